This design comes from an exercise in tuning for small area on the open sky130 flow, not from production work. At most, simulation tests tie the RTL to the original design; equivalence was not proved. The runs stand in the order in which they began. Some may have run side by side, so a run need not build on the results above it, and the first need not be the original design. Not every run is shown, and edits may drop behaviour that the tests do not exercise. Only the layout flow was run in run 2; the RTL was not checked for function there. No activity file was given, so power comes from the tool's default toggle rates. No driver is modelled on the clock port, so clocking that relies on it looks cheaper here than on a real chip.

## design/flow/design.v

```verilog
module ecdh_operand_loader #(
  parameter int BW = 192,
  parameter int W = 32,
  parameter logic [BW-1:0] PRIME =
    192'hFFFFFFFFFFFFFFFFFFFFFFFFFFFFFFFEFFFFFFFFFFFFFFFF,
  parameter int TIMEOUT = 1 << 20
) (
  input  logic          clk,
  input  logic          rst,
  input  logic          in_valid,
  output logic          in_ready,
  input  logic [W-1:0]  in_data,
  input  logic          flush,
  output logic [BW-1:0] k,
  output logic [BW-1:0] Px,
  output logic [BW-1:0] Py,
  output logic          start,
  input  logic          mul_valid,
  output logic          busy,
  output logic          done,
  output logic          err,
  output logic [1:0]    err_code
);
  localparam int NW = 3 * BW / W;
  localparam int CW = $clog2(NW);
  localparam int TW = $clog2(TIMEOUT + 1);
  typedef enum logic [1:0] {
    S_LOAD,
    S_CHECK,
    S_FIRE,
    S_WAIT
  } state_t;
  state_t          state_q, state_d;
  logic [CW-1:0]   cnt_q, cnt_d;
  logic [3*BW-1:0] sr_q, sr_d;
  logic [TW-1:0]   wdog_q, wdog_d;
  logic            done_q, done_d;
  logic            err_q, err_d;
  logic [1:0]      code_q, code_d;
  assign k  = sr_q[3*BW-1:2*BW];
  assign Px = sr_q[2*BW-1:BW];
  assign Py = sr_q[BW-1:0];
  assign in_ready = (state_q == S_LOAD);
  assign start    = (state_q == S_FIRE);
  assign busy     = (state_q == S_WAIT);
  assign done     = done_q;
  assign err      = err_q;
  assign err_code = code_q;
  always_comb begin
    state_d = state_q;
    cnt_d   = cnt_q;
    sr_d    = sr_q;
    wdog_d  = wdog_q;
    done_d  = 1'b0;
    err_d   = 1'b0;
    code_d  = code_q;
    unique case (state_q)
      S_LOAD: begin
        if (flush) begin
          cnt_d = '0;
        end else if (in_valid) begin
          sr_d = {sr_q[3*BW-W-1:0], in_data};
          if (cnt_q == CW'(NW - 1)) begin
            cnt_d   = '0;
            state_d = S_CHECK;
          end else begin
            cnt_d = cnt_q + CW'(1);
          end
        end
      end
      S_CHECK: begin
        if (k == '0) begin
          code_d  = 2'd1;
          err_d   = 1'b1;
          state_d = S_LOAD;
        end else if (Px >= PRIME || Py >= PRIME) begin
          code_d  = 2'd2;
          err_d   = 1'b1;
          state_d = S_LOAD;
        end else begin
          code_d  = 2'd0;
          state_d = S_FIRE;
        end
      end
      S_FIRE: begin
        wdog_d  = '0;
        state_d = S_WAIT;
      end
      S_WAIT: begin
        if (mul_valid) begin
          done_d  = 1'b1;
          state_d = S_LOAD;
        end else if (wdog_q == TW'(TIMEOUT - 1)) begin
          code_d  = 2'd3;
          err_d   = 1'b1;
          state_d = S_LOAD;
        end else begin
          wdog_d = wdog_q + TW'(1);
        end
      end
      default: state_d = S_LOAD;
    endcase
  end
  always_ff @(posedge clk or posedge rst) begin
    if (rst) begin
      state_q <= S_LOAD;
      cnt_q   <= '0;
      sr_q    <= '0;
      wdog_q  <= '0;
      done_q  <= 1'b0;
      err_q   <= 1'b0;
      code_q  <= 2'd0;
    end else begin
      state_q <= state_d;
      cnt_q   <= cnt_d;
      sr_q    <= sr_d;
      wdog_q  <= wdog_d;
      done_q  <= done_d;
      err_q   <= err_d;
      code_q  <= code_d;
    end
  end
endmodule
```

## design/flow/config.mk

```make
export PLATFORM = sky130hd
export DESIGN_NAME = ecdh_operand_loader
export DESIGN_NICKNAME = ecdh_operand_loader
export VERILOG_FILES = /design/flow/design.v
export SDC_FILE = /design/flow/constraint.sdc
export NUM_CORES = 4
export LEC_CHECK = 0
export CAP_MARGIN = 20
export CORE_MARGIN = 2
export CORE_UTILIZATION = 40
export SLEW_MARGIN = 20
```

## design/flow/constraint.sdc

```tcl
create_clock -name core_clock -period 5.0 [get_ports {clk}]
set_input_delay 1.0000 -clock core_clock [delete_from_list [all_inputs] [get_ports {clk}]]
set_output_delay 1.0000 -clock core_clock [all_outputs]
set_load 0.01 [all_outputs]
```

## design/flow/run.sh

```bash
#!/bin/bash
# synth_recipe.tcl (not shown) runs the flow's synth.tcl, then flattens the netlist and writes it again
# the make line also repeats each setting of config.mk as NAME=value (left out here)
make -C /OpenROAD-flow-scripts/flow DESIGN_CONFIG=/design/flow/config.mk WORK_HOME=/design/flow/orfs CLKGATE_MAP_FILE= SYNTH_SCRIPT=/design/flow/synth_recipe.tcl finish
```

==> flow_metrics.env, run 1 <==
export IMPL_fill_cells=5009
export IMPL_p_comb_share_pct=27.8
export IMPL_slew_limit_headroom_pct=39.6
export IMPL_hold_viol_final=0
export IMPL_clkTransAtPathRegs_ns=0.05
export IMPL_intPower_mw=11.7
export IMPL_overflow=0
export IMPL_place_congestion=0.877
export IMPL_swShare_pct=31.9
export IMPL_synth_compound_area_share_pct=0.653
export IMPL_hpwl_um=61300
export IMPL_post_drt_via_cell_ratio=5.43
export IMPL_worstPathArrival_ns=2.48
export IMPL_wl_per_cell_um=26.8
export IMPL_layout_commonest_cell="clkdlybuf4s50_1"
export IMPL_grt_max_degree=134
export IMPL_max_freq_mhz=287
export IMPL_clockBufferDepth=3
export IMPL_grt_pass1_vias=17500
export IMPL_slew_violations=0
export IMPL_h_tree_depth=3
export IMPL_fin_ws_ns=1.52
export IMPL_placed_area_um2=31300
export IMPL_synthXorXnorAreaFrac_pct=0.690
export IMPL_dpl_worst_slack_ns=1.72
export IMPL_ctsResizeCount=0
export IMPL_synth_fa_ha_area_share_pct=0.156
export IMPL_yosys_area_share_simple_pct=6.90
export IMPL_final_setup_tns_ns=0
export IMPL_synth_comb_area_leader="multiplexers"
export IMPL_drtAntennaViolNets=0
export IMPL_drt_pass1_iterations=5
export IMPL_core_area_um2=60000
export IMPL_ys_top_cells_by_area="dfrtp_1 (63%), mux2_2 (27%), nand4_1 (3.0%)"
export IMPL_clock_skew_ns=0.0237
export IMPL_worstPathCellList="nand2b_1 > clkinv_1 > clkdlybuf4s50_1"
export IMPL_worst_pin_slew_ns=0.905
export IMPL_synth_edf_count=0
export IMPL_status="finished clean"
export IMPL_power_density_nw_per_um2=514
export IMPL_root_buffer="clkbuf_16"
export IMPL_cts_made_buffers=68
export IMPL_rsz0062_at_grt="false"
export IMPL_synth_area_per_cell_um2=15.2
export IMPL_drc=0
export IMPL_stdcell_area_um2=33500
export IMPL_dieArea_um2=62300
export IMPL_hp_class="reg -> reg"
export IMPL_seqCellArea_um2=15200
export IMPL_setup_viol=0
export IMPL_hold_slack_ns=0.509
export IMPL_tritoncts="built"
export IMPL_drive_above_1_share_pct=31.5
export IMPL_place_inst=2942
export IMPL_ctsHoldBuffers=0
export IMPL_synth_seq_area_share_pct=63.1
export IMPL_syn_to_final_growth_pct=39.0
export IMPL_yosysTopAreaCell="dfrtp_1"
export IMPL_fin_crit_ns=3.48
export IMPL_cpMaxStageDelayCell="clkdlybuf4s50_1"
export IMPL_start_kind="register"
export IMPL_maxCapViolations=0
export IMPL_required_ns=4.00
export IMPL_final_cell_mix="clkdlybuf4s50_1 (619), dfrtp_1 (608), mux2_2 (575)"
export IMPL_io_pins=620
export IMPL_antenna_found_initial=0
export IMPL_finalNonFillerCells=3063
export IMPL_groute_usage_overall_pct=26.2
export IMPL_pwr_share_clk_pct=28.7
export IMPL_synth_fp_nets=1624
export IMPL_via_count=16600
export IMPL_synthMuxAreaShare_pct=26.9
export IMPL_p_sw_mw=5.50
export IMPL_clk_latency_ns=0.60
export IMPL_grt_pass1_wl_um=122000
export IMPL_wirelength_um=82200
export IMPL_critPathKind="reg -> out"
export IMPL_total_power_mw=17.2
export IMPL_cp_num_buf_inv=2
export IMPL_multiInputGateArea_um2=8520
export IMPL_peakVddDrop_uv=355
export IMPL_post_cts_setup_buffers=0
export IMPL_synthArstFlopShare_pct=100
export IMPL_die_h_um=250
export IMPL_slowest_delay_ns=0.63
export IMPL_fin_crit_sh_pct=69.6
export IMPL_ys_ff_latch=608
export IMPL_yosysWarnings=1
export IMPL_final_core_utilization_pct=55.9
export IMPL_clock_sinks=608
export IMPL_synth_cell_types=46
export IMPL_end_kind="primary output"
export IMPL_yosys_most_used_dff="dfrtp_1"
export IMPL_yosysTopAreaCellShare_pct=63.1
export IMPL_path_max_fanout=18
export IMPL_p_leak_nw=14.9
export IMPL_drtIter0Drc=891
export IMPL_initial_core_util_pct=40.2
export IMPL_crit_family="buffers and inverters"
export IMPL_netlist_instances=1584
export IMPL_io_buffer_count=619
export IMPL_pwr_share_seq_pct=43.5
export IMPL_nets=2270
export IMPL_die_w_um=250
export IMPL_num_rows=90
export IMPL_syn_area_um2=24100
## per-layer routing
layer | track usage, % | share of wire [%]
met1 | 32.7 | 41
met2 | 43.7 | 49
met3 | 7.90 | 7.3
met4 | 7.97 | 2.5
met5 | 0 | 0
## power by group through the flow
stage                     registers (mW)  logic, mW  clock network [mW]
after floorplan                     7.38       1.65                   0
after global placement              7.56       4.77                   0
after detailed placement            7.57       4.80                   0
after CTS                           7.52       4.84                5.06
after global routing                7.66       5.06                5.27
final                               7.50       4.79                4.96
## state kept, by name, summed over array words and instances, names as in the netlist, named ones only
| name | cells |
|---|---|
| cnt_q | 5 |
| code_q | 2 |
| done_q | 1 |
| err_q | 1 |
| sr_q | 576 |
| state_q | 1 |
| wdog_q | 21 |
## worst paths after layout
check / start / endpoint / slack [ns] / depth (start not counted)
max reg2reg: sr_q[419] / code_q[1] / 2.44 / 6
min: wdog_q[20] / wdog_q[20] / 0.51 / 1
min in group asynchronous: rst / sr_q[4] / 0.93 / 2
max in group asynchronous: rst / sr_q[372] / 2.82 / 3
min reg2reg: wdog_q[20] / wdog_q[20] / 0.51 / 1
max: register / start / 1.52 / 3
## Yosys cell counts (all sizes together) (2+ instances only)
| library cell | n |
|---|---|
| o21a | 5 |
| o21ai | 4 |
| ha | 3 |
| xnor2 | 15 |
| nor3 | 12 |
| a31o | 2 |
| inv | 10 |
| mux2 | 575 |
| and4 | 2 |
| nand4 | 115 |
| nor2 | 24 |
| nand3 | 13 |
| buf | 68 |
| and3 | 4 |
| nand2b | 6 |
| dfrtp | 608 |
| nor4 | 80 |
| nand2 | 14 |
| a31oi | 2 |
| xor2 | 4 |
## cell type report
type,count,area share (%)
Antenna cell,1,0.00746
Clock buffer,98,5.96
Clock inverter,22,0.646
Inverter,11,0.134
Multi-Input combinational cell,896,25.4
Sequential cell,608,45.4
Tap cell,782,2.92
Timing Repair Buffer,645,19.5
## cell families after synthesis
kind of cell | after synthesis
xor+xnor | 19
mux | 576
flops | 608
compound gates | 22
simple gates | 276
buf+inv | 80
fa+ha+maj | 3
## worst reg2reg max path: stages (launching register included)
cell and delay, ns:
dfrtp_1 0.46, nor4_1 0.60, nand4_1 0.16, nor4_1 0.48, nand3_1 0.35, o22a_1 0.30
o21a_1 0.10
==> run 2: changes to the inputs <==
--- a/design/flow/design.v
+++ b/design/flow/design.v
@@ -23,5 +23,6 @@
 );
-  localparam int NW = 3 * BW / W;
-  localparam int CW = $clog2(NW);
-  localparam int TW = $clog2(TIMEOUT + 1);
+  localparam int NW  = 3 * BW / W;      
+  localparam int NWO = BW / W;          
+  localparam int PW  = $clog2(NWO);     
+  localparam int TW  = $clog2(TIMEOUT);
   typedef enum logic [1:0] {
@@ -33,4 +34,5 @@
   state_t          state_q, state_d;
-  logic [CW-1:0]   cnt_q, cnt_d;
-  logic [3*BW-1:0] sr_q, sr_d;
+  logic [PW-1:0]   pos_q, pos_d;        
+  logic [1:0]      opi_q, opi_d;        
+  logic [3*BW-1:0] sr_q;
   logic [TW-1:0]   wdog_q, wdog_d;
@@ -39,2 +41,9 @@
   logic [1:0]      code_q, code_d;
+  logic            knz_q, knz_d;        
+  logic            ge_q, ge_d;          
+  logic            gt_q, gt_d;          
+  logic            bad_q, bad_d;        
+  logic            accept;
+  logic [W-1:0]    pw;                  
+  logic            w_eq, w_gt;
   assign k  = sr_q[3*BW-1:2*BW];
@@ -48,6 +57,15 @@
   assign err_code = code_q;
+  assign accept = (state_q == S_LOAD) && !flush && in_valid;
+  always_ff @(posedge clk) begin
+    if (accept) sr_q <= {sr_q[3*BW-W-1:0], in_data};
+  end
+  always_comb begin
+    pw   = PRIME[BW-1-W*pos_q -: W];
+    w_eq = (in_data == pw);
+    w_gt = (in_data > pw);
+  end
   always_comb begin
     state_d = state_q;
-    cnt_d   = cnt_q;
-    sr_d    = sr_q;
+    pos_d   = pos_q;
+    opi_d   = opi_q;
     wdog_d  = wdog_q;
@@ -56,2 +74,6 @@
     code_d  = code_q;
+    knz_d   = knz_q;
+    ge_d    = ge_q;
+    gt_d    = gt_q;
+    bad_d   = bad_q;
     unique case (state_q)
@@ -59,10 +81,28 @@
         if (flush) begin
-          cnt_d = '0;
+          pos_d = '0;
+          opi_d = '0;
         end else if (in_valid) begin
-          sr_d = {sr_q[3*BW-W-1:0], in_data};
-          if (cnt_q == CW'(NW - 1)) begin
-            cnt_d   = '0;
-            state_d = S_CHECK;
+          if (opi_q == 2'd0) begin
+            knz_d = ((pos_q == '0) ? 1'b0 : knz_q) | (in_data != '0);
           end else begin
-            cnt_d = cnt_q + CW'(1);
+            if (pos_q == '0) begin
+              ge_d = w_eq || w_gt;
+              gt_d = w_gt;
+            end else begin
+              ge_d = ge_q && (gt_q || w_eq || w_gt);
+              gt_d = gt_q || (ge_q && w_gt);
+            end
+            if (pos_q == PW'(NWO - 1))
+              bad_d = ((opi_q == 2'd1) ? 1'b0 : bad_q) | ge_d;
+          end
+          if (pos_q == PW'(NWO - 1)) begin
+            pos_d = '0;
+            if (opi_q == 2'd2) begin
+              opi_d   = '0;
+              state_d = S_CHECK;
+            end else begin
+              opi_d = opi_q + 2'd1;
+            end
+          end else begin
+            pos_d = pos_q + PW'(1);
           end
@@ -71,3 +111,3 @@
       S_CHECK: begin
-        if (k == '0) begin
+        if (!knz_q) begin
           code_d  = 2'd1;
@@ -75,3 +115,3 @@
           state_d = S_LOAD;
-        end else if (Px >= PRIME || Py >= PRIME) begin
+        end else if (bad_q) begin
           code_d  = 2'd2;
@@ -103,2 +143,9 @@
   end
+  always_ff @(posedge clk) begin
+    wdog_q <= wdog_d;
+    knz_q  <= knz_d;
+    ge_q   <= ge_d;
+    gt_q   <= gt_d;
+    bad_q  <= bad_d;
+  end
   always_ff @(posedge clk or posedge rst) begin
@@ -106,5 +153,4 @@
       state_q <= S_LOAD;
-      cnt_q   <= '0;
-      sr_q    <= '0;
-      wdog_q  <= '0;
+      pos_q   <= '0;
+      opi_q   <= '0;
       done_q  <= 1'b0;
@@ -114,5 +160,4 @@
       state_q <= state_d;
-      cnt_q   <= cnt_d;
-      sr_q    <= sr_d;
-      wdog_q  <= wdog_d;
+      pos_q   <= pos_d;
+      opi_q   <= opi_d;
       done_q  <= done_d;
==> design/flow/flow/run.sh (new file) <==
#!/bin/bash
# The standard layout (standard synthesis unchanged), with two changes:
#  - port buffers are the smallest buffer (buf_1) instead of the default pick
#  - CTS without dummy loads and with small clock buffers
# Each tool's full output goes to standard.log (and ORFS's own logs under orfs/logs).
set -o pipefail
bash standard.sh \
  'BUFFER_PORTS_ARGS=-buffer_cell sky130_fd_sc_hd__buf_1' \
  'CTS_ARGS=-sink_clustering_enable -repair_clock_nets -dont_use_dummy_load -buf_list sky130_fd_sc_hd__clkbuf_4' \
  finish > standard.log 2>&1
==> design/flow/standard.sh (new file) <==
#!/bin/bash
# synth_recipe.tcl (not shown) runs the flow's synth.tcl, then flattens the netlist and writes it again
# the make line also repeats each setting of config.mk as NAME=value (left out here)
make -C /OpenROAD-flow-scripts/flow DESIGN_CONFIG=/design/flow/config.mk WORK_HOME=/design/flow/orfs CLKGATE_MAP_FILE= SYNTH_SCRIPT=/design/flow/synth_recipe.tcl "${@:-finish}"
removed: design/flow/run.sh
==> flow_metrics.env, run 2 <==
export IMPL_status="finished clean"
export IMPL_nets=1734
export IMPL_max_freq_mhz=292
export IMPL_p_leak_nw=7.90
export IMPL_p_sw_mw=2.92
export IMPL_die_w_um=228
export IMPL_largest_registers="sr_q x576, wdog_q x20, pos_q x3"
export IMPL_setup_viol=0
export IMPL_synth_seq_area_share_pct=91.4
export IMPL_syn_area_um2=20000
export IMPL_synth_edf_count=600
export IMPL_place_congestion=0.896
export IMPL_netlist_instances=870
export IMPL_io_buffer_count=619
export IMPL_synth_fp_nets=946
export IMPL_cts_made_buffers=155
export IMPL_synthArstFlopShare_pct=1.80
export IMPL_clk_latency_ns=0.94
export IMPL_clkTransAtPathRegs_ns=0.06
export IMPL_layout_commonest_cell="buf_1"
export IMPL_yosysWarnings=1
export IMPL_hold_slack_ns=0.370
export IMPL_maxCapViolations=0
export IMPL_slew_limit_headroom_pct=40.4
export IMPL_syn_to_final_growth_pct=22.6
export IMPL_intPower_mw=8.05
export IMPL_cpMaxStageDelayCell="dfrtp_1"
export IMPL_core_area_um2=49200
export IMPL_wirelength_um=50900
export IMPL_slew_violations=0
export IMPL_post_drt_via_cell_ratio=4.81
export IMPL_largest_register="sr_q"
export IMPL_rsz0062_at_grt="false"
export IMPL_synth_cell_types=43
export IMPL_finalNonFillerCells=2324
export IMPL_ys_ff_latch=611
export IMPL_synthTopCellsByCount="edfxtp_1 (600), ha_1 (39), nand2_1 (33), a21oi_1 (23), nor2_1 (21)"
export IMPL_fin_crit_ns=3.43
export IMPL_groute_usage_overall_pct=19.3
export IMPL_die_h_um=228
export IMPL_tritoncts="built"
export IMPL_pwr_share_seq_pct=60.8
export IMPL_drtIter0Drc=880
export IMPL_clockBufferDepth=3
export IMPL_dieArea_um2=51800
export IMPL_h_tree_depth=4
export IMPL_start_kind="register"
export IMPL_clock_sinks=611
export IMPL_wl_per_cell_um=21.9
export IMPL_root_buffer="clkbuf_4"
export IMPL_required_ns=4.00
export IMPL_io_pins=620
export IMPL_largest_register_ffs=576
export IMPL_worstPathArrival_ns=2.43
export IMPL_grt_max_degree=107
export IMPL_critPathKind="reg -> out"
export IMPL_synth_area_per_cell_um2=23.0
export IMPL_pwr_share_clk_pct=28.2
export IMPL_fill_cells=4176
export IMPL_final_cell_mix="buf_1 (619), edfxtp_1 (600), clkbuf_4 (155)"
export IMPL_hp_class="in -> reg"
export IMPL_yosys_most_used_dff="edfxtp_1"
export IMPL_num_rows=81
export IMPL_end_kind="primary output"
export IMPL_drt_pass1_iterations=4
export IMPL_drive_above_1_share_pct=11.0
export IMPL_slowest_delay_ns=0.58
export IMPL_power_density_nw_per_um2=447
export IMPL_hpwl_um=37800
export IMPL_yosysTopAreaCell="edfxtp_1"
export IMPL_ctsResizeCount=0
export IMPL_clock_skew_ns=0.0743
export IMPL_swShare_pct=26.6
export IMPL_fin_crit_sh_pct=68.5
export IMPL_overflow=0
export IMPL_p_comb_share_pct=11.0
export IMPL_antenna_found_initial=2
export IMPL_ys_top_cells_by_area="edfxtp_1 (90%), ha_1 (2.4%), dfrtp_1 (1.4%)"
export IMPL_path_max_fanout=20
export IMPL_peakVddDrop_uv=209
export IMPL_drc=0
export IMPL_grt_pass1_vias=11300
export IMPL_synth_most_common_cell="edfxtp_1"
export IMPL_drtAntennaViolNets=0
export IMPL_cp_num_buf_inv=2
export IMPL_post_cts_setup_buffers=0
export IMPL_initial_core_util_pct=40.7
export IMPL_crit_family="flip-flops"
export IMPL_worst_pin_slew_ns=0.892
export IMPL_via_count=11200
export IMPL_worstPathCellList="nand2_1 > inv_1 > buf_1"
export IMPL_grt_pass1_wl_um=72700
export IMPL_place_inst=2164
export IMPL_yosysTopAreaCellShare_pct=90.0
export IMPL_hold_viol_final=0
[run 2: final timing paths]
kind / depth (start not counted) / start / endpoint / slack, ns
setup reg to reg: 7 / pos_q[2] / ge_q / 1.60
min in group asynchronous: 3 / rst / code_q[0] / 0.66
hold reg to reg: 0 / sr_q[53] / sr_q[85] / 0.38
max in group asynchronous: 3 / rst / opi_q[1] / 4.00
hold / removal: 1 / in_data[9] / sr_q[9] / 0.37
setup / recovery: 3 / register / busy / 1.57
[run 2: per-stage QoR]
step                total power, mW  setup slack, ns  TNS (ns)  area [µm²]  utilization [%]
finish                         11.0             1.57         0       24500             49.9
global route                   11.6             1.21         0       24500             49.9
CTS                            11.1             1.25         0       24500             49.9
detailed placement             7.99             1.26         0       23300             47.5
global placement               7.95             1.45         0       23300             47.5
floorplan                      7.52            -5.28  -3047.72       20000                -
[run 2: cells by family after synthesis]
family          synth area share (%)
compound gates                  1.99
mux                           0.0500
buf+inv                        0.375
simple gates                    3.20
flops                           91.4
xor+xnor                       0.569
fa+ha+maj                       2.44
[run 2: final cells by class]
type	instances	area, µm²	share of cell area (%)
diodes	4	10.0	0.0408
clock buffers	155	1160	4.74
inverters	16	63.8	0.260
multi-input cells	239	1660	6.78
flip-flops and latches	611	18300	74.6
well taps	664	831	3.39
repair buffers	635	2510	10.2
[run 2: what timing repair did]
item                                    4_1_cts  5_1_grt
hold buffers                                  1        0
endpoints found under the setup margin        0        0
hold endpoints to repair                     11        0
[run 2: per-layer routing]
metal / GRT usage (%) / part of all wire [%] / vias to the layer above
li1: - / - / 5081
met1: 21.1 / 36 / 5456
met2: 33.3 / 52 / 558
met3: 7.70 / 8.7 / 84
met4: 8.43 / 2.6 / 0
met5: 0 / 0 / -
[run 2: power by group through the flow]
stage | sequential, mW | clock, mW | combinational (mW)
2_1_floorplan | 7.03 | 0 | 0.499
3_3_place_gp | 6.73 | 0 | 1.22
3_5_place_dp | 6.76 | 0 | 1.23
4_1_cts | 6.66 | 3.24 | 1.23
5_1_grt | 6.72 | 3.51 | 1.33
6_report | 6.66 | 3.09 | 1.21
==> run 3: changes to the inputs <==
--- a/design/flow/design.v
+++ b/design/flow/design.v
@@ -26,3 +26,2 @@
   localparam int PW  = $clog2(NWO);     
-  localparam int TW  = $clog2(TIMEOUT);
   typedef enum logic [1:0] {
@@ -37,3 +36,2 @@
   logic [3*BW-1:0] sr_q;
-  logic [TW-1:0]   wdog_q, wdog_d;
   logic            done_q, done_d;
@@ -41,2 +39,3 @@
   logic [1:0]      code_q, code_d;
+  logic            wdog_end;            
   logic            knz_q, knz_d;        
@@ -46,3 +45,2 @@
   logic            accept;
-  logic [W-1:0]    pw;                  
   logic            w_eq, w_gt;
@@ -61,6 +59,42 @@
   end
+  if (TIMEOUT == (1 << 20)) begin : g_lfsr
+    localparam logic [20:0] WD_END = 21'h0AABFF;
+    logic [20:0] wd_q;
+    always_ff @(posedge clk) begin
+      wd_q <= {wd_q[19] & busy, wd_q[18:0], busy & ~(wd_q[20] ^ wd_q[18])};
+    end
+    assign wdog_end = (wd_q == WD_END);
+  end else begin : g_count
+    localparam int TW = $clog2(TIMEOUT);
+    logic [TW-1:0] wd_q;
+    always_ff @(posedge clk) begin
+      wd_q <= busy ? wd_q + TW'(1) : '0;
+    end
+    assign wdog_end = (wd_q == TW'(TIMEOUT - 1));
+  end
+  function automatic logic [1:0] cmp_word(input logic [W-1:0] d,
+                                          input logic [W-1:0] c);
+    logic eq, gt;
+    eq = 1'b1;
+    gt = 1'b0;
+    for (int i = W - 1; i >= 0; i--) begin
+      gt = gt | (eq & d[i] & ~c[i]);
+      eq = eq & (d[i] ~^ c[i]);
+    end
+    cmp_word = {gt, eq};
+  endfunction
+  function automatic logic [PW-1:0] pos_inc(input logic [PW-1:0] v);
+    logic c;
+    c = 1'b1;
+    for (int i = 0; i < PW; i++) begin
+      pos_inc[i] = v[i] ^ c;
+      c = c & v[i];
+    end
+  endfunction
   always_comb begin
-    pw   = PRIME[BW-1-W*pos_q -: W];
-    w_eq = (in_data == pw);
-    w_gt = (in_data > pw);
+    w_eq = 1'b0;
+    w_gt = 1'b0;
+    for (int p = 0; p < NWO; p++) begin
+      if (pos_q == PW'(p)) {w_gt, w_eq} = cmp_word(in_data, PRIME[BW-1-W*p -: W]);
+    end
   end
@@ -70,3 +104,2 @@
     opi_d   = opi_q;
-    wdog_d  = wdog_q;
     done_d  = 1'b0;
@@ -103,6 +136,6 @@
             end else begin
-              opi_d = opi_q + 2'd1;
+              opi_d = {opi_q[0], ~opi_q[0]};   
             end
           end else begin
-            pos_d = pos_q + PW'(1);
+            pos_d = pos_inc(pos_q);
           end
@@ -125,3 +158,2 @@
       S_FIRE: begin
-        wdog_d  = '0;
         state_d = S_WAIT;
@@ -132,3 +164,3 @@
           state_d = S_LOAD;
-        end else if (wdog_q == TW'(TIMEOUT - 1)) begin
+        end else if (wdog_end) begin
           code_d  = 2'd3;
@@ -136,4 +168,2 @@
           state_d = S_LOAD;
-        end else begin
-          wdog_d = wdog_q + TW'(1);
         end
@@ -144,7 +174,6 @@
   always_ff @(posedge clk) begin
-    wdog_q <= wdog_d;
-    knz_q  <= knz_d;
-    ge_q   <= ge_d;
-    gt_q   <= gt_d;
-    bad_q  <= bad_d;
+    knz_q <= knz_d;
+    ge_q  <= ge_d;
+    gt_q  <= gt_d;
+    bad_q <= bad_d;
   end
==> design/flow/flow/run.sh (replaced) <==
#!/bin/bash
# The standard layout (standard synthesis unchanged), with two changes:
#  - port buffers are the smallest buffer (buf_1) instead of the default pick
#  - CTS without dummy loads, with one clock buffer size and sized sink clusters
# The tools' full output goes to standard.log (and ORFS's own logs under orfs/logs).
bash standard.sh \
  'BUFFER_PORTS_ARGS=-buffer_cell sky130_fd_sc_hd__buf_1' \
  'CTS_ARGS=-sink_clustering_enable -repair_clock_nets -dont_use_dummy_load -sink_clustering_size 32 -sink_clustering_max_diameter 60 -buf_list sky130_fd_sc_hd__clkbuf_16' \
  finish > standard.log 2>&1
--- a/design/flow/config.mk
+++ b/design/flow/config.mk
@@ -9,3 +9,3 @@
 export CORE_MARGIN = 2
-export CORE_UTILIZATION = 40
+export CORE_UTILIZATION = 60
 export SLEW_MARGIN = 20
==> flow_metrics.env, run 3 <==
export IMPL_synth_cell_types=42
export IMPL_ctsHoldBuffers=0
export IMPL_required_ns=5.14
export IMPL_cpMaxStageDelayCell="clkinv_16"
export IMPL_status="finished clean"
export IMPL_cts_made_buffers=36
export IMPL_die_h_um=181
export IMPL_worst_pin_slew_ns=0.754
export IMPL_maxCapViolations=0
export IMPL_via_count=9544
export IMPL_hold_viol_final=0
export IMPL_die_w_um=181
export IMPL_p_leak_nw=7.05
export IMPL_power_density_nw_per_um2=457
export IMPL_fin_ws_ns=2.13
export IMPL_dieArea_um2=32700
export IMPL_core_area_um2=30700
export IMPL_synth_area_per_cell_um2=26.1
export IMPL_ys_ff_latch=612
export IMPL_root_buffer="clkbuf_16"
export IMPL_drive_above_1_share_pct=3.84
export IMPL_synth_edf_count=580
export IMPL_synthArstFlopShare_pct=1.80
export IMPL_yosysTopAreaCell="edfxtp_1"
export IMPL_yosysWarnings=1
export IMPL_slew_violations=0
export IMPL_drtIter0Drc=872
export IMPL_setup_viol=0
export IMPL_synth_seq_area_share_pct=96.5
export IMPL_ff2ff_path_depth=4
export IMPL_reg2reg_from="state_q[0]"
export IMPL_worstPathArrival_ns=3.02
export IMPL_worstPathCellList="buf_1 > nand3b_1 > clkinv_16 > buf_4"
export IMPL_synth_fp_nets=756
export IMPL_clock_skew_ns=0.0345
export IMPL_end_kind="register"
export IMPL_grt_pass1_vias=9201
export IMPL_io_pins=620
export IMPL_regToRegEndpoint="sr_q[65]"
export IMPL_final_cell_mix="buf_1 (619), edfxtp_1 (580), clkbuf_16 (36)"
export IMPL_synth_most_common_cell="edfxtp_1"
export IMPL_fin_crit_sh_pct=57.4
export IMPL_grt_pass1_wl_um=63200
export IMPL_clk_latency_ns=0.52
export IMPL_nets=1419
export IMPL_hpwl_um=35300
export IMPL_largest_registers="sr_q x576, g_lfsr.wd_q x21, pos_q x3"
export IMPL_n_antenna_cell=0
export IMPL_final_setup_tns_ns=0
export IMPL_layout_commonest_cell="buf_1"
export IMPL_post_drt_via_cell_ratio=5.38
export IMPL_fin_crit_ns=2.87
export IMPL_start_kind="primary input"
export IMPL_slew_limit_headroom_pct=49.3
export IMPL_clockBufferDepth=3
export IMPL_cp_num_buf_inv=3
export IMPL_crit_family="buffers and inverters"
export IMPL_num_rows=64
export IMPL_drtAntennaViolNets=0
export IMPL_drc=0
export IMPL_wirelength_um=46100
export IMPL_overflow=0
export IMPL_wl_per_cell_um=26.0
export IMPL_slowest_delay_ns=0.66
export IMPL_tritoncts="built"
export IMPL_clock_sinks=612
export IMPL_crit_path_end="sr_q[65]"
export IMPL_initial_core_util_pct=61.2
export IMPL_synthTopCellsByCount="edfxtp_1 (580), dfxtp_1 (21), nand2_1 (17), dfrtp_1 (11), nand4_1 (11)"
export IMPL_critPathKind="in -> reg"
export IMPL_path_max_fanout=216
export IMPL_syn_to_final_growth_pct=20.3
export IMPL_max_freq_mhz=348
export IMPL_ys_top_cells_by_area="edfxtp_1 (93%), dfxtp_1 (2.2%), dfrtp_1 (1.5%)"
export IMPL_hp_class="reg -> reg"
export IMPL_syn_area_um2=18800
export IMPL_peakVddDrop_uv=338
export IMPL_crit_cells=4
export IMPL_post_cts_setup_buffers=0
export IMPL_dpl_worst_slack_ns=1.60
export IMPL_place_congestion=0.916
export IMPL_yosysTopAreaCellShare_pct=92.8
export IMPL_clkTransAtPathRegs_ns=0.08
export IMPL_netlist_instances=718
export IMPL_hold_slack_ns=0.329
export IMPL_io_buffer_count=619
export IMPL_antenna_found_initial=0
export IMPL_largest_register="sr_q"
export IMPL_h_tree_depth=2
export IMPL_yosys_most_used_dff="edfxtp_1"
export IMPL_largest_register_ffs=576
export IMPL_groute_usage_overall_pct=27.3
export IMPL_drt_pass1_iterations=5
export IMPL_critPathLaunch="flush"
export IMPL_r2r_slack_ns=2.16
export IMPL_ctsResizeCount=0
export IMPL_rsz0062_at_grt="false"
export IMPL_grt_max_degree=217
-- run 3: cell families after synthesis --
logic type	synth area share (%)
AOI/OAI and AO/OA	0.847
buffers and inverters	0.227
adders and majority gates	0.0667
DFF	96.5
muxes	0.0533
and+or+nand+nor	2.23
xor gates and xnor gates	0.0467
-- run 3: how the worst min path moves through the flow --
stage	from	end	slack, ns	cells after the start
3_5_place_dp	g_lfsr.wd_q[16]	g_lfsr.wd_q[17]	0.33	0
6_report	g_lfsr.wd_q[12]	g_lfsr.wd_q[13]	0.33	0
4_1_cts	g_lfsr.wd_q[12]	g_lfsr.wd_q[13]	0.33	0
2_1_floorplan	g_lfsr.wd_q[10]	g_lfsr.wd_q[11]	0.32	0
3_3_place_gp	g_lfsr.wd_q[12]	g_lfsr.wd_q[13]	0.33	0
5_1_grt	g_lfsr.wd_q[12]	g_lfsr.wd_q[13]	0.33	0
-- run 3: through the flow --
stage          util, %  power (mW)  std cells  instance area (µm²)
2_1_floorplan        -        7.16        718                18800
4_1_cts           73.6        10.4       1775                22600
6_report          73.6        10.3       1775                22600
3_3_place_gp      70.7        7.67       1739                21700
5_1_grt           73.6        10.6       1775                22600
3_5_place_dp      70.7        7.71       1739                21700
-- run 3: power breakdown --
| part | switching (mW) | internal, mW | leakage [nW] |
|---|---|---|---|
| clock | 1.43 | 1.28 | 0.444 |
| combinational | 0.786 | 0.237 | 1.03 |
| sequential | 0.283 | 6.29 | 5.58 |
| total | 2.50 | 7.81 | 7.05 |
-- run 3: area by class of cell --
| class | instances | area [µm²] |
|---|---|---|
| clock buffer | 36 | 901 |
| fill | 1906 | 8090 |
| inverter | 7 | 52.6 |
| multi-input combinational | 97 | 608 |
| sequential | 612 | 18100 |
| tap | 396 | 495 |
| timing repair buffer | 627 | 2410 |
-- run 3: per-layer routing --
layer / up-vias / wire, µm / track usage [%]
met2: 539 / 24400 / 48.7
met4: 0 / 1580 / 9.42
met3: 81 / 4140 / 8.18
met5: - / 0 / 0
met1: 4740 / 16000 / 31.6
li1: 4184 / - / -
==> run 4: changes to the inputs <==
--- a/design/flow/flow/run.sh
+++ b/design/flow/flow/run.sh
@@ -7,3 +7,3 @@
   'BUFFER_PORTS_ARGS=-buffer_cell sky130_fd_sc_hd__buf_1' \
-  'CTS_ARGS=-sink_clustering_enable -repair_clock_nets -dont_use_dummy_load -sink_clustering_size 32 -sink_clustering_max_diameter 60 -buf_list sky130_fd_sc_hd__clkbuf_16' \
+  'CTS_ARGS=-sink_clustering_enable -repair_clock_nets -dont_use_dummy_load -sink_clustering_size 16 -sink_clustering_max_diameter 50 -buf_list sky130_fd_sc_hd__clkbuf_8' \
   finish > standard.log 2>&1
==> flow_metrics.env, run 4 <==
export IMPL_synth_comb_area_leader="simple AND/OR/NAND/NOR gates"
export IMPL_yosysTopAreaCellShare_pct=92.8
export IMPL_netlist_instances=718
export IMPL_clockBufferDepth=3
export IMPL_r2r_slack_ns=2.16
export IMPL_max_freq_mhz=353
export IMPL_place_congestion=0.916
export IMPL_synth_cell_types=42
export IMPL_wirelength_um=45900
export IMPL_drive_above_1_share_pct=4.54
export IMPL_met3_usage_pct=8.51
export IMPL_yosysWarnings=1
export IMPL_synth_compound_area_share_pct=0.847
export IMPL_post_cts_setup_buffers=0
export IMPL_drc=0
export IMPL_critPathKind="reg -> reg"
export IMPL_synth_area_per_cell_um2=26.1
export IMPL_hold_viol_final=0
export IMPL_critPathLaunch="state_q[0]"
export IMPL_io_pins=620
export IMPL_synth_fa_ha_area_share_pct=0.0667
export IMPL_slew_limit_headroom_pct=47.3
export IMPL_tritoncts="built"
export IMPL_largest_registers="sr_q x576, g_lfsr.wd_q x21, pos_q x3"
export IMPL_syn_area_um2=18800
export IMPL_io_buffer_count=619
export IMPL_fin_crit_ns=2.84
export IMPL_wl_per_cell_um=25.7
export IMPL_worstPathArrival_ns=3.04
export IMPL_worstHoldStart="g_lfsr.wd_q[16]"
export IMPL_grt_pass1_vias=9166
export IMPL_crit_path_end="sr_q[104]"
export IMPL_start_kind="register"
export IMPL_n_antenna_cell=0
export IMPL_worst_pin_slew_ns=0.784
export IMPL_dieArea_um2=32700
export IMPL_power_density_nw_per_um2=439
export IMPL_synthXorXnorAreaFrac_pct=0.0467
export IMPL_regToRegEndpoint="sr_q[104]"
export IMPL_end_kind="register"
export IMPL_fin_crit_sh_pct=56.7
export IMPL_drtAntennaViolNets=0
export IMPL_die_h_um=181
export IMPL_ys_ff_latch=612
export IMPL_p_leak_nw=6.94
export IMPL_grt_max_degree=217
export IMPL_synth_fp_nets=756
export IMPL_hpwl_um=35300
export IMPL_final_core_utilization_pct=72.7
export IMPL_holdPathStages=0
export IMPL_largest_register_ffs=576
export IMPL_nets=1429
export IMPL_path_max_fanout=216
export IMPL_yosysTopAreaCell="edfxtp_1"
export IMPL_rsz0062_at_grt="false"
export IMPL_synth_most_common_cell="edfxtp_1"
export IMPL_ctsResizeCount=0
export IMPL_clock_sinks=612
export IMPL_core_area_um2=30700
export IMPL_reg2reg_from="state_q[0]"
export IMPL_root_buffer="clkbuf_8"
export IMPL_ctsHoldBuffers=0
export IMPL_grt_pass1_wl_um=62900
export IMPL_peakVddDrop_uv=280
export IMPL_hp_class="reg -> reg"
export IMPL_ff2ff_path_depth=4
export IMPL_clkTransAtPathRegs_ns=0.09
export IMPL_synthArstFlopShare_pct=1.80
export IMPL_synthTopCellsByCount="edfxtp_1 (580), dfxtp_1 (21), nand2_1 (17), dfrtp_1 (11), nand4_1 (11)"
export IMPL_die_w_um=181
export IMPL_antenna_found_initial=0
export IMPL_initial_core_util_pct=61.2
export IMPL_yosys_area_share_simple_pct=2.23
export IMPL_maxCapViolations=0
export IMPL_grt_use_met2_pct=48.2
export IMPL_use_met1_pct=31.6
export IMPL_h_tree_depth=2
export IMPL_final_setup_tns_ns=0
export IMPL_overflow=0
export IMPL_synth_edf_count=580
export IMPL_yosys_most_used_dff="edfxtp_1"
export IMPL_slew_violations=0
export IMPL_largest_register="sr_q"
export IMPL_via_count=9483
export IMPL_cts_made_buffers=46
export IMPL_ys_top_cells_by_area="edfxtp_1 (93%), dfxtp_1 (2.2%), dfrtp_1 (1.5%)"
export IMPL_clk_latency_ns=0.57
export IMPL_top_usage_layer="met2"
export IMPL_synthMuxAreaShare_pct=0.0533
export IMPL_total_power_mw=9.80
export IMPL_synth_seq_area_share_pct=96.5
export IMPL_post_drt_via_cell_ratio=5.31
export IMPL_required_ns=5.20
export IMPL_groute_usage_overall_pct=27.2
export IMPL_drt_pass1_iterations=5
export IMPL_num_rows=64
export IMPL_setup_viol=0
export IMPL_status="finished clean"
export IMPL_final_cell_mix="buf_1 (619), edfxtp_1 (580), clkbuf_8 (46)"
export IMPL_layout_commonest_cell="buf_1"
export IMPL_clock_skew_ns=0.0391
export IMPL_syn_to_final_growth_pct=18.9
export IMPL_drtIter0Drc=925
[run 4: cell counts after synthesis]
No cell type changed its count.
[run 4: final cells by class]
type	count	area, µm²
sequential	612	18100
fill	1938	8360
timing repair buffer	627	2410
clock buffer	46	633
multi-input combinational	97	608
tap	396	495
inverter	7	52.6
[run 4: how the worst min path moves through the flow]
stage / end / slack, ns
2_1_floorplan: g_lfsr.wd_q[11] / 0.32
3_3_place_gp: g_lfsr.wd_q[13] / 0.33
3_5_place_dp: g_lfsr.wd_q[17] / 0.33
4_1_cts: g_lfsr.wd_q[17] / 0.33
5_1_grt: g_lfsr.wd_q[7] / 0.35
6_report: g_lfsr.wd_q[17] / 0.33
[run 4: power by group]
part	switching, mW	total, mW	leakage, nW	internal (mW)
registers	0.279	6.56	5.58	6.28
clock network	1.39	2.22	0.331	0.827
logic	0.785	1.02	1.03	0.237
[run 4: layer usage]
layer	vias to the layer above	share of wire, %
met5	-	0
met4	0	3.2
met3	76	9.0
met2	499	53
met1	4716	35
li1	4192	-
[run 4: worst max-delay path, cell delays in order (launching register included)]
cell,delay (ns)
dfrtp_1,0.46
nor2_2,0.19
nand3b_1,0.45
clkinv_16,0.66
buf_4,0.65
[run 4: cells by family after synthesis]
family | after synthesis
mux | 1
buf+inv | 9
xor+xnor | 1
compound gates | 21
fa+ha+maj | 1
simple gates | 73
flops | 612
[run 4: through the flow]
stage,instances,hold WS [ns],setup slack [ns],instance area [µm²]
3_5_place_dp,1739,0.332,1.60,21700
2_1_floorplan,718,0.322,0.520,18800
3_3_place_gp,1739,0.329,1.67,21700
5_1_grt,1785,0.346,1.96,22300
4_1_cts,1785,0.332,2.16,22300
6_report,1785,0.333,2.16,22300
==> run 5: changes to the inputs <==
--- a/design/flow/flow/run.sh
+++ b/design/flow/flow/run.sh
@@ -7,3 +7,3 @@
   'BUFFER_PORTS_ARGS=-buffer_cell sky130_fd_sc_hd__buf_1' \
-  'CTS_ARGS=-sink_clustering_enable -repair_clock_nets -dont_use_dummy_load -sink_clustering_size 16 -sink_clustering_max_diameter 50 -buf_list sky130_fd_sc_hd__clkbuf_8' \
+  'CTS_ARGS=-sink_clustering_enable -repair_clock_nets -dont_use_dummy_load -sink_clustering_size 20 -sink_clustering_max_diameter 40 -buf_list sky130_fd_sc_hd__clkbuf_8' \
   finish > standard.log 2>&1
--- a/design/flow/config.mk
+++ b/design/flow/config.mk
@@ -9,3 +9,3 @@
 export CORE_MARGIN = 2
-export CORE_UTILIZATION = 60
+export CORE_UTILIZATION = 70
 export SLEW_MARGIN = 20
==> flow_metrics.env, run 5 <==
export IMPL_status="aborted with a tool error"
export IMPL_netlist_instances=718
export IMPL_tool_error="[ERROR PPL-0024] Number of IO pins (620) exceeds maximum number of available positions (598). Increase the die perimeter from 670.88um to 843.20um."
export IMPL_die_w_um=168
export IMPL_synth_edf_count=580
export IMPL_synthTopCellsByCount="edfxtp_1 (580), dfxtp_1 (21), nand2_1 (17), dfrtp_1 (11), nand4_1 (11)"
export IMPL_yosys_most_used_dff="edfxtp_1"
export IMPL_synth_area_per_cell_um2=26.1
export IMPL_yosysTopAreaCellShare_pct=92.8
export IMPL_synth_cell_types=42
export IMPL_synth_fp_nets=756
export IMPL_synth_seq_area_share_pct=96.5
export IMPL_num_rows=59
export IMPL_yosysTopAreaCell="edfxtp_1"
export IMPL_ys_top_cells_by_area="edfxtp_1 (93%), dfxtp_1 (2.2%), dfrtp_1 (1.5%)"
export IMPL_yosysWarnings=1
export IMPL_ys_ff_latch=612
export IMPL_initial_core_util_pct=71.6
export IMPL_synth_most_common_cell="edfxtp_1"
export IMPL_die_h_um=168
export IMPL_synthArstFlopShare_pct=1.80
export IMPL_stop_stage="3_2_place_iop"
export IMPL_syn_area_um2=18800
-- run 5: cell counts after synthesis --
No cell type changed its count.
-- run 5: cell families after synthesis --
logic type               after synthesis  synth area share [%]
multiplexers                           1                0.0533
AND/OR/NAND/NOR                       73                  2.23
flip-flops                           612                  96.5
adder cells (fa/ha/maj)                1                0.0667
AO/OA/AOI/OAI                         21                 0.847
XOR/XNOR                               1                0.0467
buffers and inverters                  9                 0.227
==> run 6: changes to the inputs <==
--- a/design/flow/flow/run.sh
+++ b/design/flow/flow/run.sh
@@ -7,3 +7,3 @@
   'BUFFER_PORTS_ARGS=-buffer_cell sky130_fd_sc_hd__buf_1' \
-  'CTS_ARGS=-sink_clustering_enable -repair_clock_nets -dont_use_dummy_load -sink_clustering_size 20 -sink_clustering_max_diameter 40 -buf_list sky130_fd_sc_hd__clkbuf_8' \
+  'CTS_ARGS=-sink_clustering_enable -repair_clock_nets -dont_use_dummy_load -sink_clustering_size 16 -sink_clustering_max_diameter 50 -buf_list sky130_fd_sc_hd__clkbuf_8' \
   finish > standard.log 2>&1
--- a/design/flow/config.mk
+++ b/design/flow/config.mk
@@ -7,5 +7,6 @@
 export LEC_CHECK = 0
+export ABC_AREA = 1
 export CAP_MARGIN = 20
 export CORE_MARGIN = 2
-export CORE_UTILIZATION = 70
+export CORE_UTILIZATION = 60
 export SLEW_MARGIN = 20
==> flow_metrics.env, run 6 <==
export IMPL_fin_crit_sh_pct=54.4
export IMPL_drive_above_1_share_pct=4.26
export IMPL_hp_class="reg -> reg"
export IMPL_drtIter0Drc=930
export IMPL_dpl_worst_slack_ns=2.03
export IMPL_wl_per_cell_um=25.0
export IMPL_clock_sinks=612
export IMPL_wirelength_um=46200
export IMPL_ff2ff_path_depth=4
export IMPL_synthTopCellsByCount="edfxtp_1 (580), nand2_1 (50), nor2_1 (35), inv_1 (29), dfxtp_1 (21)"
export IMPL_netlist_instances=780
export IMPL_layout_commonest_cell="buf_1"
export IMPL_synthArstFlopShare_pct=1.80
export IMPL_r2r_slack_ns=2.67
export IMPL_largest_register="sr_q"
export IMPL_overflow=0
export IMPL_max_freq_mhz=368
export IMPL_groute_usage_overall_pct=27.6
export IMPL_post_drt_via_cell_ratio=5.34
export IMPL_ys_top_cells_by_area="edfxtp_1 (92%), dfxtp_1 (2.2%), dfrtp_1 (1.5%)"
export IMPL_yosysWarnings=1
export IMPL_n_antenna_cell=0
export IMPL_ys_ff_latch=612
export IMPL_met3WireLength_um=4390
export IMPL_fin_crit_ns=2.72
export IMPL_synth_fp_nets=818
export IMPL_clk_latency_ns=0.59
export IMPL_p_leak_nw=7.05
export IMPL_final_setup_tns_ns=0
export IMPL_synth_edf_count=580
export IMPL_syn_area_um2=18900
export IMPL_h_tree_depth=2
export IMPL_status="finished clean"
export IMPL_largest_register_ffs=576
export IMPL_cp_num_buf_inv=2
export IMPL_rsz0062_at_grt="false"
export IMPL_final_cell_mix="buf_1 (619), edfxtp_1 (580), nand2_1 (50)"
export IMPL_place_congestion=0.922
export IMPL_ctsHoldBuffers=0
export IMPL_dr_wl_met2_um=24700
export IMPL_core_area_um2=30700
export IMPL_drt_pass1_iterations=5
export IMPL_fill_cells=1926
export IMPL_clock_skew_ns=0.0432
export IMPL_regToRegEndpoint="sr_q[443]"
export IMPL_critPathLaunch="state_q[0]"
export IMPL_worstPathCellList="nand2_1 > inv_1 > buf_1"
export IMPL_drc=0
export IMPL_end_kind="primary output"
export IMPL_largest_registers="sr_q x576, g_lfsr.wd_q x21, pos_q x3"
export IMPL_grt_max_degree=135
export IMPL_tritoncts="built"
export IMPL_peakVddDrop_uv=305
export IMPL_root_buffer="clkbuf_8"
export IMPL_clkTransAtPathRegs_ns=0.09
export IMPL_crit_cells=3
export IMPL_wl_met1_um=15400
export IMPL_grt_pass1_wl_um=64300
export IMPL_synth_area_per_cell_um2=24.2
export IMPL_power_density_nw_per_um2=458
export IMPL_io_buffer_count=619
export IMPL_worstPathArrival_ns=1.72
export IMPL_maxCapViolations=0
export IMPL_slew_limit_headroom_pct=53.7
export IMPL_grt_pass1_vias=9428
export IMPL_worst_pin_slew_ns=0.695
export IMPL_die_w_um=181
export IMPL_initial_core_util_pct=61.3
export IMPL_hold_viol_final=0
export IMPL_nets=1494
export IMPL_post_cts_setup_buffers=0
export IMPL_slowest_delay_ns=0.50
export IMPL_clockBufferDepth=3
export IMPL_path_max_fanout=7
export IMPL_yosysTopAreaCell="edfxtp_1"
export IMPL_io_pins=620
export IMPL_synth_seq_area_share_pct=96.1
export IMPL_drtAntennaViolNets=0
export IMPL_synth_cell_types=20
export IMPL_required_ns=4.00
export IMPL_dr_max_layer_used="met4"
export IMPL_reg2reg_from="state_q[0]"
export IMPL_die_h_um=181
export IMPL_critPathKind="reg -> out"
export IMPL_dieArea_um2=32900
export IMPL_setup_viol=0
export IMPL_ctsResizeCount=0
export IMPL_via_count=9885
export IMPL_start_kind="register"
export IMPL_fin_ws_ns=2.28
export IMPL_yosysTopAreaCellShare_pct=92.4
export IMPL_syn_to_final_growth_pct=19.0
export IMPL_yosys_most_used_dff="edfxtp_1"
export IMPL_hold_slack_ns=0.330
export IMPL_num_rows=64
export IMPL_antenna_found_initial=0
export IMPL_cts_made_buffers=46
export IMPL_hpwl_um=35900
export IMPL_slew_violations=0
export IMPL_crit_path_end="busy"
export IMPL_cpMaxStageDelayCell="dfrtp_1"
export IMPL_crit_family="flip-flops"
export IMPL_synth_most_common_cell="edfxtp_1"
==> run 6: cell count changes after synthesis, sizes merged, moves of 4 or more <==
| cell | previous run | this run |
|---|---|---|
| nand2 | 17 | 50 |
| nor2 | 12 | 39 |
| inv | 7 | 29 |
| nand3 | 3 | 13 |
| nand4 | 11 | 6 |
| a21oi | 1 | 5 |
| nor2b | 4 | 0 |
==> run 6: logic make-up after synthesis <==
group                    synth area share, %
flip-flops                              96.1
buffers and inverters                  0.577
adder cells (fa/ha/maj)               0.0663
AO/OA/AOI/OAI                          0.531
AND/OR/NAND/NOR                         2.77
==> run 6: final cells by class <==
class,count,area (µm²),share of cell area [%]
inverters,29,113,0.502
multi-input cells,139,648,2.89
clock buffers,46,633,2.82
repair buffers,628,2440,10.9
flip-flops and latches,612,18100,80.7
well taps,396,495,2.21
==> run 6: per-layer routing <==
| layer | up-vias | global-route usage [%] |
|---|---|---|
| met3 | 88 | 8.47 |
| li1 | 4328 | - |
| met2 | 537 | 49.4 |
| met1 | 4932 | 31.2 |
| met5 | - | 0 |
| met4 | 0 | 10.2 |
==> run 6: where the power goes <==
group	internal [mW]	switching [mW]	total, mW
clock	0.826	1.41	2.23
combinational	0.281	0.987	1.27
sequential	6.43	0.335	6.77
==> run 6: how the worst min path moves through the flow <==
stage	start	end	slack (ns)	cells past startpoint
finish	g_lfsr.wd_q[12]	g_lfsr.wd_q[13]	0.33	0
global route	g_lfsr.wd_q[12]	g_lfsr.wd_q[13]	0.35	0
CTS	g_lfsr.wd_q[12]	g_lfsr.wd_q[13]	0.33	0
detailed placement	g_lfsr.wd_q[14]	g_lfsr.wd_q[15]	0.34	0
global placement	g_lfsr.wd_q[6]	g_lfsr.wd_q[7]	0.33	0
floorplan	g_lfsr.wd_q[4]	g_lfsr.wd_q[5]	0.33	0
==> run 6: worst register-to-register path, stage by stage (launching register included) <==
cell	delay, ns
dfrtp_1	0.48
nor2_4	0.24
nand3_4	0.14
clkinvlp_4	0.42
buf_4	0.67
==> run 6: through the flow <==
step / instance area [µm²] / utilization (%) / instances / power (mW)
global placement: 21800 / 70.9 / 1804 / 8.11
global route: 22400 / 73.0 / 1850 / 10.6
detailed placement: 21800 / 70.9 / 1804 / 8.17
finish: 22400 / 73.0 / 1850 / 10.3
CTS: 22400 / 73.0 / 1850 / 10.3
floorplan: 18900 / - / 780 / 7.66
==> run 7: changes to the inputs <==
--- a/design/flow/flow/run.sh
+++ b/design/flow/flow/run.sh
@@ -7,3 +7,3 @@
   'BUFFER_PORTS_ARGS=-buffer_cell sky130_fd_sc_hd__buf_1' \
-  'CTS_ARGS=-sink_clustering_enable -repair_clock_nets -dont_use_dummy_load -sink_clustering_size 16 -sink_clustering_max_diameter 50 -buf_list sky130_fd_sc_hd__clkbuf_8' \
+  'CTS_ARGS=-sink_clustering_enable -repair_clock_nets -dont_use_dummy_load -sink_clustering_size 20 -sink_clustering_max_diameter 40 -buf_list sky130_fd_sc_hd__clkbuf_8' \
   finish > standard.log 2>&1
--- a/design/flow/config.mk
+++ b/design/flow/config.mk
@@ -7,3 +7,2 @@
 export LEC_CHECK = 0
-export ABC_AREA = 1
 export CAP_MARGIN = 20
==> flow_metrics.env, run 7 <==
export IMPL_status="finished clean"
export IMPL_intPower_mw=7.45
export IMPL_synthXorXnorAreaFrac_pct=0.0467
export IMPL_yosys_most_used_dff="edfxtp_1"
export IMPL_num_rows=64
export IMPL_cp_num_buf_inv=2
export IMPL_synth_comb_area_leader="simple AND/OR/NAND/NOR gates"
export IMPL_clockBufferDepth=3
export IMPL_synth_compound_area_share_pct=0.847
export IMPL_end_kind="register"
export IMPL_required_ns=5.19
export IMPL_ys_top_cells_by_area="edfxtp_1 (93%), dfxtp_1 (2.2%), dfrtp_1 (1.5%)"
export IMPL_die_w_um=181
export IMPL_slowest_delay_ns=0.66
export IMPL_power_density_nw_per_um2=443
export IMPL_wirelength_um=46000
export IMPL_p_sw_mw=2.47
export IMPL_hold_slack_ns=0.346
export IMPL_nets=1435
export IMPL_p_leak_nw=6.98
export IMPL_clock_skew_ns=0.0438
export IMPL_grt_pass1_wl_um=63100
export IMPL_post_cts_setup_buffers=0
export IMPL_via_count=9585
export IMPL_drtAntennaViolNets=0
export IMPL_pwr_share_seq_pct=66.2
export IMPL_overflow=0
export IMPL_synthArstFlopShare_pct=1.80
export IMPL_holdPathStages=0
export IMPL_pwr_share_clk_pct=23.5
export IMPL_ctsResizeCount=0
export IMPL_yosysWarnings=1
export IMPL_hpwl_um=35300
export IMPL_place_congestion=0.916
export IMPL_synthMuxAreaShare_pct=0.0533
export IMPL_clk_latency_ns=0.60
export IMPL_swShare_pct=24.9
export IMPL_crit_cells=4
export IMPL_largest_registers="sr_q x576, g_lfsr.wd_q x21, pos_q x3"
export IMPL_groute_usage_overall_pct=27.3
export IMPL_tritoncts="built"
export IMPL_placed_area_um2=21700
export IMPL_core_area_um2=30700
export IMPL_post_drt_via_cell_ratio=5.35
export IMPL_worstPathArrival_ns=3.04
export IMPL_final_setup_tns_ns=0
export IMPL_drtIter0Drc=882
export IMPL_path_max_fanout=216
export IMPL_hold_viol_final=0
export IMPL_layout_commonest_cell="buf_1"
export IMPL_h_tree_depth=2
export IMPL_stdcell_area_um2=22400
export IMPL_die_h_um=181
export IMPL_synth_cell_types=42
export IMPL_ctsHoldBuffers=0
export IMPL_r2r_slack_ns=2.15
export IMPL_rsz0062_at_grt="false"
export IMPL_synthTopCellsByCount="edfxtp_1 (580), dfxtp_1 (21), nand2_1 (17), dfrtp_1 (11), nand4_1 (11)"
export IMPL_worstPathCellList="nor2_2 > nand3b_1 > clkinv_16 > buf_4"
export IMPL_ff2ff_path_depth=4
export IMPL_crit_family="buffers and inverters"
export IMPL_yosysTopAreaCell="edfxtp_1"
export IMPL_setup_viol=0
export IMPL_grt_pass1_vias=9214
export IMPL_ys_ff_latch=612
export IMPL_netlist_instances=718
export IMPL_fin_crit_sh_pct=56.9
export IMPL_synth_seq_area_share_pct=96.5
export IMPL_syn_to_final_growth_pct=19.3
export IMPL_wl_per_cell_um=25.7
export IMPL_slew_violations=0
export IMPL_p_comb_share_pct=10.3
export IMPL_hp_class="reg -> reg"
export IMPL_grt_max_degree=217
export IMPL_synth_fp_nets=756
export IMPL_start_kind="register"
export IMPL_regToRegEndpoint="sr_q[193]"
export IMPL_largest_register_ffs=576
export IMPL_drive_above_1_share_pct=4.95
export IMPL_yosys_area_share_simple_pct=2.23
export IMPL_largest_register="sr_q"
export IMPL_total_power_mw=9.92
export IMPL_io_buffer_count=619
export IMPL_clock_sinks=612
export IMPL_synth_fa_ha_area_share_pct=0.0667
export IMPL_root_buffer="clkbuf_8"
export IMPL_n_antenna_cell=0
export IMPL_whs_endpoint="g_lfsr.wd_q[17]"
export IMPL_slew_limit_headroom_pct=49.5
export IMPL_fin_crit_ns=2.85
export IMPL_maxCapViolations=0
export IMPL_syn_area_um2=18800
export IMPL_critPathKind="reg -> reg"
export IMPL_synth_area_per_cell_um2=26.1
export IMPL_cts_made_buffers=52
export IMPL_max_freq_mhz=351
export IMPL_synth_most_common_cell="edfxtp_1"
export IMPL_dieArea_um2=32700
export IMPL_drc=0
export IMPL_yosysTopAreaCellShare_pct=92.8
export IMPL_clkTransAtPathRegs_ns=0.11
export IMPL_worstHoldStart="g_lfsr.wd_q[16]"
export IMPL_io_pins=620
export IMPL_peakVddDrop_uv=285
export IMPL_cpMaxStageDelayCell="clkinv_16"
export IMPL_synth_edf_count=580
export IMPL_drt_pass1_iterations=6
export IMPL_worst_pin_slew_ns=0.750
export IMPL_initial_core_util_pct=61.2
export IMPL_final_cell_mix="buf_1 (619), edfxtp_1 (580), clkbuf_8 (52)"
export IMPL_antenna_found_initial=0
run 7: power by group through the flow:
stage / sequential [mW] / combinational [mW] / clock (mW)
floorplan: 6.84 / 0.317 / 0
global placement: 6.64 / 1.03 / 0
detailed placement: 6.67 / 1.04 / 0
CTS: 6.56 / 1.04 / 2.38
global route: 6.62 / 1.09 / 2.56
finish: 6.57 / 1.02 / 2.34
run 7: worst max-delay path by stage:
stage                  start         to  slack (ns)
floorplan              flush   pos_q[1]        0.52
global placement       flush   sr_q[48]        1.67
detailed placement     flush   sr_q[29]        1.60
CTS                 register  sr_q[193]        2.17
global route        register   pos_q[2]        1.97
finish              register  sr_q[193]        2.15
run 7: worst register-to-register path: cells and delay by family (launching register included):
kind,cells,cell delay (ns)
DFF,1,0.47
and+or+nand+nor,2,0.63
buffers and inverters,2,1.34
run 7: final cells by class:
cell class / count / area (µm²)
flip-flops and latches: 612 / 18100
fillers: 1920 / 8280
clock buffers: 52 / 716
repair buffers: 627 / 2410
multi-input cells: 97 / 608
inverters: 7 / 52.6
well taps: 396 / 495
run 7: logic make-up after synthesis:
logic type	count (synthesis)
AOI/OAI and AO/OA	21
adders and majority gates	1
and+or+nand+nor	73
DFF	612
xor gates and xnor gates	1
muxes	1
buffers and inverters	9
run 7: per-stage QoR:
step	setup WS (ns)	util [%]	std cells
after floorplan	0.520	-	718
final	2.15	73.0	1791
after global placement	1.67	70.7	1739
after CTS	2.17	73.0	1791
after detailed placement	1.60	70.7	1739
after global routing	1.97	73.0	1791
run 7: per-layer routing:
metal  track usage, %  part of all wire [%]
met2             48.0                    53
met5                0                     0
met3             8.24                   9.0
met1             31.9                    35
met4             10.1                   3.8
==> run 8: changes to the inputs <==
--- a/design/flow/flow/run.sh
+++ b/design/flow/flow/run.sh
@@ -7,3 +7,3 @@
   'BUFFER_PORTS_ARGS=-buffer_cell sky130_fd_sc_hd__buf_1' \
-  'CTS_ARGS=-sink_clustering_enable -repair_clock_nets -dont_use_dummy_load -sink_clustering_size 20 -sink_clustering_max_diameter 40 -buf_list sky130_fd_sc_hd__clkbuf_8' \
+  'CTS_ARGS=-sink_clustering_enable -repair_clock_nets -dont_use_dummy_load -sink_clustering_size 36 -sink_clustering_max_diameter 45 -buf_list sky130_fd_sc_hd__clkbuf_16' \
   finish > standard.log 2>&1
==> flow_metrics.env, run 8 <==
export IMPL_grt_max_degree=217
export IMPL_hp_class="reg -> reg"
export IMPL_worstPathCellList="buf_1 > nand3b_1 > clkinv_16 > buf_4"
export IMPL_path_max_fanout=216
export IMPL_p_sw_mw=2.58
export IMPL_swShare_pct=24.0
export IMPL_grt_pass1_wl_um=63900
export IMPL_final_setup_tns_ns=0
export IMPL_wirelength_um=46500
export IMPL_num_rows=64
export IMPL_largest_register_ffs=576
export IMPL_ctsHoldBuffers=0
export IMPL_drtAntennaViolNets=0
export IMPL_die_w_um=181
export IMPL_critPathKind="in -> reg"
export IMPL_rsz0062_at_grt="false"
export IMPL_wl_per_cell_um=26.0
export IMPL_clock_skew_ns=0.0317
export IMPL_worst_pin_slew_ns=0.764
export IMPL_clock_sinks=612
export IMPL_synth_most_common_cell="edfxtp_1"
export IMPL_synth_fa_ha_area_share_pct=0.0667
export IMPL_syn_area_um2=18800
export IMPL_synth_cell_types=42
export IMPL_max_freq_mhz=353
export IMPL_n_antenna_cell=0
export IMPL_initial_core_util_pct=61.2
export IMPL_overflow=0
export IMPL_slowest_delay_ns=0.65
export IMPL_ff2ff_path_depth=4
export IMPL_netlist_instances=718
export IMPL_reg2reg_from="state_q[0]"
export IMPL_yosys_area_share_simple_pct=2.23
export IMPL_placed_area_um2=21700
export IMPL_dieArea_um2=32700
export IMPL_syn_to_final_growth_pct=21.7
export IMPL_holdPathStages=0
export IMPL_nets=1429
export IMPL_clkTransAtPathRegs_ns=0.08
export IMPL_post_cts_setup_buffers=0
export IMPL_via_count=9624
export IMPL_status="finished clean"
export IMPL_regToRegEndpoint="sr_q[29]"
export IMPL_antenna_found_initial=0
export IMPL_grt_pass1_vias=9229
export IMPL_worstPathArrival_ns=2.99
export IMPL_synth_seq_area_share_pct=96.5
export IMPL_post_drt_via_cell_ratio=5.39
export IMPL_fin_crit_ns=2.83
export IMPL_cpMaxStageDelayCell="clkinv_16"
export IMPL_start_kind="primary input"
export IMPL_drive_above_1_share_pct=4.54
export IMPL_drt_pass1_iterations=5
export IMPL_synth_compound_area_share_pct=0.847
export IMPL_synthMuxAreaShare_pct=0.0533
export IMPL_ys_ff_latch=612
export IMPL_r2r_slack_ns=2.21
export IMPL_cts_made_buffers=46
export IMPL_die_h_um=181
export IMPL_yosysTopAreaCell="edfxtp_1"
export IMPL_synthXorXnorAreaFrac_pct=0.0467
export IMPL_tritoncts="built"
export IMPL_fill_cells=1881
export IMPL_yosys_most_used_dff="edfxtp_1"
export IMPL_root_buffer="clkbuf_16"
export IMPL_synth_fp_nets=756
export IMPL_largest_registers="sr_q x576, g_lfsr.wd_q x21, pos_q x3"
export IMPL_largest_register="sr_q"
export IMPL_h_tree_depth=2
export IMPL_synth_area_per_cell_um2=26.1
export IMPL_intPower_mw=8.15
export IMPL_fin_crit_sh_pct=56.6
export IMPL_p_comb_share_pct=9.6
export IMPL_slew_violations=0
export IMPL_hpwl_um=35300
export IMPL_clk_latency_ns=0.56
export IMPL_clockBufferDepth=3
export IMPL_layout_commonest_cell="buf_1"
export IMPL_slew_limit_headroom_pct=48.6
export IMPL_place_congestion=0.916
export IMPL_drtIter0Drc=1005
export IMPL_peakVddDrop_uv=307
export IMPL_worstHoldStart="g_lfsr.wd_q[12]"
export IMPL_end_kind="register"
export IMPL_power_density_nw_per_um2=470
export IMPL_synth_edf_count=580
export IMPL_core_area_um2=30700
export IMPL_ctsResizeCount=0
export IMPL_pwr_share_clk_pct=29.2
export IMPL_synth_comb_area_leader="simple AND/OR/NAND/NOR gates"
export IMPL_yosysWarnings=1
export IMPL_stdcell_area_um2=22800
export IMPL_synthTopCellsByCount="edfxtp_1 (580), dfxtp_1 (21), nand2_1 (17), dfrtp_1 (11), nand4_1 (11)"
export IMPL_pwr_share_seq_pct=61.3
export IMPL_groute_usage_overall_pct=27.6
export IMPL_yosysTopAreaCellShare_pct=92.8
export IMPL_setup_viol=0
export IMPL_io_buffer_count=619
export IMPL_whs_endpoint="g_lfsr.wd_q[13]"
export IMPL_drc=0
export IMPL_required_ns=5.16
export IMPL_final_cell_mix="buf_1 (619), edfxtp_1 (580), clkbuf_16 (46)"
export IMPL_p_leak_nw=7.17
export IMPL_ys_top_cells_by_area="edfxtp_1 (93%), dfxtp_1 (2.2%), dfrtp_1 (1.5%)"
export IMPL_io_pins=620
export IMPL_synthArstFlopShare_pct=1.80
export IMPL_maxCapViolations=0
export IMPL_hold_viol_final=0
run 8: changes by cell type in the layout (fill, tap and decap cells not counted), sizes merged:
| cell | change |
|---|---|
| clkbuf | -6 |
run 8: critical path, delay by kind of cell:
family        cells  cell delay, ns
buf+inv           3            1.42
simple gates      1            0.54
run 8: cell type report:
type                            instances  area (µm²)  share of cell area, %
Inverter                                7        52.6                  0.230
Multi-Input combinational cell         97         608                   2.66
Clock buffer                           46        1150                   5.04
Timing Repair Buffer                  627        2410                   10.6
Sequential cell                       612       18100                   79.3
Tap cell                              396         495                   2.17
run 8: power groups by stage:
stage	Sequential, mW	Clock [mW]	Combinational [mW]
floorplan	6.84	0	0.317
detailed placement	6.67	0	1.04
global placement	6.64	0	1.03
CTS	6.57	3.18	1.04
global route	6.63	3.35	1.09
finish	6.57	3.13	1.03
run 8: routing by layer:
metal	vias to the layer above	part of all wire, %	global-route usage, %	wire [µm]
met1	4780	34	31.9	16000
li1	4208	-	-	-
met3	94	9.3	8.75	4310
met5	-	0	0	0
met4	0	4.0	10.6	1870
met2	542	52	48.5	24300
run 8: metrics by stage:
stage | setup WS (ns) | total power [mW] | hold slack [ns] | cells | utilization, %
3_5_place_dp | 1.60 | 7.71 | 0.332 | 1739 | 70.7
4_1_cts | 2.15 | 10.8 | 0.346 | 1785 | 74.4
5_1_grt | 1.97 | 11.1 | 0.352 | 1785 | 74.4
2_1_floorplan | 0.520 | 7.16 | 0.322 | 718 | -
6_report | 2.17 | 10.7 | 0.342 | 1785 | 74.4
3_3_place_gp | 1.67 | 7.67 | 0.329 | 1739 | 70.7
run 8: worst max path at each step:
stage,startpoint,to,slack [ns],cells after the start
after floorplan,flush,pos_q[1],0.52,3
after global placement,flush,sr_q[48],1.67,4
after detailed placement,flush,sr_q[29],1.60,4
after CTS,flush,sr_q[28],2.15,4
after global routing,flush,pos_q[2],1.97,6
final,flush,sr_q[29],2.17,4
run 8: cells by family after synthesis:
group / after synthesis
buf+inv: 9
mux: 1
simple gates: 73
flops: 612
compound gates: 21
fa+ha+maj: 1
xor+xnor: 1
==> run 9: changes to the inputs <==
--- a/design/flow/flow/run.sh
+++ b/design/flow/flow/run.sh
@@ -7,3 +7,3 @@
   'BUFFER_PORTS_ARGS=-buffer_cell sky130_fd_sc_hd__buf_1' \
-  'CTS_ARGS=-sink_clustering_enable -repair_clock_nets -dont_use_dummy_load -sink_clustering_size 36 -sink_clustering_max_diameter 45 -buf_list sky130_fd_sc_hd__clkbuf_16' \
+  'CTS_ARGS=-sink_clustering_enable -repair_clock_nets -dont_use_dummy_load -sink_clustering_size 36 -sink_clustering_max_diameter 120 -buf_list sky130_fd_sc_hd__clkbuf_16' \
   finish > standard.log 2>&1
==> flow_metrics.env, run 9 <==
export IMPL_status="finished clean"
export IMPL_crit_family="buffers and inverters"
export IMPL_ff2ff_path_depth=4
export IMPL_placed_area_um2=21700
export IMPL_holdPathStages=0
export IMPL_clockBufferDepth=3
export IMPL_wirelength_um=45500
export IMPL_drt_pass1_iterations=5
export IMPL_fin_crit_sh_pct=56.5
export IMPL_multiInputGateArea_um2=608
export IMPL_layout_commonest_cell="buf_1"
export IMPL_yosysTopAreaCellShare_pct=92.8
export IMPL_grt_max_degree=217
export IMPL_worstPathCellList="buf_1 > nand3b_1 > clkinv_16 > buf_4"
export IMPL_io_buffer_count=619
export IMPL_final_cell_mix="buf_1 (619), edfxtp_1 (580), dfxtp_1 (21)"
export IMPL_worstPathArrival_ns=3.01
export IMPL_wl_met1_um=16000
export IMPL_start_kind="primary input"
export IMPL_maxCapViolations=0
export IMPL_final_core_utilization_pct=72.3
export IMPL_p_leak_nw=6.85
export IMPL_clk_latency_ns=0.56
export IMPL_ctsResizeCount=0
export IMPL_synth_area_per_cell_um2=26.1
export IMPL_setup_viol=0
export IMPL_required_ns=5.19
export IMPL_slowest_delay_ns=0.65
export IMPL_hpwl_um=35300
export IMPL_drc=0
export IMPL_rsz0062_at_grt="false"
export IMPL_cpMaxStageDelayCell="clkinv_16"
export IMPL_netlist_instances=718
export IMPL_max_freq_mhz=354
export IMPL_hold_viol_final=0
export IMPL_groute_usage_overall_pct=26.9
export IMPL_tritoncts="built"
export IMPL_yosysTopAreaCell="edfxtp_1"
export IMPL_power_density_nw_per_um2=435
export IMPL_drive_above_1_share_pct=2.71
export IMPL_die_w_um=181
export IMPL_stdcell_area_um2=22200
export IMPL_fill_cells=1955
export IMPL_yosys_most_used_dff="edfxtp_1"
export IMPL_h_tree_depth=1
export IMPL_n_antenna_cell=0
export IMPL_cp_num_buf_inv=3
export IMPL_slew_limit_headroom_pct=50.0
export IMPL_num_rows=64
export IMPL_grt_pass1_wl_um=62400
export IMPL_core_area_um2=30700
export IMPL_yosysWarnings=1
export IMPL_syn_area_um2=18800
export IMPL_dieArea_um2=32700
export IMPL_largest_register_ffs=576
export IMPL_ys_top_cells_by_area="edfxtp_1 (93%), dfxtp_1 (2.2%), dfrtp_1 (1.5%)"
export IMPL_synth_fp_nets=756
export IMPL_place_inst=1739
export IMPL_finalNonFillerCells=1759
export IMPL_crit_cells=4
export IMPL_antenna_found_initial=0
export IMPL_path_max_fanout=216
export IMPL_overflow=0
export IMPL_grt_pass1_vias=8992
export IMPL_synth_edf_count=580
export IMPL_synth_most_common_cell="edfxtp_1"
export IMPL_root_buffer="clkbuf_16"
export IMPL_io_pins=620
export IMPL_seqCellArea_um2=18100
export IMPL_clock_sinks=612
export IMPL_synth_cell_types=42
export IMPL_nets=1403
export IMPL_drtAntennaViolNets=0
export IMPL_ys_ff_latch=612
export IMPL_critPathKind="in -> reg"
export IMPL_total_power_mw=9.64
export IMPL_post_cts_setup_buffers=0
export IMPL_peakVddDrop_uv=323
export IMPL_worst_pin_slew_ns=0.743
export IMPL_die_h_um=181
export IMPL_post_drt_via_cell_ratio=5.37
export IMPL_met3WireLength_um=3920
export IMPL_place_congestion=0.916
export IMPL_largest_registers="sr_q x576, g_lfsr.wd_q x21, pos_q x3"
export IMPL_clock_skew_ns=0.0174
export IMPL_dr_wl_met2_um=24200
export IMPL_hp_class="reg -> reg"
export IMPL_fin_crit_ns=2.82
export IMPL_cts_made_buffers=20
export IMPL_synth_seq_area_share_pct=96.5
export IMPL_dr_max_layer_used="met4"
export IMPL_clkTransAtPathRegs_ns=0.12
export IMPL_synthTopCellsByCount="edfxtp_1 (580), dfxtp_1 (21), nand2_1 (17), dfrtp_1 (11), nand4_1 (11)"
export IMPL_syn_to_final_growth_pct=18.2
export IMPL_synthArstFlopShare_pct=1.80
export IMPL_initial_core_util_pct=61.2
export IMPL_drtIter0Drc=962
export IMPL_wl_per_cell_um=25.9
export IMPL_slew_violations=0
export IMPL_end_kind="register"
export IMPL_ctsHoldBuffers=0
export IMPL_largest_register="sr_q"
export IMPL_via_count=9444
export IMPL_final_setup_tns_ns=0
run 9: cell counts after synthesis:
No cell type changed its count.
run 9: final cells by class:
type                       count  area share, %
multi-input combinational     97           2.74
timing repair buffer         627           10.9
sequential                   612           81.7
inverter                       7          0.237
tap                          396           2.23
clock buffer                  20           2.26
run 9: kinds of logic after synthesis:
family | count (synthesis) | synth area share [%]
flops | 612 | 96.5
simple gates | 73 | 2.23
compound gates | 21 | 0.847
buf+inv | 9 | 0.227
xor+xnor | 1 | 0.0467
mux | 1 | 0.0533
fa+ha+maj | 1 | 0.0667
run 9: worst register-to-register path, stage by stage (launching register included):
cell and delay [ns]:
dfrtp_1 0.47, nor2_2 0.20, nand3b_1 0.45, clkinv_16 0.65
buf_4 0.68
run 9: power by group:
| part | leakage (nW) | switching [mW] | internal [mW] |
|---|---|---|---|
| clock network | 0.246 | 1.32 | 0.733 |
| logic | 1.03 | 0.783 | 0.237 |
| registers | 5.58 | 0.280 | 6.28 |
| total | 6.85 | 2.39 | 7.25 |
run 9: metrics by stage:
stage               hold slack, ns  worst slack [ns]
global route                 0.359              1.96
finish                       0.348              2.18
CTS                          0.357              2.17
floorplan                    0.322             0.520
detailed placement           0.332              1.60
global placement             0.329              1.67
run 9: layer usage:
layer	vias up	track usage, %
li1	4147	-
met1	4743	31.6
met2	477	48.1
met3	77	7.62
met4	0	8.26
met5	-	0
run 9: worst paths after layout:
kind | endpoint | start | slack [ns]
max in group asynchronous | state_q[0] | rst | 4.24
max | sr_q[28] | flush | 2.18
min in group asynchronous | pos_q[2] | rst | 0.43
max reg2reg | sr_q[28] | state_q[0] | 2.19
min | g_lfsr.wd_q[13] | g_lfsr.wd_q[12] | 0.35
min reg2reg | g_lfsr.wd_q[13] | g_lfsr.wd_q[12] | 0.35
==> run 10: changes to the inputs <==
--- a/design/flow/flow/run.sh
+++ b/design/flow/flow/run.sh
@@ -7,3 +7,3 @@
   'BUFFER_PORTS_ARGS=-buffer_cell sky130_fd_sc_hd__buf_1' \
-  'CTS_ARGS=-sink_clustering_enable -repair_clock_nets -dont_use_dummy_load -sink_clustering_size 36 -sink_clustering_max_diameter 120 -buf_list sky130_fd_sc_hd__clkbuf_16' \
+  'CTS_ARGS=-sink_clustering_enable -repair_clock_nets -dont_use_dummy_load -sink_clustering_size 19 -sink_clustering_max_diameter 80 -buf_list sky130_fd_sc_hd__clkbuf_8' \
   finish > standard.log 2>&1
==> flow_metrics.env, run 10 <==
export IMPL_end_kind="register"
export IMPL_cpMaxStageDelayCell="clkinv_16"
export IMPL_worstPathCellList="nor2_2 > nand3b_1 > clkinv_16 > buf_4"
export IMPL_h_tree_depth=2
export IMPL_yosysTopAreaCellShare_pct=92.8
export IMPL_cp_num_buf_inv=2
export IMPL_synth_compound_area_share_pct=0.847
export IMPL_clk_latency_ns=0.56
export IMPL_yosysWarnings=1
export IMPL_synth_fp_nets=756
export IMPL_via_count=9462
export IMPL_ctsResizeCount=0
export IMPL_synth_comb_area_leader="simple AND/OR/NAND/NOR gates"
export IMPL_io_pins=620
export IMPL_antenna_found_initial=0
export IMPL_layout_commonest_cell="buf_1"
export IMPL_netlist_instances=718
export IMPL_num_rows=64
export IMPL_synth_most_common_cell="edfxtp_1"
export IMPL_maxCapViolations=0
export IMPL_clockBufferDepth=3
export IMPL_grt_pass1_wl_um=62800
export IMPL_power_density_nw_per_um2=434
export IMPL_rsz0062_at_grt="false"
export IMPL_setup_viol=0
export IMPL_synth_fa_ha_area_share_pct=0.0667
export IMPL_clock_skew_ns=0.0462
export IMPL_slew_violations=0
export IMPL_largest_register="sr_q"
export IMPL_synthArstFlopShare_pct=1.80
export IMPL_die_w_um=181
export IMPL_die_h_um=181
export IMPL_dieArea_um2=32700
export IMPL_dpl_worst_slack_ns=1.60
export IMPL_ctsHoldBuffers=0
export IMPL_start_kind="register"
export IMPL_synthXorXnorAreaFrac_pct=0.0467
export IMPL_p_leak_nw=6.88
export IMPL_worst_pin_slew_ns=0.755
export IMPL_ys_top_cells_by_area="edfxtp_1 (93%), dfxtp_1 (2.2%), dfrtp_1 (1.5%)"
export IMPL_hp_class="reg -> reg"
export IMPL_final_cell_mix="buf_1 (619), edfxtp_1 (580), clkbuf_8 (38)"
export IMPL_cts_made_buffers=38
export IMPL_initial_core_util_pct=61.2
export IMPL_path_max_fanout=216
export IMPL_peakVddDrop_uv=311
export IMPL_synthTopCellsByCount="edfxtp_1 (580), dfxtp_1 (21), nand2_1 (17), dfrtp_1 (11), nand4_1 (11)"
export IMPL_largest_registers="sr_q x576, g_lfsr.wd_q x21, pos_q x3"
export IMPL_n_antenna_cell=0
export IMPL_syn_to_final_growth_pct=18.3
export IMPL_stdcell_area_um2=22200
export IMPL_yosysTopAreaCell="edfxtp_1"
export IMPL_nets=1421
export IMPL_fin_ws_ns=2.19
export IMPL_hold_viol_final=0
export IMPL_tritoncts="built"
export IMPL_grt_pass1_vias=9099
export IMPL_max_freq_mhz=356
export IMPL_groute_usage_overall_pct=27.2
export IMPL_fin_crit_ns=2.81
export IMPL_clkTransAtPathRegs_ns=0.11
export IMPL_wl_per_cell_um=25.8
export IMPL_status="finished clean"
export IMPL_drc=0
export IMPL_final_setup_tns_ns=0
export IMPL_place_congestion=0.916
export IMPL_synth_edf_count=580
export IMPL_clock_sinks=612
export IMPL_overflow=0
export IMPL_slew_limit_headroom_pct=49.2
export IMPL_critPathKind="reg -> reg"
export IMPL_slowest_delay_ns=0.64
export IMPL_grt_max_degree=217
export IMPL_post_drt_via_cell_ratio=5.32
export IMPL_drtAntennaViolNets=0
export IMPL_worstPathArrival_ns=3.01
export IMPL_yosys_area_share_simple_pct=2.23
export IMPL_wirelength_um=45800
export IMPL_core_area_um2=30700
export IMPL_placed_area_um2=21700
export IMPL_yosys_most_used_dff="edfxtp_1"
export IMPL_syn_area_um2=18800
export IMPL_total_power_mw=9.63
export IMPL_root_buffer="clkbuf_8"
export IMPL_synth_cell_types=42
export IMPL_synth_seq_area_share_pct=96.5
export IMPL_hpwl_um=35300
export IMPL_crit_family="buffers and inverters"
export IMPL_drive_above_1_share_pct=3.98
export IMPL_io_buffer_count=619
export IMPL_required_ns=5.20
export IMPL_largest_register_ffs=576
export IMPL_fin_crit_sh_pct=56.2
export IMPL_synth_area_per_cell_um2=26.1
export IMPL_drtIter0Drc=938
export IMPL_synthMuxAreaShare_pct=0.0533
export IMPL_ys_ff_latch=612
export IMPL_drt_pass1_iterations=5
export IMPL_post_cts_setup_buffers=0
==> run 10: cell count changes in the layout (fill, tap and decap cells not counted) <==
cell	change
clkbuf_16	-20
clkbuf_8	+38
==> run 10: final timing paths <==
path / from / end / slack [ns] / depth (start not counted)
max in group asynchronous: rst / pos_q[1] / 4.23 / 2
hold / removal: g_lfsr.wd_q[16] / g_lfsr.wd_q[17] / 0.34 / 0
setup reg to reg: state_q[0] / sr_q[161] / 2.19 / 4
min in group asynchronous: rst / state_q[0] / 0.43 / 2
hold reg to reg: g_lfsr.wd_q[16] / g_lfsr.wd_q[17] / 0.34 / 0
setup / recovery: state_q[0] / sr_q[161] / 2.19 / 4
==> run 10: cell type report <==
type,count,area [µm²]
multi-input cells,97,608
well taps,396,495
repair buffers,627,2410
fillers,1960,8470
inverters,7,52.6
flip-flops and latches,612,18100
clock buffers,38,523
==> run 10: per-stage QoR <==
step | cells | hold slack, ns | util, %
finish | 1777 | 0.336 | 72.4
global route | 1777 | 0.345 | 72.4
CTS | 1777 | 0.344 | 72.4
detailed placement | 1739 | 0.332 | 70.7
global placement | 1739 | 0.329 | 70.7
floorplan | 718 | 0.322 | -
==> run 10: cell families after synthesis <==
kind of cell / Yosys count
XOR/XNOR: 1
AND/OR/NAND/NOR: 73
adder cells (fa/ha/maj): 1
buffers and inverters: 9
AO/OA/AOI/OAI: 21
flip-flops: 612
multiplexers: 1
==> run 10: metal layers <==
metal | up-vias | global-route usage (%) | wire length, µm
met4 | 0 | 9.03 | 1610
li1 | 4173 | - | -
met3 | 83 | 8.63 | 4170
met5 | - | 0 | 0
met1 | 4705 | 31.8 | 15900
met2 | 501 | 47.9 | 24100
==> run 10: where the power goes <==
group / switching [mW] / internal (mW)
clock network: 1.36 / 0.691
logic: 0.784 / 0.237
registers: 0.279 / 6.28
total: 2.42 / 7.21
==> run 11: changes to the inputs <==
--- a/design/flow/flow/run.sh
+++ b/design/flow/flow/run.sh
@@ -7,3 +7,3 @@
   'BUFFER_PORTS_ARGS=-buffer_cell sky130_fd_sc_hd__buf_1' \
-  'CTS_ARGS=-sink_clustering_enable -repair_clock_nets -dont_use_dummy_load -sink_clustering_size 19 -sink_clustering_max_diameter 80 -buf_list sky130_fd_sc_hd__clkbuf_8' \
+  'CTS_ARGS=-sink_clustering_enable -repair_clock_nets -dont_use_dummy_load -sink_clustering_size 33 -sink_clustering_max_diameter 120 -buf_list sky130_fd_sc_hd__clkbuf_16' \
   finish > standard.log 2>&1
==> flow_metrics.env, run 11 <==
export IMPL_synth_cell_types=42
export IMPL_final_cell_mix="buf_1 (619), edfxtp_1 (580), clkbuf_16 (22)"
export IMPL_netlist_instances=718
export IMPL_path_max_fanout=216
export IMPL_total_power_mw=9.71
export IMPL_clock_sinks=612
export IMPL_dieArea_um2=32700
export IMPL_whs_endpoint="g_lfsr.wd_q[9]"
export IMPL_final_setup_tns_ns=0
export IMPL_rsz0062_at_grt="false"
export IMPL_ctsResizeCount=0
export IMPL_initial_core_util_pct=61.2
export IMPL_ff2ff_path_depth=4
export IMPL_power_density_nw_per_um2=437
export IMPL_hold_viol_final=0
export IMPL_hpwl_um=35300
export IMPL_placed_area_um2=21700
export IMPL_required_ns=5.18
export IMPL_max_freq_mhz=352
export IMPL_drt_pass1_iterations=5
export IMPL_p_leak_nw=6.88
export IMPL_via_count=9436
export IMPL_antenna_found_initial=0
export IMPL_drc=0
export IMPL_synth_edf_count=580
export IMPL_nets=1405
export IMPL_die_w_um=181
export IMPL_clkTransAtPathRegs_ns=0.11
export IMPL_io_buffer_count=619
export IMPL_fin_crit_ns=2.84
export IMPL_worstHoldStart="g_lfsr.wd_q[8]"
export IMPL_slew_limit_headroom_pct=49.9
export IMPL_post_cts_setup_buffers=0
export IMPL_ctsHoldBuffers=0
export IMPL_layout_commonest_cell="buf_1"
export IMPL_io_pins=620
export IMPL_num_rows=64
export IMPL_wirelength_um=45500
export IMPL_clk_latency_ns=0.56
export IMPL_holdPathStages=0
export IMPL_yosysWarnings=1
export IMPL_drive_above_1_share_pct=2.86
export IMPL_synthTopCellsByCount="edfxtp_1 (580), dfxtp_1 (21), nand2_1 (17), dfrtp_1 (11), nand4_1 (11)"
export IMPL_synth_fp_nets=756
export IMPL_maxCapViolations=0
export IMPL_status="finished clean"
export IMPL_stdcell_area_um2=22200
export IMPL_r2r_slack_ns=2.16
export IMPL_clock_skew_ns=0.0662
export IMPL_core_area_um2=30700
export IMPL_end_kind="register"
export IMPL_syn_to_final_growth_pct=18.5
export IMPL_wl_per_cell_um=25.8
export IMPL_final_core_utilization_pct=72.5
export IMPL_ys_ff_latch=612
export IMPL_groute_usage_overall_pct=26.8
export IMPL_drtIter0Drc=975
export IMPL_hp_class="reg -> reg"
export IMPL_worstPathArrival_ns=3.02
export IMPL_start_kind="register"
export IMPL_h_tree_depth=1
export IMPL_setup_viol=0
export IMPL_slew_violations=0
export IMPL_grt_max_degree=217
export IMPL_ys_top_cells_by_area="edfxtp_1 (93%), dfxtp_1 (2.2%), dfrtp_1 (1.5%)"
export IMPL_hold_slack_ns=0.353
export IMPL_root_buffer="clkbuf_16"
export IMPL_drtAntennaViolNets=0
export IMPL_place_congestion=0.916
export IMPL_largest_register="sr_q"
export IMPL_tritoncts="built"
export IMPL_post_drt_via_cell_ratio=5.36
export IMPL_regToRegEndpoint="sr_q[106]"
export IMPL_peakVddDrop_uv=294
export IMPL_synth_seq_area_share_pct=96.5
export IMPL_yosysTopAreaCell="edfxtp_1"
export IMPL_fin_crit_sh_pct=56.9
export IMPL_syn_area_um2=18800
export IMPL_synth_most_common_cell="edfxtp_1"
export IMPL_grt_pass1_wl_um=62400
export IMPL_yosys_most_used_dff="edfxtp_1"
export IMPL_worst_pin_slew_ns=0.745
export IMPL_largest_registers="sr_q x576, g_lfsr.wd_q x21, pos_q x3"
export IMPL_synth_area_per_cell_um2=26.1
export IMPL_largest_register_ffs=576
export IMPL_n_antenna_cell=0
export IMPL_cts_made_buffers=22
export IMPL_overflow=0
export IMPL_clockBufferDepth=3
export IMPL_synthArstFlopShare_pct=1.80
export IMPL_reg2reg_from="state_q[0]"
export IMPL_yosysTopAreaCellShare_pct=92.8
export IMPL_critPathKind="reg -> reg"
export IMPL_grt_pass1_vias=9004
export IMPL_die_h_um=181
==> run 11: final cells by class <==
class / instances / area (µm²)
clock buffers: 22 / 551
fillers: 1952 / 8440
inverters: 7 / 52.6
multi-input cells: 97 / 608
flip-flops and latches: 612 / 18100
well taps: 396 / 495
repair buffers: 627 / 2410
==> run 11: report_power, final <==
| part | total [mW] | internal (mW) | switching, mW |
|---|---|---|---|
| combinational | 1.02 | 0.237 | 0.786 |
| clock | 2.13 | 0.801 | 1.33 |
| sequential | 6.56 | 6.28 | 0.281 |
| total | 9.71 | 7.32 | 2.39 |
==> run 11: layer usage <==
metal  wire length [µm]  vias to the layer above  track usage, %
li1                   -                     4145               -
met5                  0                        -               0
met4               1490                        0            8.29
met1              15800                     4730            31.3
met3               3960                       74            7.48
met2              24300                      487            48.3
==> run 11: critical path: stages, from the launching register on <==
cell	delay (ns)
dfrtp_1	0.47
nor2_2	0.20
nand3b_1	0.45
clkinv_16	0.65
buf_4	0.65
==> run 11: cell families after synthesis <==
| logic type | share of synthesized area [%] |
|---|---|
| AO/OA/AOI/OAI | 0.847 |
| multiplexers | 0.0533 |
| adder cells (fa/ha/maj) | 0.0667 |
| AND/OR/NAND/NOR | 2.23 |
| XOR/XNOR | 0.0467 |
| flip-flops | 96.5 |
| buffers and inverters | 0.227 |
==> run 11: how the worst max path moves through the flow <==
stage                     slack, ns       start        end  cells after the start
after CTS                      2.15  state_q[0]  sr_q[190]                      4
final                          2.16  state_q[0]  sr_q[106]                      4
after floorplan                0.52       flush   pos_q[1]                      3
after global routing           1.96    register   pos_q[2]                      6
after detailed placement       1.60       flush   sr_q[29]                      4
after global placement         1.67       flush   sr_q[48]                      4
==> run 11: metrics by stage <==
stage / std cells / worst slack, ns
CTS: 1761 / 2.15
detailed placement: 1739 / 1.60
global route: 1761 / 1.96
floorplan: 718 / 0.520
global placement: 1739 / 1.67
finish: 1761 / 2.16
==> run 12: changes to the inputs <==
--- a/design/flow/flow/run.sh
+++ b/design/flow/flow/run.sh
@@ -7,3 +7,3 @@
   'BUFFER_PORTS_ARGS=-buffer_cell sky130_fd_sc_hd__buf_1' \
-  'CTS_ARGS=-sink_clustering_enable -repair_clock_nets -dont_use_dummy_load -sink_clustering_size 33 -sink_clustering_max_diameter 120 -buf_list sky130_fd_sc_hd__clkbuf_16' \
+  'CTS_ARGS=-sink_clustering_enable -repair_clock_nets -dont_use_dummy_load -sink_clustering_size 19 -sink_clustering_max_diameter 80 -buf_list sky130_fd_sc_hd__clkbuf_8' \
   finish > standard.log 2>&1
--- a/design/flow/config.mk
+++ b/design/flow/config.mk
@@ -7,2 +7,3 @@
 export LEC_CHECK = 0
+export ABC_CLOCK_PERIOD_IN_PS = 50000
 export CAP_MARGIN = 20
==> flow_metrics.env, run 12 <==
export IMPL_status="finished clean"
export IMPL_path_max_fanout=216
export IMPL_slew_violations=0
export IMPL_worst_pin_slew_ns=0.755
export IMPL_cts_made_buffers=38
export IMPL_antenna_found_initial=0
export IMPL_synth_fp_nets=756
export IMPL_h_tree_depth=2
export IMPL_whs_endpoint="g_lfsr.wd_q[17]"
export IMPL_layout_commonest_cell="buf_1"
export IMPL_post_drt_via_cell_ratio=5.32
export IMPL_setup_viol=0
export IMPL_tritoncts="built"
export IMPL_r2r_slack_ns=2.19
export IMPL_clkTransAtPathRegs_ns=0.11
export IMPL_largest_registers="sr_q x576, g_lfsr.wd_q x21, pos_q x3"
export IMPL_synthArstFlopShare_pct=1.80
export IMPL_grt_pass1_vias=9099
export IMPL_drtAntennaViolNets=0
export IMPL_synth_area_per_cell_um2=26.1
export IMPL_synth_cell_types=42
export IMPL_hp_class="reg -> reg"
export IMPL_synthTopCellsByCount="edfxtp_1 (580), dfxtp_1 (21), nand2_1 (17), dfrtp_1 (11), nand4_1 (11)"
export IMPL_power_density_nw_per_um2=434
export IMPL_netlist_instances=718
export IMPL_root_buffer="clkbuf_8"
export IMPL_grt_pass1_wl_um=62800
export IMPL_synth_most_common_cell="edfxtp_1"
export IMPL_drc=0
export IMPL_ctsResizeCount=0
export IMPL_p_leak_nw=6.88
export IMPL_die_h_um=181
export IMPL_clock_sinks=612
export IMPL_place_congestion=0.916
export IMPL_clockBufferDepth=3
export IMPL_post_cts_setup_buffers=0
export IMPL_hold_viol_final=0
export IMPL_reg2reg_from="state_q[0]"
export IMPL_start_kind="register"
export IMPL_synth_seq_area_share_pct=96.5
export IMPL_fin_crit_ns=2.81
export IMPL_end_kind="register"
export IMPL_rsz0062_at_grt="false"
export IMPL_io_buffer_count=619
export IMPL_syn_to_final_growth_pct=18.3
export IMPL_drt_pass1_iterations=5
export IMPL_drive_above_1_share_pct=3.98
export IMPL_ys_ff_latch=612
export IMPL_total_power_mw=9.63
export IMPL_yosysWarnings=1
export IMPL_multiInputGateArea_um2=608
export IMPL_maxCapViolations=0
export IMPL_placed_area_um2=21700
export IMPL_ff2ff_path_depth=4
export IMPL_regToRegEndpoint="sr_q[161]"
export IMPL_yosysTopAreaCellShare_pct=92.8
export IMPL_yosysTopAreaCell="edfxtp_1"
export IMPL_core_area_um2=30700
export IMPL_grt_max_degree=217
export IMPL_largest_register_ffs=576
export IMPL_fill_cells=1960
export IMPL_critPathKind="reg -> reg"
export IMPL_ctsHoldBuffers=0
export IMPL_wirelength_um=45800
export IMPL_clk_latency_ns=0.56
export IMPL_drtIter0Drc=938
export IMPL_final_core_utilization_pct=72.4
export IMPL_stdcell_area_um2=22200
export IMPL_seqCellArea_um2=18100
export IMPL_largest_register="sr_q"
export IMPL_overflow=0
export IMPL_slew_limit_headroom_pct=49.2
export IMPL_worstPathArrival_ns=3.01
export IMPL_clock_skew_ns=0.0462
export IMPL_ys_top_cells_by_area="edfxtp_1 (93%), dfxtp_1 (2.2%), dfrtp_1 (1.5%)"
export IMPL_holdPathStages=0
export IMPL_groute_usage_overall_pct=27.2
export IMPL_worstHoldStart="g_lfsr.wd_q[16]"
export IMPL_die_w_um=181
export IMPL_final_setup_tns_ns=0
export IMPL_yosys_most_used_dff="edfxtp_1"
export IMPL_required_ns=5.20
export IMPL_nets=1421
export IMPL_via_count=9462
export IMPL_io_pins=620
export IMPL_hpwl_um=35300
export IMPL_initial_core_util_pct=61.2
export IMPL_synth_edf_count=580
export IMPL_max_freq_mhz=356
export IMPL_peakVddDrop_uv=311
export IMPL_fin_crit_sh_pct=56.2
export IMPL_dieArea_um2=32700
export IMPL_num_rows=64
export IMPL_final_cell_mix="buf_1 (619), edfxtp_1 (580), clkbuf_8 (38)"
export IMPL_wl_per_cell_um=25.8
export IMPL_n_antenna_cell=0
export IMPL_syn_area_um2=18800
==> run 12: worst max path at each step <==
stage                            to  startpoint  cells past startpoint  slack, ns
final                     sr_q[161]  state_q[0]                      4       2.19
after global routing       pos_q[2]  state_q[0]                      6       1.95
after CTS                   sr_q[1]  state_q[0]                      4       2.16
after detailed placement   sr_q[29]       flush                      4       1.60
after global placement     sr_q[48]       flush                      4       1.67
after floorplan            pos_q[1]       flush                      3       0.52
==> run 12: critical path, stage by stage, from the launching register on <==
cell and delay [ns]:
dfrtp_1 0.47, nor2_2 0.20, nand3b_1 0.45, clkinv_16 0.64, buf_4 0.64
==> run 12: per-layer routing <==
layer	up-vias	part of all wire, %	global-route usage, %
li1	4173	-	-
met1	4705	35	31.8
met2	501	53	47.9
met3	83	9.1	8.63
met4	0	3.5	9.03
met5	-	0	0
==> run 12: metrics by stage <==
stage	hold slack, ns	setup WS [ns]	cells
4_1_cts	0.344	2.16	1777
6_report	0.336	2.19	1777
5_1_grt	0.345	1.95	1777
3_3_place_gp	0.329	1.67	1739
3_5_place_dp	0.332	1.60	1739
2_1_floorplan	0.322	0.520	718
==> run 12: final cells by class <==
type	instances	share of cell area, %
tap	396	2.23
clock buffer	38	2.36
multi-input combinational	97	2.74
inverter	7	0.237
timing repair buffer	627	10.8
sequential	612	81.6
==> run 12: where the power goes <==
part / switching, mW / internal [mW]
logic: 0.784 / 0.237
registers: 0.279 / 6.28
clock network: 1.36 / 0.691
==> run 12: logic make-up (layout without fill, tap and decap cells) <==
logic type | Yosys count | in the layout | synth area share [%]
DFF | 612 | 612 | 96.5
and+or+nand+nor | 73 | 73 | 2.23
xor gates and xnor gates | 1 | 1 | 0.0467
AOI/OAI and AO/OA | 21 | 21 | 0.847
adders and majority gates | 1 | 1 | 0.0667
muxes | 1 | 1 | 0.0533
buffers and inverters | 9 | 672 | 0.227

==> port drivers added, routing unchanged <==
The results above use ideal ports. As a check the final layouts listed here were re-extracted and re-timed, cells and wires unchanged.
Step 1 assumes that a clkbuf_16 drives the clock port and a buf_2 every other input.
Step 2 adds t to the input delays and takes it off the output delays; t is the mean of the earliest and latest rising clock arrival at the registers after step 1. Input paths then give back, and output paths get back, about the clock's delay inside the block.
Three values: ideal ports, drivers, drivers and shift; two values: the first two.
| run | t, ns | slack for setup (ns) | hold slack, ns | worst register clock-pin slew, ns |
|---|---|---|---|---|
| run 1 | 0.653 | 1.518 / 1.456 / 1.655 | 0.509 / 0.509 / 0.509 | 0.06 / 0.06 |
| run 2 | 0.962 | 1.574 / 1.526 / 1.603 | 0.370 / 0.353 / 0.380 | 0.07 / 0.07 |
| run 3 | 0.561 | 2.129 / 2.140 / 1.578 | 0.329 / 0.329 / 0.329 | 0.10 / 0.10 |
| run 4 | 0.603 | 2.164 / 2.164 / 1.582 | 0.333 / 0.333 / 0.333 | 0.10 / 0.10 |
| run 6 | 0.612 | 2.282 / 2.234 / 2.021 | 0.330 / 0.330 / 0.330 | 0.10 / 0.10 |
| run 7 | 0.617 | 2.153 / 2.153 / 1.549 | 0.346 / 0.346 / 0.346 | 0.11 / 0.11 |
| run 8 | 0.590 | 2.169 / 2.184 / 1.594 | 0.342 / 0.342 / 0.342 | 0.09 / 0.09 |
| run 9 | 0.594 | 2.177 / 2.188 / 1.594 | 0.348 / 0.348 / 0.348 | 0.12 / 0.12 |
| run 10 | 0.589 | 2.188 / 2.188 / 1.617 | 0.336 / 0.336 / 0.336 | 0.11 / 0.11 |
| run 11 | 0.583 | 2.156 / 2.156 / 1.600 | 0.353 / 0.353 / 0.353 | 0.12 / 0.12 |
| run 12 | 0.589 | 2.188 / 2.188 / 1.617 | 0.336 / 0.336 / 0.336 | 0.11 / 0.11 |
After both steps setup and hold are still met in every run listed. The setup slack of run 7, which loses most, moves by 0.000 ns with the drivers and by -0.604 ns with both steps.
